From an optimization exercise on the open Yosys and OpenROAD flow, aimed at small area, a short achievable clock period and few clock cycles per item; shortcuts taken in it are not production practice.
At most, simulation tests tie the RTL to the original design; equivalence was not proved.
Runs are listed by start time; runs that overlapped did not see each other's results, and the first one shown may already differ from the original design.
Some runs may be left out. An edit can pass the tests and still lose a function that they never use.
Only the layout flow was run in runs 3, 4, 6, 7 and 10; the RTL was not checked for function there.
Power and IR drop assume default switching activity.

==> design/flow/design.v <==
module conv2d_window_ctr #(
  parameter int CH   = 1,
  parameter int OUT  = 5,
  parameter int CH_W = 1,
  parameter int RC_W = 4
) (
  input  logic            clock,
  input  logic            nreset,
  input  logic            clear,
  input  logic            inc_ch,
  input  logic            inc_pix,
  output logic [CH_W-1:0] ch,
  output logic [RC_W-1:0] row,
  output logic [RC_W-1:0] col,
  output logic            last_ch,
  output logic            last_pix
);
  logic last_col;
  assign last_ch  = (ch == CH_W'(CH - 1));
  assign last_col = (col == RC_W'(OUT - 1));
  assign last_pix = last_col && (row == RC_W'(OUT - 1));
  always_ff @(posedge clock or negedge nreset) begin
    if (!nreset) begin
      ch  <= '0;
      row <= '0;
      col <= '0;
    end else if (clear) begin
      ch  <= '0;
      row <= '0;
      col <= '0;
    end else if (inc_pix) begin
      ch <= '0;
      if (last_col) begin
        col <= '0;
        row <= last_pix ? '0 : row + 1'b1;
      end else begin
        col <= col + 1'b1;
      end
    end else if (inc_ch) begin
      ch <= ch + 1'b1;
    end
  end
endmodule
module conv2d_engine #(
  parameter int IMG       = 7,
  parameter int KER       = 3,
  parameter int STRIDE    = 1,
  parameter int CH        = 2,
  parameter int WIDTH_BIT = 8,
  parameter int SHIFT     = 8,
  parameter int OUT       = (IMG - KER) / STRIDE + 1,
  parameter int RC_W      = $clog2(OUT) + 1
) (
  input  logic                            clock,
  input  logic                            nreset,
  input  logic                            start,
  input  logic [CH*IMG*IMG*WIDTH_BIT-1:0] inp_matrix,
  input  logic [CH*KER*KER*WIDTH_BIT-1:0] kernel,
  output logic                            busy,
  output logic                            done,
  output logic                            pix_valid,
  output logic [RC_W-1:0]                 pix_row,
  output logic [RC_W-1:0]                 pix_col,
  output logic [WIDTH_BIT-1:0]            pix_data,
  output logic [OUT*OUT*WIDTH_BIT-1:0]    out_matrix
);
  localparam int ACC_W = 2 * WIDTH_BIT + $clog2(KER * KER * CH);
  localparam logic signed [ACC_W-1:0] Q_MAX = (1 <<< (WIDTH_BIT - 1)) - 1;
  localparam logic signed [ACC_W-1:0] Q_MIN = -(1 <<< (WIDTH_BIT - 1));
  localparam int IW    = $clog2(CH * IMG * IMG * WIDTH_BIT);
  localparam int KW    = $clog2(CH * KER * KER * WIDTH_BIT);
  localparam int OW    = $clog2(OUT * OUT * WIDTH_BIT);
  localparam int CH_W  = (CH > 1) ? $clog2(CH) : 1;
  localparam int SAT_W = ACC_W - SHIFT;
  localparam logic [2:0] IDLE  = 3'd0;
  localparam logic [2:0] LOAD  = 3'd1;
  localparam logic [2:0] MAC   = 3'd2;
  localparam logic [2:0] WRITE = 3'd3;
  localparam logic [2:0] FIN   = 3'd4;
  logic [2:0]                  state;
  logic signed [ACC_W-1:0]     acc;
  logic signed [ACC_W-1:0]     mac_sum;
  logic signed [ACC_W-1:0]     acc_sh;
  logic [KER*KER*WIDTH_BIT-1:0] win;
  logic [KER*KER*WIDTH_BIT-1:0] kwin;
  logic [WIDTH_BIT-1:0]        q;
  logic [CH_W-1:0]             ch;
  logic [RC_W-1:0]             row;
  logic [RC_W-1:0]             col;
  logic                        last_ch;
  logic                        last_pix;
  logic [IW-1:0]               ibase;
  logic [KW-1:0]               kbase;
  logic [OW-1:0]               obase;
  conv2d_window_ctr #(
    .CH  (CH),
    .OUT (OUT),
    .CH_W(CH_W),
    .RC_W(RC_W)
  ) u_ctr (
    .clock   (clock),
    .nreset  (nreset),
    .clear   (state == IDLE && start),
    .inc_ch  (state == MAC && !last_ch),
    .inc_pix (state == WRITE),
    .ch      (ch),
    .row     (row),
    .col     (col),
    .last_ch (last_ch),
    .last_pix(last_pix)
  );
  always_comb begin
    mac_sum = '0;
    for (int k = 0; k < KER * KER; k++)
      mac_sum = mac_sum + $signed(win[k*WIDTH_BIT +: WIDTH_BIT]) *
                          $signed(kwin[k*WIDTH_BIT +: WIDTH_BIT]);
  end
  always_comb begin
    acc_sh = acc >>> SHIFT;
    if (acc_sh > Q_MAX)
      q = {1'b0, {(WIDTH_BIT-1){1'b1}}};
    else if (acc_sh < Q_MIN)
      q = {1'b1, {(WIDTH_BIT-1){1'b0}}};
    else
      q = acc_sh[WIDTH_BIT-1:0];
  end
  always_comb begin
    ibase = IW'(ch) * IW'(IMG * IMG * WIDTH_BIT) + IW'(row) * IW'(STRIDE * IMG * WIDTH_BIT) +
            IW'(col) * IW'(STRIDE * WIDTH_BIT);
    kbase = KW'(ch) * KW'(KER * KER * WIDTH_BIT);
    obase = OW'(row) * OW'(OUT * WIDTH_BIT) + OW'(col) * OW'(WIDTH_BIT);
  end
  always_ff @(posedge clock) begin
    if (state == LOAD) begin
      for (int k = 0; k < KER; k++)
        for (int l = 0; l < KER; l++) begin
          win[(k*KER + l)*WIDTH_BIT +: WIDTH_BIT] <=
            inp_matrix[ibase + IW'((k * IMG + l) * WIDTH_BIT) +: WIDTH_BIT];
          kwin[(k*KER + l)*WIDTH_BIT +: WIDTH_BIT] <=
            kernel[kbase + KW'((k * KER + l) * WIDTH_BIT) +: WIDTH_BIT];
        end
    end
  end
  always_ff @(posedge clock or negedge nreset) begin
    if (!nreset) begin
      state      <= IDLE;
      acc        <= '0;
      busy       <= 1'b0;
      done       <= 1'b0;
      pix_valid  <= 1'b0;
      pix_row    <= '0;
      pix_col    <= '0;
      pix_data   <= '0;
      out_matrix <= '0;
    end else begin
      done      <= 1'b0;
      pix_valid <= 1'b0;
      case (state)
        IDLE: if (start) begin
          acc   <= '0;
          busy  <= 1'b1;
          state <= LOAD;
        end
        LOAD: state <= MAC;
        MAC: begin
          acc   <= acc + mac_sum;
          state <= last_ch ? WRITE : LOAD;
        end
        WRITE: begin
          pix_valid <= 1'b1;
          pix_row   <= row;
          pix_col   <= col;
          pix_data  <= q;
          out_matrix[obase +: WIDTH_BIT] <= q;
          acc       <= '0;
          state     <= last_pix ? FIN : LOAD;
        end
        FIN: begin
          done  <= 1'b1;
          busy  <= 1'b0;
          state <= IDLE;
        end
        default: state <= IDLE;
      endcase
    end
  end
endmodule
==> design/flow/run.sh <==
#!/bin/bash
# synth_recipe.tcl (not shown) runs the flow's synth.tcl, then flattens the netlist and writes it again
# the make line also repeats each setting of config.mk as NAME=value (left out here)
make -C /OpenROAD-flow-scripts/flow DESIGN_CONFIG=/design/flow/config.mk WORK_HOME=/design/flow/orfs CLKGATE_MAP_FILE= SYNTH_SCRIPT=/design/flow/synth_recipe.tcl finish
==> design/flow/config.mk <==
export PLATFORM = sky130hd
export DESIGN_NAME = conv2d_engine
export DESIGN_NICKNAME = conv2d_engine
export VERILOG_FILES = /design/flow/design.v
export SDC_FILE = /design/flow/constraint.sdc
export NUM_CORES = 4
export LEC_CHECK = 0
export CAP_MARGIN = 20
export CORE_MARGIN = 2
export CORE_UTILIZATION = 30
export SLEW_MARGIN = 20
==> design/flow/constraint.sdc <==
create_clock -name core_clock -period 12.0 [get_ports {clock}]
set_input_delay 2.4000 -clock core_clock [delete_from_list [all_inputs] [get_ports {clock}]]
set_output_delay 2.4000 -clock core_clock [all_outputs]
set_load 0.01 [all_outputs]
==> results.cfg, run 1 <==
[status]
outcome = timing/DRC/antenna clean

[synth]
syn_avg_cell_area_um2 = 11.07
ys_seq_elements = 396
ys_seq_area_share_pct = 15.08
synth_area_um2 = 70510
yosys_warnings = 2
synthCells = 6372
synth_edf_count = 144
synth_cell_types = 79
synth-main-ff-cell = dfrtp_1
synthArstFlopShare_pct = 63.64

[critical_path]
r2r_slack_ns = 3.26
cp-start-kind = flip-flop
startpoint = win[55]
crit_path_end_kind = flip-flop
cp_slowest_stage_delay_ns = 0.86
reg2reg_to = acc[17]
cpLargestDelayFamily = adder cells
cp_slowest_cell = a2111oi_0
critical_path_class = flip-flop to flip-flop
cp.depth = 25
cp.arrival_ns = 9.29
reg2reg_from = win[55]
cp_num_buf_inv = 8
crit_fanout = 8
ff2ff_path_depth = 25
crit_top_cell = fa_1
required_ns = 12.55

[cts]
cts_tree = done
cts-root-buf = clkbuf_16
cts_resized = 0
numCtsBuffers = 52
postCtsSetupBuffers = 0
htreeDepth = 2
cts.hold.buffers_added = 0
clkTransAtPathRegs_ns = 0.06
clkSinkCount = 396
clock_path_buffers = 3
insertion_delay_ns = 0.66

[place]
gp_congestion = 1.057
dpl.cell_count = 10390
io_buffer_count = 1149
hpwl_um = 289200

[final_layout]
final_nets = 9303
final_common_cell = clkdlybuf4s50_1
fill_cells = 23010
final_cell_count_no_fill = 10570
final_cell_mix = clkdlybuf4s50_1 (1148), inv_1 (963), fa_1 (826)
drive_above_1_share_pct = 16.96
area_growth_pct = 23.49

[global_routing]
antenna_found_initial = 112
grt_max_degree = 144
grt_pass1_vias = 59930
grt_overflow = 0
grt_pass1_wl_um = 470400
grt_usage_pct = 28.07

[timing]
final-setup-viol-count = 0
maxSlewViolCount = 0
finClkSkew_ns = 0.02060
tightest_slew_ns = 1.244
fmax_mhz = 114.4
hold_violations = 0
maxSlewHeadroom_pct = 16.70
fin_crit_sh_pct = 72.85
timing.final.crit_period_ns = 8.742
fin_tns_setup_ns = 0
rsz0062_at_grt = no

[floorplan]
pin_count = 1150
rows = 177
die_y_um = 488.8
dieArea_um2 = 238900
start_util_pct = 30.24
die_w_um = 488.8
core_area_um2 = 233200

[detailed_routing]
drt-initial-drc-count = 5274
wl_per_cell_um = 32.21
route.detailed.drc = 0
via_per_inst = 5.430
drtPass1Iterations = 8
ant_nets = 0
drt_wl_total_um = 340600
vias = 57410

[job]
maxCapViolations = 0

[min_path]
hp-start = pix_data[0]
min_to = pix_data[0]
worstHoldPathType = flip-flop to flip-flop
min_path_cells = 2
## registers in the layout, summed over array words and instances, names as in the netlist
name and count:
acc 21, busy 1, done 1, kwin 72, out_matrix 200, pix_col 4
pix_data 8, pix_row 4, pix_valid 1, state 3, u_ctr.ch 1, u_ctr.col 4
u_ctr.row 4, win 72
## cell families (layout without fill, tap and decap cells)
family	Yosys count	after routing	share of synthesized area, %
mux	1731	1731	34.96
buf+inv	1319	2305	7.753
simple gates	1286	1286	8.654
fa+ha+maj	1056	1056	27.55
compound gates	503	503	4.566
flops	396	396	15.08
xor+xnor	81	81	1.439
other cells	0	84	0
## how the worst max path moves through the flow
stage | endpoint | slack [ns]
6_report | acc[17] | 3.26
5_1_grt | acc[17] | 2.80
4_1_cts | acc[17] | 3.25
3_5_place_dp | acc[17] | 3.29
3_3_place_gp | acc[17] | 3.31
2_1_floorplan | acc[17] | 4.20
## worst reg2reg max path: cells and delay by family (launching register included)
family,cells,cell delay (ns)
AND/OR/NAND/NOR,4,0.82
adder cells (fa/ha/maj),11,5.33
buffers and inverters,8,0.82
flip-flops,1,0.51
AO/OA/AOI/OAI,2,1.13
## stage by stage
step | hold WS [ns] | cell area [µm²] | util (%) | worst slack, ns
finish | 0.4750 | 87070 | 37.34 | 3.258
global route | 0.5071 | 87040 | 37.32 | 2.798
CTS | 0.4777 | 86810 | 37.23 | 3.254
detailed placement | 0.4629 | 85090 | 36.49 | 3.290
global placement | 0.4612 | 85080 | 36.48 | 3.308
floorplan | 0.4498 | 70510 | - | 4.203
## routing by layer
layer  vias to the layer above  share of wire, %  track usage [%]
met4                        22               8.4            20.29
met1                     29650                36            32.15
met5                         -             0.045                0
met3                       794               7.4            5.652
li1                      24060                 -                -
met2                      2886                48            46.74
## Yosys cell counts, types with 11 or more instances
library cell | number | share of area, %
inv_1 | 964 | 5.1
fa_1 | 828 | 24
mux2i_1 | 709 | 10
nand2_1 | 642 | 3.4
mux4_2 | 522 | 17
mux2_2 | 488 | 7.8
and2_1 | 315 | 2.8
dfrtp_1 | 252 | 8.9
ha_1 | 228 | 4.0
o21ai_0 | 169 | 1.2
edfxtp_1 | 144 | 6.1
clkbuf_1 | 129 | 0.69
nor2_1 | 121 | 0.64
a21oi_1 | 103 | 0.73
buf_2 | 100 | 0.71
buf_4 | 80 | 0.85
nand2b_1 | 50 | 0.44
xnor2_1 | 42 | 0.52
o211ai_1 | 41 | 0.44
nor2b_1 | 40 | 0.35
nand3_1 | 37 | 0.26
nor3_1 | 32 | 0.23
buf_1 | 29 | 0.15
a211oi_1 | 25 | 0.27
a31oi_1 | 20 | 0.18
xnor3_1 | 17 | 0.54
xor2_1 | 15 | 0.19
a21o_1 | 12 | 0.13
buf_6 | 12 | 0.19
a22oi_1 | 11 | 0.12
a2bb2oi_1 | 11 | 0.14
and3_1 | 11 | 0.098
mux4_1 | 11 | 0.41
o22ai_1 | 11 | 0.098
## area by class of cell
| type | count | area [µm²] | area share (%) |
|---|---|---|---|
| multi-input cells | 4657 | 54670 | 62.79 |
| repair buffers | 1240 | 12270 | 14.09 |
| flip-flops and latches | 396 | 10630 | 12.21 |
| well taps | 3132 | 3919 | 4.501 |
| inverters | 969 | 3646 | 4.187 |
| clock buffers | 73 | 1493 | 1.714 |
| clock inverters | 23 | 229.0 | 0.2630 |
| diodes | 84 | 210.2 | 0.2414 |
Testbench counts, summed over its fixed seeds: cycles 24,384, frames 192.
Power of run 1 is left out: the tool's default activity adds up to more than one toggle a clock period on the data nets, which glitch-free logic cannot reach.
--- run 2: outline of the changes from run 1 ---
design/flow/design.v: 187 -> 3839 lines; modules unchanged: 0
  conv2d_window_ctr: edited, 43 -> 5 lines
  conv2d_engine: edited, 144 -> 3815 lines, shown in part
  conv2d_fa: new, 10 lines
  conv2d_ha: new, 9 lines
==> module conv2d_window_ctr as of run 2 <==
module conv2d_window_ctr (
  input  logic clock,
  input  logic nreset
);
endmodule
==> module conv2d_engine as of run 2, first 50 of 3815 lines <==
module conv2d_engine #(
  parameter int IMG       = 7,
  parameter int KER       = 3,
  parameter int STRIDE    = 1,
  parameter int CH        = 2,
  parameter int WIDTH_BIT = 8,
  parameter int SHIFT     = 8,
  parameter int OUT       = (IMG - KER) / STRIDE + 1,
  parameter int RC_W      = $clog2(OUT) + 1
) (
  input  logic                            clock,
  input  logic                            nreset,
  input  logic                            start,
  input  logic [CH*IMG*IMG*WIDTH_BIT-1:0] inp_matrix,
  input  logic [CH*KER*KER*WIDTH_BIT-1:0] kernel,
  output logic                            busy,
  output logic                            done,
  output logic                            pix_valid,
  output logic [RC_W-1:0]                 pix_row,
  output logic [RC_W-1:0]                 pix_col,
  output logic [WIDTH_BIT-1:0]            pix_data,
  output logic [OUT*OUT*WIDTH_BIT-1:0]    out_matrix
);
  localparam int NS = 2;    
  logic [4:0]  rs, cs;
  logic        running;
  logic        active, last;
  logic [NS:0] vld, lst;             
  assign active = start | running;
  assign last   = rs[4] & cs[4];
  always_ff @(posedge clock or negedge nreset) begin
    if (!nreset) begin
      rs      <= 5'b00001;
      cs      <= 5'b00001;
      running <= 1'b0;
    end else if (active) begin
      cs      <= {cs[3:0], cs[4]};
      if (cs[4]) rs <= {rs[3:0], rs[4]};
      running <= !last;
    end
  end
  logic [7:0] w  [18];
  logic [7:0] wd [18];
  always_comb begin
    for (int ch = 0; ch < 2; ch++)
      for (int k = 0; k < 3; k++) begin
        for (int l = 0; l < 2; l++) begin
          wd[(ch*3 + k)*3 + l] = cs[0] ? 8'd0 : w[(ch*3 + k)*3 + l + 1];
          for (int r = 0; r < 5; r++)
            wd[(ch*3 + k)*3 + l] = wd[(ch*3 + k)*3 + l] |
==> module conv2d_fa as of run 2 <==
module conv2d_fa (
  input  logic a,
  input  logic b,
  input  logic c,
  output logic s,
  output logic co
);
  assign s  = a ^ b ^ c;
  assign co = (a & b) | (a & c) | (b & c);
endmodule
==> module conv2d_ha as of run 2 <==
module conv2d_ha (
  input  logic a,
  input  logic b,
  output logic s,
  output logic co
);
  assign s  = a ^ b;
  assign co = a & b;
endmodule
--- a/design/flow/config.mk
+++ b/design/flow/config.mk
@@ -9,3 +9,5 @@
 export CORE_MARGIN = 2
 export CORE_UTILIZATION = 30
 export SLEW_MARGIN = 20
+export SYNTH_HIERARCHICAL = 1
+export SYNTH_MINIMUM_KEEP_SIZE = 0
==> run 2 against run 1 <==
Clock skew grew 0.071 ns; area after synthesis shrank 18%; non-clock buffer count shrank 37; largest cell class unchanged; cell count shrank 17%; sequential share of layout area grew 12 points.
==> results.cfg, run 2 <==
[synth]
synth_area_leaders = fa_1 (24%), dfxtp_1 (21%), a22oi_1 (13%)
synth_edf_count = 0
yosysTopAreaCellShare_pct = 23.60
synthCells = 5356
synth-main-ff-cell = dfxtp_1
syn_avg_cell_area_um2 = 10.82
ys_top_cells_by_count = a22oi_1 (1034), fa_1 (683), dfxtp_1 (604)
synth_cell_types = 49
synth_area_um2 = 57940
yosys_warnings = 17
ys_seq_elements = 832
synthArstFlopShare_pct = 27.40
post-synth-top-count-cell = a22oi_1
synth_top_area_cell = fa_1
ys_seq_area_share_pct = 30.72

[critical_path]
crit_chain = clkdlybuf4s50_1
cp-start-kind = flip-flop
critical_path_class = flip-flop to primary output
cpLargestDelayFamily = buffers and inverters
cp.arrival_ns = 1.83
cp_num_buf_inv = 1
crit_path_end_kind = primary output
cp_slowest_stage_delay_ns = 0.63
required_ns = 9.60
cp_slowest_cell = clkdlybuf4s50_1
crit_fanout = 3

[final_layout]
final_common_cell = clkdlybuf4s50_1
final_cell_count_no_fill = 8790
seqCellArea_um2 = 17810
drive_above_1_share_pct = 7.354
largest_reg_flops = 206
reg_top3 = cut0: 206 flops, out_matrix: 200 flops, w: 144 flops
final_nets = 7749
final_util_pct = 38.75
fill_cells = 18790
regMostFlops = cut0
area_growth_pct = 28.52
final_cell_mix = clkdlybuf4s50_1 (1148), a22oi_1 (1034), fa_1 (683)
multiInputGateArea_um2 = 37900

[floorplan]
die_y_um = 443.5
pin_count = 1150
rows = 161
die_w_um = 443.5
core_area_um2 = 192200
dieArea_um2 = 196700
start_util_pct = 30.15

[power_and_ir_drop]
p_per_area_nw_per_um2 = 234.7
p_leak_nw = 26.22
vdd_drop_max_mv = 0.6136

[global_routing]
grt_pass1_wl_um = 456200
grt_overflow = 0
grt_max_degree = 179
grt_usage_pct = 33.96
grt_pass1_vias = 52220
antenna_found_initial = 171

[cts]
clkTransAtPathRegs_ns = 0.06
cts-root-buf = clkbuf_16
postCtsSetupBuffers = 0
cts_resized = 0
clock_path_buffers = 3
htreeDepth = 3
clkSinkCount = 832
cts_tree = done
cts.hold.buffers_added = 0
insertion_delay_ns = 0.77
numCtsBuffers = 99

[detailed_routing]
vias = 51670
route.detailed.drc = 0
drtPass1Iterations = 8
ant_nets = 0
via_per_inst = 5.878
drt_wl_total_um = 344600
drt-initial-drc-count = 6411
wl_per_cell_um = 39.21

[place]
hpwl_um = 286300
dpl.cell_count = 8506
gp_congestion = 1.045
io_buffer_count = 1149

[timing]
maxSlewViolCount = 0
fin_crit_sh_pct = 35.27
fmax_mhz = 236.3
hold_violations = 0
final-setup-viol-count = 0
fin_tns_setup_ns = 0
maxSlewHeadroom_pct = 17.32
timing.final.crit_period_ns = 4.233
tightest_slew_ns = 1.240
rsz0062_at_grt = no
finClkSkew_ns = 0.09208

[job]
maxCapViolations = 0

[status]
outcome = timing/DRC/antenna clean

[min_path]
worstHoldPathType = flip-flop to flip-flop
[run 2: cell count changes after synthesis, moves of 144 or more]
cell,delta
a22oi_1,+1023
inv_1,-947
mux2i_1,-708
dfxtp_1,+604
xnor2_1,+538
mux4_2,-522
nand2_1,-441
clkbuf_1,+378
and2_1,-290
mux2_2,-286
ha_1,-175
fa_1,-145
edfxtp_1,-144
[run 2: cells by family (layout without fill, tap and decap cells)]
kind of cell / count (synthesis) / in the layout / synth area share, %
xor gates and xnor gates: 710 / 710 / 10.73
DFF: 832 / 832 / 30.72
and+or+nand+nor: 727 / 727 / 6.206
AOI/OAI and AO/OA: 1553 / 1553 / 19.71
buffers and inverters: 595 / 1399 / 3.945
other: 0 / 104 / 0
adders and majority gates: 736 / 736 / 24.74
muxes: 203 / 203 / 3.943
[run 2: stage by stage]
stage          hold WS, ns  total power [W]  worst slack (ns)  area (µm²)
6_report            0.3345          0.01748             7.767       74470
4_1_cts             0.3226          0.01748             7.632       74200
3_5_place_dp        0.3434          0.01437             7.169       70860
3_3_place_gp        0.3371          0.01416             5.819       70820
5_1_grt             0.3282          0.01847             7.670       74400
2_1_floorplan       0.3290         0.009452             8.450       57940
[run 2: routing by layer]
metal	vias to the layer above	share of wire, %	global-route usage [%]
li1	20880	-	-
met1	26220	33	35.47
met2	3404	48	56.64
met3	1097	8.2	8.293
met4	70	11	30.66
met5	-	0.13	0
[run 2: report_power, final]
| part | switching (W) | internal, W | leakage (nW) |
|---|---|---|---|
| clock network | 0.00133 | 0.00175 | 1.61 |
| logic | 0.00522 | 0.00470 | 17.0 |
| registers | 0.000713 | 0.00376 | 7.62 |
[run 2: final cells by class]
type | instances | share of cell area, %
Multi-Input combinational cell | 3929 | 50.90
Sequential cell | 832 | 23.91
Timing Repair Buffer | 1203 | 16.02
Tap cell | 2526 | 4.244
Clock buffer | 138 | 3.797
Clock inverter | 41 | 0.6939
Antenna cell | 104 | 0.3495
Inverter | 17 | 0.08569
[run 2: final timing paths]
check                             endpoint      startpoint  depth (start not counted)  slack, ns
min in group asynchronous  out_matrix[155]          nreset                          1       1.64
max                         out_matrix[65]  out_matrix[65]                          1       7.77
min reg2reg                         vld[2]          vld[1]                          0       0.33
max in group asynchronous   out_matrix[35]          nreset                          3       8.05
max reg2reg                      cut0[105]         w[7][7]                          7       7.81
min                                 vld[2]          vld[1]                          0       0.33
[run 2: per-module statistics from Yosys, one instance, submodules excluded]
| module | flops+latches | cell area (µm²) | times used |
|---|---|---|---|
| conv2d_ha | 0 | 12.51 | 29 |
| conv2d_fa | 0 | 20.02 | 683 |
| conv2d_engine | 832 | 43910 | 1 |
Testbench counts for the RTL of run 2, summed over its fixed seeds: cycles 5,376, frames 192.
==> inputs of run 3 (changes only) <==
--- a/design/flow/design.v
+++ b/design/flow/design.v
@@ -27,39 +27,39 @@
   output logic [OUT*OUT*WIDTH_BIT-1:0]    out_matrix
 );
   localparam int NS = 2;    
-  logic [4:0]  rs, cs;
+  logic [24:0] pos;
   logic        running;
   logic        active, last;
   logic [NS:0] vld, lst;             
   assign active = start | running;
-  assign last   = rs[4] & cs[4];
+  assign last   = pos[24];
   always_ff @(posedge clock or negedge nreset) begin
     if (!nreset) begin
-      rs      <= 5'b00001;
-      cs      <= 5'b00001;
+      pos     <= 25'd1;
       running <= 1'b0;
     end else if (active) begin
-      cs      <= {cs[3:0], cs[4]};
-      if (cs[4]) rs <= {rs[3:0], rs[4]};
+      pos     <= {pos[23:0], pos[24]};
       running <= !last;
     end
   end
   logic [7:0] w  [18];
   logic [7:0] wd [18];
+  logic       row0;                  
   always_comb begin
+    row0 = pos[0] | pos[5] | pos[10] | pos[15] | pos[20];
     for (int ch = 0; ch < 2; ch++)
       for (int k = 0; k < 3; k++) begin
         for (int l = 0; l < 2; l++) begin
-          wd[(ch*3 + k)*3 + l] = cs[0] ? 8'd0 : w[(ch*3 + k)*3 + l + 1];
+          wd[(ch*3 + k)*3 + l] = row0 ? 8'd0 : w[(ch*3 + k)*3 + l + 1];
           for (int r = 0; r < 5; r++)
             wd[(ch*3 + k)*3 + l] = wd[(ch*3 + k)*3 + l] |
-              ({8{rs[r] & cs[0]}} & inp_matrix[((ch*7 + r + k)*7 + l)*8 +: 8]);
+              ({8{pos[5*r]}} & inp_matrix[((ch*7 + r + k)*7 + l)*8 +: 8]);
         end
         wd[(ch*3 + k)*3 + 2] = 8'd0;
         for (int r = 0; r < 5; r++)
           for (int c = 0; c < 5; c++)
             wd[(ch*3 + k)*3 + 2] = wd[(ch*3 + k)*3 + 2] |
-              ({8{rs[r] & cs[c]}} & inp_matrix[((ch*7 + r + k)*7 + c + 2)*8 +: 8]);
+              ({8{pos[5*r + c]}} & inp_matrix[((ch*7 + r + k)*7 + c + 2)*8 +: 8]);
       end
   end
   logic [3:0] k1 [18];
==> design/flow/flow/run.sh (new file) <==
#!/bin/bash
# The standard layout (standard.sh, all steps), with two changes to how it is made:
# the port buffers are buf_1 cells (buffer_ports' default is a slow delay cell; timing
# repair upsizes the ones on critical paths), and timing repair aims for 8.3 ns of setup
# slack instead of 0, so that it speeds up the paths the 12 ns clock leaves slack on.
export BUFFER_PORTS_ARGS="-buffer_cell sky130_fd_sc_hd__buf_1"
export SETUP_SLACK_MARGIN=8.3
bash standard.sh > standard.log 2>&1
==> design/flow/standard.sh (new file) <==
#!/bin/bash
# synth_recipe.tcl (not shown) runs the flow's synth.tcl, then flattens the netlist and writes it again
# the make line also repeats each setting of config.mk as NAME=value (left out here)
make -C /OpenROAD-flow-scripts/flow DESIGN_CONFIG=/design/flow/config.mk WORK_HOME=/design/flow/orfs CLKGATE_MAP_FILE= SYNTH_SCRIPT=/design/flow/synth_recipe.tcl "${@:-finish}"
--- a/design/flow/config.mk
+++ b/design/flow/config.mk
@@ -7,7 +7,7 @@
 export LEC_CHECK = 0
 export CAP_MARGIN = 20
 export CORE_MARGIN = 2
-export CORE_UTILIZATION = 30
+export CORE_UTILIZATION = 50
 export SLEW_MARGIN = 20
 export SYNTH_HIERARCHICAL = 1
 export SYNTH_MINIMUM_KEEP_SIZE = 0
removed: design/flow/run.sh
==> run 3 against run 2 <==
Sequential share of layout area rose by 3.4 points; count of clock-buffer cells in the layout fell by 2; first-iteration DRC count is 56% higher; clock skew down 0.047 ns; combinational power down 3.6%; design area decreased by 9.5%; routed wire length rose by 0.14%; critical path type unchanged; cell count fell by 11%; total power shrank 1.6%; global-route usage is 24 points higher; via count increased by 7.2%; largest cell class unchanged.
==> results.cfg, run 3 <==
[timing]
tightest_slew_ns = 1.243
finClkSkew_ns = 0.04524
final-setup-viol-count = 0
fin_tns_setup_ns = 0
rsz0062_at_grt = yes
timing.final.crit_period_ns = 3.805
hold_violations = 0
fmax_mhz = 262.8
fin_crit_sh_pct = 31.71
maxSlewHeadroom_pct = 17.12
maxSlewViolCount = 0

[critical_path]
required_ns = 9.60
crit_fanout = 3
cp-endpoint = out_matrix[97]
crit_path_end_kind = primary output
cp_slowest_cell = dfrtp_2
cpLargestDelayFamily = flip-flops
cp_num_buf_inv = 1
ff2ff_path_depth = 6
reg2reg_to = cut0[146]
cp-start-kind = flip-flop
cp.arrival_ns = 1.40
critical_path_class = flip-flop to primary output
cp_slowest_stage_delay_ns = 0.52
cp.depth = 1
r2r_slack_ns = 8.21
startpoint = out_matrix[97]
crit_chain = buf_6
reg2reg_from = w[8][3]

[final_layout]
final_common_cell = a22oi_1
regMostFlops = cut0
fill_cells = 10010
drive_above_1_share_pct = 14.25
seqCellArea_um2 = 18410
area_growth_pct = 16.59
multiInputGateArea_um2 = 37380
final_cell_count_no_fill = 7841
largest_reg_flops = 206
reg_top3 = cut0: 206 flops, out_matrix: 200 flops, w: 144 flops
final_cell_mix = a22oi_1 (1033), buf_1 (978), fa_1 (678)
final_nets = 7736

[synth]
synth_edf_count = 0
ys_top_cells_by_count = a22oi_1 (1033), fa_1 (683), dfxtp_1 (604)
synthAdderAreaFrac_pct = 24.80
synth_cell_types = 51
ys_seq_area_share_pct = 31.43
synth-simple-area-share_pct = 5.703
syn_avg_cell_area_um2 = 10.99
ys_seq_elements = 847
yosys_warnings = 17
synth_comb_area_leader = adder cells
synth_mux_area_share_pct = 4.244
synth-compound-area-share_pct = 19.06
yosysTopAreaCellShare_pct = 23.65
post-synth-top-count-cell = a22oi_1
synth_area_leaders = fa_1 (24%), dfxtp_1 (21%), a22oi_1 (13%)
synthCells = 5263
synth-main-ff-cell = dfxtp_1
synth_top_area_cell = fa_1
synth_area_um2 = 57810
synth_xor_area_share_pct = 10.79
synthArstFlopShare_pct = 28.69

[global_routing]
grt_util_met3_pct = 30.63
grt_usage_pct = 57.58
antenna_found_initial = 212
use_met2_pct = 78.67
gr-max-usage-layer = met2
grt_use_met1_pct = 62.33
grt_max_degree = 164
grt_pass1_vias = 52940
grt_pass1_wl_um = 458000
grt_overflow = 0

[cts]
clkTransAtPathRegs_ns = 0.07
insertion_delay_ns = 0.72
cts_tree = done
numCtsBuffers = 93
htreeDepth = 3
cts.hold.buffers_added = 0
clock_path_buffers = 3
clkSinkCount = 847
cts-root-buf = clkbuf_16

[min_path]
worstHoldPathType = flip-flop to flip-flop
hp-start = vld[1]

[detailed_routing]
ant_nets = 0
drt_wl_total_um = 345100
vias = 55380
route.detailed.drc = 0
wl_per_cell_um = 44.01
drt-initial-drc-count = 9980
via_per_inst = 7.063
drtPass1Iterations = 12

[floorplan]
die_y_um = 344.0
pin_count = 1150
dieArea_um2 = 118400
rows = 124
core_area_um2 = 114500
die_w_um = 344.0
start_util_pct = 50.49

[place]
hpwl_um = 273700
gp_congestion = 1.181
dpl.cell_count = 7386
io_buffer_count = 1149

[power_and_ir_drop]
vdd_drop_max_mv = 0.5772
p_per_area_nw_per_um2 = 255.1
p_leak_nw = 23.99

[job]
maxCapViolations = 0

[status]
outcome = timing/DRC/antenna clean
run 3: cell types whose count changed in the layout (fill, tap and decap cells not counted), moves of 96 or more:
cell,before,now
dfxtp_2,0,121
a21oi_1,114,8
a222oi_1,48,144
buf_1,0,978
clkdlybuf4s50_1,1148,0
dfxtp_1,604,483
run 3: worst min-delay path by stage:
| stage | cells past startpoint | to |
|---|---|---|
| after floorplan | 0 | cut0[0] |
| after global placement | 0 | vld[1] |
| after detailed placement | 0 | vld[2] |
| after CTS | 0 | vld[2] |
| after global routing | 0 | lst[2] |
| final | 0 | vld[2] |
run 3: per-stage QoR:
stage | worst slack (ns) | power [W] | utilization (%) | area, µm² | hold WS, ns
final | 8.195 | 0.01720 | 58.87 | 67410 | 0.3549
after global routing | 8.192 | 0.01803 | 58.73 | 67240 | 0.3559
after detailed placement | 6.907 | 0.01346 | 54.33 | 62210 | 0.3364
after CTS | 8.178 | 0.01676 | 57.96 | 66360 | 0.3516
after global placement | 6.934 | 0.01312 | 54.33 | 62210 | 0.3327
after floorplan | 8.309 | 0.009496 | - | 57810 | 0.3290
run 3: repair_timing:
action | CTS | global route
setup buffers | 71 | 26
resized for setup | 213 | 202
pin swaps | 0 | 4
setup endpoints to repair | 224 | 242
hold endpoints to repair | 0 | 0
run 3: cells by family (layout without fill, tap and decap cells):
family	after synthesis	count (layout)
other	0	183
flip-flops	847	847
AND/OR/NAND/NOR	699	699
multiplexers	218	218
adder cells (fa/ha/maj)	736	736
AO/OA/AOI/OAI	1447	1447
buffers and inverters	604	1487
XOR/XNOR	712	712
run 3: per-module statistics from Yosys, one instance, submodules excluded:
module         cell area (µm²)  times used
conv2d_ha                12.51          29
conv2d_fa                20.02         683
conv2d_engine            43780           1
run 3: layout make-up:
cell class	count	area share [%]
antenna	183	0.6794
clock buffer	136	4.007
clock inverter	36	0.7406
inverter	21	0.1169
multi-input combinational	3812	55.46
sequential	847	27.31
tap	1512	2.806
timing repair buffer	1294	8.884
run 3: power breakdown:
part	total (W)	switching, W	internal, W
clock network	0.00301	0.00132	0.00170
logic	0.00956	0.00526	0.00429
registers	0.00463	0.000802	0.00382
total	0.0172	0.00738	0.00981
run 3: routing by layer:
| layer | share of wire [%] | vias up |
|---|---|---|
| li1 | - | 20940 |
| met1 | 32 | 27600 |
| met2 | 40 | 5155 |
| met3 | 15 | 1632 |
| met4 | 13 | 62 |
| met5 | 0.15 | - |
==> run 4: too many edits to list; what changed since run 3 <==
design/flow/design.v: 3839 -> 3702 lines; modules unchanged: 3
  conv2d_engine: edited, 3815 -> 3678 lines, shown in part
==> module conv2d_engine as of run 4, first 49 of 3678 lines <==
module conv2d_engine #(
  parameter int IMG       = 7,
  parameter int KER       = 3,
  parameter int STRIDE    = 1,
  parameter int CH        = 2,
  parameter int WIDTH_BIT = 8,
  parameter int SHIFT     = 8,
  parameter int OUT       = (IMG - KER) / STRIDE + 1,
  parameter int RC_W      = $clog2(OUT) + 1
) (
  input  logic                            clock,
  input  logic                            nreset,
  input  logic                            start,
  input  logic [CH*IMG*IMG*WIDTH_BIT-1:0] inp_matrix,
  input  logic [CH*KER*KER*WIDTH_BIT-1:0] kernel,
  output logic                            busy,
  output logic                            done,
  output logic                            pix_valid,
  output logic [RC_W-1:0]                 pix_row,
  output logic [RC_W-1:0]                 pix_col,
  output logic [WIDTH_BIT-1:0]            pix_data,
  output logic [OUT*OUT*WIDTH_BIT-1:0]    out_matrix
);
  localparam int NS = 2;    
  logic [24:0] pos;
  logic        running;
  logic        active, last;
  logic [NS:0] vld, lst;             
  assign active = start | running;
  assign last   = pos[24];
  always_ff @(posedge clock or negedge nreset) begin
    if (!nreset) begin
      pos     <= 25'd1;
      running <= 1'b0;
    end else if (active) begin
      pos     <= {pos[23:0], pos[24]};
      running <= !last;
    end
  end
  logic [7:0] w  [18];
  logic [7:0] wd [18];
  logic       row0;                  
  always_comb begin
    row0 = pos[0] | pos[5] | pos[10] | pos[15] | pos[20];
    for (int ch = 0; ch < 2; ch++)
      for (int k = 0; k < 3; k++) begin
        for (int l = 0; l < 2; l++) begin
          wd[(ch*3 + k)*3 + l] = row0 ? 8'd0 : w[(ch*3 + k)*3 + l + 1];
          for (int r = 0; r < 5; r++)
==> design/flow/flow/run.sh (replaced) <==
#!/bin/bash
# The standard layout (standard.sh, all steps), with two changes to how it is made:
# the port buffers are buf_1 cells (buffer_ports' default is a slow delay cell; timing
# repair upsizes the ones on critical paths), and timing repair aims for 8.4 ns of setup
# slack instead of 0, so that it speeds up the paths the 12 ns clock leaves slack on.
export BUFFER_PORTS_ARGS="-buffer_cell sky130_fd_sc_hd__buf_1"
export SETUP_SLACK_MARGIN=8.4
bash standard.sh > standard.log 2>&1
--- a/design/flow/config.mk
+++ b/design/flow/config.mk
@@ -7,7 +7,7 @@
 export LEC_CHECK = 0
 export CAP_MARGIN = 20
 export CORE_MARGIN = 2
-export CORE_UTILIZATION = 50
+export CORE_UTILIZATION = 35
 export SLEW_MARGIN = 20
 export SYNTH_HIERARCHICAL = 1
 export SYNTH_MINIMUM_KEEP_SIZE = 0
==> run 4 against run 3 <==
Core utilization shrank 16 points; critical endpoint is now pix_data[3]; global-route usage down 20 points; highest routed layer unchanged; area after synthesis fell by 3.2%.
==> results.cfg, run 4 <==
[final_layout]
regMostFlops = out_matrix
final_nets = 7757
design_area_um2 = 67840
drive_above_1_share_pct = 20.62
reg_top3 = out_matrix: 200 flops, w: 144 flops, cut0: 125 flops
fill_cells = 15100
largest_reg_flops = 200
area_growth_pct = 21.19
final_cell_mix = a22oi_1 (1029), buf_1 (930), fa_1 (678)
final_util_pct = 42.79
final_common_cell = a22oi_1
final_cell_count_no_fill = 8351

[critical_path]
reg2reg_from = w[0][1]
cp_num_buf_inv = 1
cp_slowest_cell = dfrtp_1
crit_path_end_kind = primary output
crit_fanout = 3
cpLargestDelayFamily = flip-flops
startpoint = out_matrix[195]
cp_slowest_stage_delay_ns = 0.44
ff2ff_path_depth = 7
crit_chain = buf_6
reg2reg_to = cut0[10]
cp-start-kind = flip-flop
r2r_slack_ns = 8.36
required_ns = 9.60
cp.arrival_ns = 1.33
critical_path_class = flip-flop to primary output

[global_routing]
grt_pass1_vias = 52450
grt_usage_pct = 37.57
antenna_found_initial = 172
grt_pass1_wl_um = 425700
grt_overflow = 0
grt_max_degree = 181

[floorplan]
rows = 146
die_y_um = 403.9
start_util_pct = 35.30
dieArea_um2 = 163200
die_w_um = 403.9
core_area_um2 = 158600
pin_count = 1150

[timing]
finClkSkew_ns = 0.05722
timing.final.crit_period_ns = 3.728
fin_ws_ns = 8.272
fin_tns_setup_ns = 0
maxSlewHeadroom_pct = 30.54
tightest_slew_ns = 1.042
hold_violations = 0
final-setup-viol-count = 0
fmax_mhz = 268.3
fin_crit_sh_pct = 31.06
rsz0062_at_grt = yes
maxSlewViolCount = 0

[synth]
yosys_warnings = 17
synth_edf_count = 0
synth_area_um2 = 55980
ys_top_cells_by_count = a22oi_1 (1030), fa_1 (684), xnor2_1 (583)
ys_seq_elements = 766
yosysTopAreaCellShare_pct = 24.46
synth-main-ff-cell = dfxtp_1
synth_area_leaders = fa_1 (24%), dfxtp_1 (19%), a22oi_1 (14%)
synthArstFlopShare_pct = 31.72
synth_cell_types = 51
synthCells = 5157
post-synth-top-count-cell = a22oi_1
ys_seq_area_share_pct = 29.57
synth_top_area_cell = fa_1
syn_avg_cell_area_um2 = 10.86

[cts]
numCtsBuffers = 93
clkSinkCount = 766
htreeDepth = 3
cts_tree = done
insertion_delay_ns = 0.74
clock_path_buffers = 3
clkTransAtPathRegs_ns = 0.06
cts-root-buf = clkbuf_16

[job]
maxCapViolations = 0

[place]
place_ws_ns = 7.836
dpl.cell_count = 7829
place_area_um2 = 60960
hpwl_um = 253100
gp_congestion = 1.069
io_buffer_count = 1149

[status]
outcome = timing/DRC/antenna clean

[min_path]
min_path_cells = 0
hp-start = cut0[4]
worstHoldPathType = flip-flop to flip-flop
min_to = cut1[2]

[power_and_ir_drop]
p_per_area_nw_per_um2 = 226.8
vdd_drop_max_mv = 0.5896
p_leak_nw = 24.17

[detailed_routing]
ant_nets = 0
vias = 53480
via_per_inst = 6.404
wl_per_cell_um = 38.42
drt_wl_total_um = 320800
drtPass1Iterations = 12
drt-initial-drc-count = 8550
route.detailed.drc = 0
run 4: changes by cell type after synthesis, sizes merged, moves of 4 or more:
| cell | previous run | this run |
|---|---|---|
| dfxtp | 604 | 523 |
| and2b | 0 | 5 |
| ha | 53 | 32 |
| inv | 21 | 16 |
| nor2b | 26 | 22 |
run 4: worst max path at each step:
stage | endpoint | depth (start not counted)
after global placement | out_matrix[31] | 2
after floorplan | pos[10] | 3
after CTS | out_matrix[199] | 1
after global routing | out_matrix[82] | 1
final | pix_data[3] | 1
after detailed placement | out_matrix[34] | 2
run 4: cell type report:
type | instances | area (µm²) | share of cell area, %
multi-input combinational | 3789 | 37140 | 54.75
sequential | 766 | 17130 | 25.25
timing repair buffer | 1444 | 7468 | 11.01
tap | 2072 | 2592 | 3.821
clock buffer | 116 | 2536 | 3.738
clock inverter | 58 | 684.4 | 1.009
antenna | 90 | 225.2 | 0.3320
inverter | 16 | 60.06 | 0.08853
run 4: cells by family (layout without fill, tap and decap cells):
kind of cell,Yosys count,after routing,share of synthesized area [%]
DFF,766,766,29.57
AOI/OAI and AO/OA,1445,1445,19.66
other,0,90,0
buffers and inverters,602,1634,4.175
muxes,218,218,4.383
adders and majority gates,716,716,25.18
xor gates and xnor gates,715,715,11.19
and+or+nand+nor,695,695,5.849
run 4: timing repair:
action | 4_1_cts | 5_1_grt
hold buffers | 0 | 0
pin swaps | 0 | 4
gates resized for setup | 458 | 284
setup endpoints to repair | 260 | 379
setup buffers | 188 | 70
run 4: per-layer routing:
layer	track usage (%)	wire, µm
met1	41.96	107300
met2	57.26	139100
met3	14.08	41260
met4	30.51	32280
met5	0.4460	838
run 4: report_power, final:
part | total (W) | internal, W | leakage (nW) | switching, W
Clock | 0.00300 | 0.00170 | 1.55 | 0.00130
Combinational | 0.00822 | 0.00382 | 15.3 | 0.00440
Sequential | 0.00416 | 0.00344 | 7.27 | 0.000725
Total | 0.0154 | 0.00896 | 24.2 | 0.00642
run 4: metrics by stage:
stage / power, W / hold slack, ns
final: 0.01539 / 0.3303
after global routing: 0.01621 / 0.3338
after CTS: 0.01491 / 0.3301
after detailed placement: 0.01119 / 0.3157
after global placement: 0.01105 / 0.3134
after floorplan: 0.007605 / 0.3096
run 4: modules after synthesis, one instance, submodules excluded:
| module | cells inside | cell area [µm²] |
|---|---|---|
| conv2d_ha | 1 | 12.51 |
| conv2d_engine | 4464 | 42170 |
| conv2d_fa | 1 | 20.02 |
==> inputs of run 5 (changes only) <==
--- a/design/flow/design.v
+++ b/design/flow/design.v
@@ -3647,6 +3647,19 @@
     else
       q = acc[15:8];
   end
+  logic [2:0]  nrow, ncol;
+  logic [24:0] wr;
+  always_comb begin
+    if (pix_valid && !(pix_row == RC_W'(OUT - 1) && pix_col == RC_W'(OUT - 1))) begin
+      nrow = (pix_col == RC_W'(OUT - 1)) ? pix_row[2:0] + 3'd1 : pix_row[2:0];
+      ncol = (pix_col == RC_W'(OUT - 1)) ? 3'd0 : pix_col[2:0] + 3'd1;
+    end else begin
+      nrow = 3'd0;
+      ncol = 3'd0;
+    end
+    for (int p = 0; p < 25; p++)
+      wr[p] = vld[NS] && nrow == 3'(p / 5) && ncol == 3'(p % 5);
+  end
   always_ff @(posedge clock or negedge nreset) begin
     if (!nreset) begin
       vld        <= '0;
@@ -3664,22 +3677,15 @@
       done      <= lst[NS];
       pix_valid <= vld[NS];
       if (vld[NS]) begin
-        out_matrix <= {q, out_matrix[OUT*OUT*WIDTH_BIT-1:WIDTH_BIT]};
-        if (pix_valid && !(pix_row == RC_W'(OUT - 1) && pix_col == RC_W'(OUT - 1))) begin
-          if (pix_col == RC_W'(OUT - 1)) begin
-            pix_col <= '0;
-            pix_row <= pix_row + 1'b1;
-          end else begin
-            pix_col <= pix_col + 1'b1;
-          end
-        end else begin
-          pix_row <= '0;
-          pix_col <= '0;
-        end
+        pix_row <= RC_W'(nrow);
+        pix_col <= RC_W'(ncol);
       end
+      for (int p = 0; p < 25; p++)
+        if (wr[p]) out_matrix[p*WIDTH_BIT +: WIDTH_BIT] <= q;
     end
   end
-  assign pix_data = out_matrix[OUT*OUT*WIDTH_BIT-1 -: WIDTH_BIT];
+  always_ff @(posedge clock)
+    pix_data <= q;
 endmodule
 module conv2d_fa (
   input  logic a,
==> design/flow/flow/run.sh (replaced) <==
#!/bin/bash
# The standard layout (standard.sh, all steps), with three changes to how it is made:
# - the port buffers are buf_1 cells (buffer_ports' default is a slow delay cell; timing
#   repair upsizes the ones on critical paths);
# - timing repair aims for 8.25 ns of setup slack instead of 0, so that it speeds up the
#   paths the 12 ns clock leaves slack on;
# - clock tree synthesis clusters up to 20 flip-flops within 100 um per leaf buffer and
#   adds no dummy loads.
# All output goes to standard.log here and to ORFS's logs under orfs/logs.
export BUFFER_PORTS_ARGS="-buffer_cell sky130_fd_sc_hd__buf_1"
export SETUP_SLACK_MARGIN=8.25
export CTS_ARGS="-sink_clustering_enable -repair_clock_nets -sink_clustering_size 20 -sink_clustering_max_diameter 100 -dont_use_dummy_load"
bash standard.sh > standard.log 2>&1
==> run 5 against run 4 <==
Largest cell class unchanged; via count down 1.4%; largest power group unchanged; still clean; critical path depth up 8; combinational power about the same; fmax down 1.1%; sequential power down 6.2%; synthesized cell count up 1.9%; sequential share of layout area up 1.3 points; area after synthesis up 1.5%.
==> results.cfg, run 5 <==
[floorplan]
core_area_um2 = 160900
dieArea_um2 = 165600
start_util_pct = 35.31
die_y_um = 406.9
pin_count = 1150
die_w_um = 406.9
rows = 147

[final_layout]
final_common_cell = buf_1
final_util_pct = 39.54
final_nets = 7560
final_cell_mix = buf_1 (1140), a22oi_1 (1034), fa_1 (684)
reg_top3 = out_matrix: 200 flops, w: 144 flops, cut0: 125 flops
final_cell_count_no_fill = 8177
drive_above_1_share_pct = 9.102
largest_reg_flops = 200
fill_cells = 16010
regMostFlops = out_matrix
design_area_um2 = 63630
area_growth_pct = 11.98

[place]
place_ws_ns = 7.305
dpl.cell_count = 8019
place_area_um2 = 61890
hpwl_um = 263600
gp_congestion = 1.034
io_buffer_count = 1147

[critical_path]
startpoint = cut1[4]
cp_slowest_cell = a22oi_4
cp-start-kind = flip-flop
required_ns = 12.55
cp_slowest_stage_delay_ns = 0.95
cp.arrival_ns = 4.32
crit_fanout = 26
crit_top_cell = nand4_1
ff2ff_path_depth = 9
crit_path_end_kind = flip-flop
reg2reg_from = cut1[4]
crit_chain = ha_1 -> nand4_1 -> a21boi_0 -> nand4_1 -> a21oi_2 -> mux2i_1 -> nand3_2 -> a22oi_4 -> mux2_2
r2r_slack_ns = 8.23
cp-endpoint = out_matrix[74]
reg2reg_to = out_matrix[74]
critical_path_class = flip-flop to flip-flop

[global_routing]
grt_pass1_wl_um = 427600
grt_pass1_vias = 50720
antenna_found_initial = 177
grt_overflow = 0
grt_max_degree = 71
grt_usage_pct = 37.49

[timing]
hold_violations = 0
maxSlewViolCount = 0
timing.final.crit_period_ns = 3.769
final-setup-viol-count = 0
rsz0062_at_grt = yes
fin_ws_ns = 8.231
fin_tns_setup_ns = 0
tightest_slew_ns = 1.010
finClkSkew_ns = 0.09917
fin_crit_sh_pct = 31.41
fmax_mhz = 265.3
maxSlewHeadroom_pct = 32.67

[synth]
synth_area_um2 = 56820
synth_area_leaders = fa_1 (24%), dfxtp_1 (19%), a22oi_1 (14%)
synth-simple-area-share_pct = 6.183
syn_avg_cell_area_um2 = 10.81
ys_top_cells_by_count = a22oi_1 (1035), fa_1 (684), xnor2_1 (579)
yosys_warnings = 17
post-synth-top-count-cell = a22oi_1
ys_seq_elements = 772
synth_top_area_cell = fa_1
synth-compound-area-share_pct = 20.06
synth_xor_area_share_pct = 10.91
synthAdderAreaFrac_pct = 24.80
yosysTopAreaCellShare_pct = 24.10
synthCells = 5255
synth-main-ff-cell = dfxtp_1
synth_mux_area_share_pct = 4.519
ys_seq_area_share_pct = 29.32
synth_comb_area_leader = adder cells
synth_cell_types = 66
synthArstFlopShare_pct = 31.22
synth_edf_count = 0

[cts]
clkTransAtPathRegs_ns = 0.08
cts-root-buf = clkbuf_16
clock_path_buffers = 3
insertion_delay_ns = 0.71
htreeDepth = 2
cts.hold.buffers_added = 0
cts_tree = done
numCtsBuffers = 49
clkSinkCount = 772

[power_and_ir_drop]
power.internal_w = 0.007278
switchingPower_w = 0.006495
p_comb_share_pct = 59.8
p_leak_nw = 21.90
p_clk_share_pct = 11.9
vdd_drop_max_mv = 0.7151
seqPwrFrac_pct = 28.3
p_per_area_nw_per_um2 = 216.5
p_sw_share_pct = 47.16

[job]
maxCapViolations = 0

[detailed_routing]
wl_met2_um = 139500
ant_nets = 0
drt_wl_total_um = 321000
m1WireLength_um = 109100
vias = 52720
wl_per_cell_um = 39.26
drtPass1Iterations = 14
via_per_inst = 6.447
wl_met3_um = 41320
route.detailed.drc = 0
drt-initial-drc-count = 9066
highest_layer = met5

[min_path]
worstHoldPathType = flip-flop to flip-flop

[status]
outcome = timing/DRC/antenna clean
run 5: logic make-up (layout without fill, tap and decap cells):
logic type	after synthesis	count (layout)
multiplexers	228	228
buffers and inverters	603	1258
XOR/XNOR	708	708
other	1	108
flip-flops	772	772
AO/OA/AOI/OAI	1484	1484
AND/OR/NAND/NOR	743	743
adder cells (fa/ha/maj)	716	716
run 5: worst min-delay path by stage:
stage | startpoint | endpoint | slack, ns | cells past startpoint
6_report | cut0[1] | cut1[1] | 0.33 | 0
5_1_grt | cut0[1] | cut1[1] | 0.34 | 0
2_1_floorplan | cut0[0] | cut1[0] | 0.31 | 0
3_3_place_gp | cut0[1] | cut1[1] | 0.32 | 0
4_1_cts | cut0[1] | cut1[1] | 0.34 | 0
3_5_place_dp | cut0[1] | cut1[1] | 0.32 | 0
run 5: per-module statistics from Yosys (local to each module, per instance):
module         cells  flops+latches  times used
conv2d_engine   4562            772           1
conv2d_fa          1              0         684
conv2d_ha          1              0           9
run 5: cell type report:
type                    instances  area (µm²)  share of cell area, %
inverters                      18       67.56                 0.1062
flip-flops and latches        772       16900                  26.57
clock buffers                  49        1226                  1.927
well taps                    2160        2703                  4.247
repair buffers               1191        4658                  7.321
diodes                        106       265.3                 0.4169
multi-input cells            3881       37810                  59.42
run 5: timing repair:
action	4_1_cts	5_1_grt
setup endpoints to repair	100	210
cloned	0	0
gates resized for setup	86	86
setup buffers	2	1
endpoints found under the hold margin	0	0
pin swaps	1	3
run 5: worst max-delay path, delay by kind of cell, from the launching register on:
| kind | cells | cell delay [ns] |
|---|---|---|
| adder cells (fa/ha/maj) | 1 | 0.29 |
| AO/OA/AOI/OAI | 3 | 1.57 |
| AND/OR/NAND/NOR | 3 | 0.78 |
| multiplexers | 2 | 0.74 |
| flip-flops | 1 | 0.31 |
run 5: power groups by stage:
stage	clock network [W]	registers, W	logic, W
final	0.00164	0.00390	0.00823
after floorplan	0	0.00381	0.00441
after CTS	0.00167	0.00388	0.00804
after detailed placement	0	0.00394	0.00801
after global routing	0.00175	0.00397	0.00881
after global placement	0	0.00391	0.00793
run 5: layer usage:
| metal | up-vias | track usage [%] |
|---|---|---|
| met5 | - | 0 |
| met4 | 148 | 28.53 |
| met3 | 1187 | 14.70 |
| met2 | 4419 | 56.60 |
| met1 | 26450 | 42.63 |
| li1 | 20510 | - |
run 5: metrics by stage:
stage	power [W]	hold slack [ns]
after floorplan	0.008223	0.3096
after global placement	0.01184	0.3154
after detailed placement	0.01195	0.3192
after CTS	0.01359	0.3372
after global routing	0.01453	0.3432
final	0.01377	0.3341
Testbench counts for the RTL of run 5, summed over its fixed seeds: cycles 5,376, frames 192.
==> inputs of run 6 (changes only) <==
--- a/design/flow/design.v
+++ b/design/flow/design.v
@@ -78,7 +78,6 @@
   end
   logic [19:0] sum_a, sum_b;
   logic [124:0] cut0;
-  logic [38:0] cut1;
   logic pp_0_0_0;
   logic pp_0_0_1;
   logic pp_0_0_2;
@@ -3593,59 +3592,22 @@
     cut0[123] <= fc593;
     cut0[124] <= fc594;
   end
+  assign sum_a = {1'b1, hc8, fs684, fs683, fs682, fs681, fs680, fs679, fs678, fs677, fs676, fs675, fs674, fs673, fs672, fs671, fs670, hs10, cut0[4], cut0[0]};
+  assign sum_b = {1'b0, fc684, fc683, fc682, fc681, fc680, fc679, fc678, fc677, fc676, fc675, fc674, fc673, fc672, fc671, fc670, hc10, hc9, hs9, cut0[1]};
+  logic [8:0]  lo;
+  logic [11:0] hi_a, hi_b;
+  logic        c8;
+  logic [11:0] acc_hi;
+  logic [7:0]  q [6];
+  assign lo = {1'b0, sum_a[7:0]} + {1'b0, sum_b[7:0]};
   always_ff @(posedge clock) begin
-    cut1[0] <= cut0[0];
-    cut1[1] <= cut0[1];
-    cut1[2] <= cut0[4];
-    cut1[3] <= hs9;
-    cut1[4] <= hs10;
-    cut1[5] <= hc9;
-    cut1[6] <= fs670;
-    cut1[7] <= hc10;
-    cut1[8] <= fs671;
-    cut1[9] <= fc670;
-    cut1[10] <= fs672;
-    cut1[11] <= fc671;
-    cut1[12] <= fs673;
-    cut1[13] <= fc672;
-    cut1[14] <= fs674;
-    cut1[15] <= fc673;
-    cut1[16] <= fs675;
-    cut1[17] <= fc674;
-    cut1[18] <= fs676;
-    cut1[19] <= fc675;
-    cut1[20] <= fs677;
-    cut1[21] <= fc676;
-    cut1[22] <= fs678;
-    cut1[23] <= fc677;
-    cut1[24] <= fs679;
-    cut1[25] <= fc678;
-    cut1[26] <= fs680;
-    cut1[27] <= fc679;
-    cut1[28] <= fs681;
-    cut1[29] <= fc680;
-    cut1[30] <= fs682;
-    cut1[31] <= fc681;
-    cut1[32] <= fs683;
-    cut1[33] <= fc682;
-    cut1[34] <= fs684;
-    cut1[35] <= fc683;
-    cut1[36] <= hc8;
-    cut1[37] <= fc684;
-    cut1[38] <= 1'b1;
+    hi_a <= sum_a[19:8];
+    hi_b <= sum_b[19:8];
+    c8   <= lo[8];
   end
-  assign sum_a = {cut1[38], cut1[36], cut1[34], cut1[32], cut1[30], cut1[28], cut1[26], cut1[24], cut1[22], cut1[20], cut1[18], cut1[16], cut1[14], cut1[12], cut1[10], cut1[8], cut1[6], cut1[4], cut1[2], cut1[0]};
-  assign sum_b = {1'b0, cut1[37], cut1[35], cut1[33], cut1[31], cut1[29], cut1[27], cut1[25], cut1[23], cut1[21], cut1[19], cut1[17], cut1[15], cut1[13], cut1[11], cut1[9], cut1[7], cut1[5], cut1[3], cut1[1]};
-  logic [19:0] acc;
-  logic [7:0]  q;
-  always_comb begin
-    acc = sum_a + sum_b;
-    if (!acc[19] && acc[18:15] != 4'b0000)
-      q = 8'h7f;
-    else if (acc[19] && acc[18:15] != 4'b1111)
-      q = 8'h80;
-    else
-      q = acc[15:8];
+  assign acc_hi = hi_a + hi_b + {11'd0, c8};
+  for (genvar g = 0; g < 6; g++) begin : g_sat
+    conv2d_sat u_sat (.acc(acc_hi), .q(q[g]));
   end
   logic [2:0]  nrow, ncol;
   logic [24:0] wr;
@@ -3681,11 +3643,24 @@
         pix_col <= RC_W'(ncol);
       end
       for (int p = 0; p < 25; p++)
-        if (wr[p]) out_matrix[p*WIDTH_BIT +: WIDTH_BIT] <= q;
+        if (wr[p]) out_matrix[p*WIDTH_BIT +: WIDTH_BIT] <= q[p / 5];
     end
   end
   always_ff @(posedge clock)
-    pix_data <= q;
+    pix_data <= q[5];
+endmodule
+module conv2d_sat (
+  input  logic [11:0] acc,
+  output logic [7:0]  q
+);
+  always_comb begin
+    if (!acc[11] && acc[10:7] != 4'b0000)
+      q = 8'h7f;
+    else if (acc[11] && acc[10:7] != 4'b1111)
+      q = 8'h80;
+    else
+      q = acc[7:0];
+  end
 endmodule
 module conv2d_fa (
   input  logic a,
==> run 6 against run 5 <==
Via count grew 2.2%; design area grew 1.4%; global-route usage grew 1.9 points; routed wire length grew 6.3%; sequential share of layout area shrank 0.79 points; critical path type unchanged; highest routed layer unchanged.
==> results.cfg, run 6 <==
[min_path]
worstHoldPathType = flip-flop to flip-flop

[power_and_ir_drop]
p_leak_nw = 22.03
vdd_drop_max_mv = 0.4407
p_per_area_nw_per_um2 = 237.3

[floorplan]
dieArea_um2 = 167300
die_y_um = 409.0
start_util_pct = 35.27
rows = 148
core_area_um2 = 162800
die_w_um = 409.0
pin_count = 1150

[timing]
tightest_slew_ns = 1.240
fin_crit_sh_pct = 31.18
fmax_mhz = 267.3
rsz0062_at_grt = no
hold_ws_ns = 0.3474
maxSlewHeadroom_pct = 17.35
fin_ws_ns = 8.259
final-setup-viol-count = 0
timing.final.crit_period_ns = 3.741
finClkSkew_ns = 0.08778
maxSlewViolCount = 0
hold_violations = 0
fin_tns_setup_ns = 0

[final_layout]
largest_reg_flops = 200
regMostFlops = out_matrix
final_util_pct = 39.65
final_nets = 7627
final_cell_mix = buf_1 (1134), a22oi_1 (936), fa_1 (684)
drive_above_1_share_pct = 10.54
area_growth_pct = 12.43
fill_cells = 16270
final_common_cell = buf_1
design_area_um2 = 64540
reg_top3 = out_matrix: 200 flops, w: 144 flops, cut0: 125 flops

[job]
maxCapViolations = 0

[detailed_routing]
ant_nets = 0
drt-initial-drc-count = 8574
via_per_inst = 6.541
route.detailed.drc = 0
vias = 53860
drtPass1Iterations = 13
wl_per_cell_um = 41.44
drt_wl_total_um = 341300

[critical_path]
cp_slowest_cell = fa_1
crit_top_cell = fa_1
crit_chain = a22oi_1 -> xnor2_1 -> fa_1 -> fa_1 -> fa_1 -> fa_1 -> fa_1
cp_slowest_stage_delay_ns = 0.60
cp.arrival_ns = 4.32
crit_fanout = 9
crit_path_end_kind = flip-flop
cp-start-kind = flip-flop
required_ns = 12.57
critical_path_class = flip-flop to flip-flop

[global_routing]
grt_util_met3_pct = 12.67
grt_overflow = 0
grt_pass1_vias = 52080
antenna_found_initial = 156
grt_max_degree = 90
gr-max-usage-layer = met2
grt_usage_pct = 39.36
use_met2_pct = 60.00
grt_pass1_wl_um = 453900
grt_use_met1_pct = 45.43

[synth]
ys_seq_area_share_pct = 28.50
yosysTopAreaCellShare_pct = 23.92
synth-main-ff-cell = dfxtp_1
post-synth-top-count-cell = a22oi_1
synth_area_um2 = 57400
yosys_warnings = 19
synth_area_leaders = fa_1 (24%), dfxtp_1 (18%), a22oi_1 (12%)
syn_avg_cell_area_um2 = 10.76
synth_edf_count = 0
ys_top_cells_by_count = a22oi_1 (936), fa_1 (686), xnor2_1 (582)
ys_seq_elements = 757
synthCells = 5337
synth_cell_types = 69
synth_top_area_cell = fa_1
synthArstFlopShare_pct = 31.84

[status]
outcome = timing/DRC/antenna clean

[place]
io_buffer_count = 1147
hpwl_um = 278100
gp_congestion = 1.079
place_ws_ns = 7.372
place_area_um2 = 62420

[cts]
clkTransAtPathRegs_ns = 0.09
clock_path_buffers = 3
cts-root-buf = clkbuf_16
cts_tree = done
htreeDepth = 2
clkSinkCount = 757
numCtsBuffers = 51
insertion_delay_ns = 0.71
[run 6: cell types whose count changed after synthesis, moves of 18 or more]
cell and delta:
clkbuf_1 +43, nor2_1 +69, buf_4 +18, a22oi_1 -99, nand4_1 +37, a221oi_1 +90, or3_1 -52, a22o_1 +47
buf_1 -32
[run 6: power by group]
| part | switching [W] | total [W] | leakage (nW) | internal (W) |
|---|---|---|---|---|
| clock network | 0.000924 | 0.00167 | 0.629 | 0.000749 |
| registers | 0.000511 | 0.00377 | 7.48 | 0.00326 |
| logic | 0.00605 | 0.00987 | 13.9 | 0.00382 |
[run 6: what timing repair did]
| action | in CTS | in global routing |
|---|---|---|
| hold buffers | 0 | 0 |
| pin swaps | 1 | 2 |
| setup endpoints to repair | 331 | 207 |
| resized for setup | 136 | 114 |
| setup buffers | 5 | 1 |
[run 6: worst paths after layout]
| path | startpoint | to | slack, ns | cells past startpoint |
|---|---|---|---|---|
| max in group asynchronous | nreset | pos[10] | 8.53 | 3 |
| max | k1[5][1] | cut0[35] | 8.26 | 7 |
| max reg2reg | k1[5][1] | cut0[35] | 8.26 | 7 |
| min reg2reg | vld[1] | vld[2] | 0.35 | 0 |
| min in group asynchronous | nreset | out_matrix[105] | 1.62 | 1 |
| min | vld[1] | vld[2] | 0.35 | 0 |
[run 6: Yosys stat by module, one instance, submodules excluded]
| module | copies in the design | cells | cell area [µm²] | flip-flops and latches |
|---|---|---|---|---|
| conv2d_sat | 6 | 29 | 210.2 | 0 |
| conv2d_ha | 9 | 1 | 12.51 | 0 |
| conv2d_fa | 684 | 1 | 20.02 | 0 |
| conv2d_engine | 1 | 4470 | 42340 | 757 |
[run 6: cells by family (layout without fill, tap and decap cells)]
| kind of cell | Yosys count | after routing | share of synthesized area, % |
|---|---|---|---|
| mux | 228 | 228 | 4.540 |
| flops | 757 | 757 | 28.50 |
| buf+inv | 631 | 1270 | 4.449 |
| compound gates | 1484 | 1484 | 20.01 |
| other cells | 1 | 85 | 0.006533 |
| fa+ha+maj | 717 | 717 | 24.60 |
| simple gates | 809 | 809 | 7.062 |
| xor+xnor | 710 | 710 | 10.83 |
[run 6: layout make-up]
type                       instances  area [µm²]  area share, %
inverter                          19       71.32         0.1105
tap                             2175        2721          4.217
timing repair buffer            1200        4765          7.383
clock buffer                      51        1276          1.977
multi-input combinational       3950       38860          60.21
sequential                       757       16640          25.78
antenna                           83       207.7         0.3218
[run 6: worst max-delay path: cells and delay by family, from the launching register on]
family	cells	cell delay, ns
xor+xnor	1	0.22
flops	1	0.59
compound gates	1	0.24
fa+ha+maj	5	2.60
[run 6: per-layer routing]
layer  vias up  wire length, µm
li1      20860                -
met1     27600           120300
met5         -              605
met4        96            33370
met3      1190            37370
met2      4120           149600
[run 6: metrics by stage]
stage                     std cells  total power (W)
final                          8235          0.01532
after global routing           8192          0.01617
after CTS                      8151          0.01505
after detailed placement       8095          0.01314
after global placement         8095          0.01292
after floorplan                5338         0.009259
==> inputs of run 7 (changes only) <==
==> design/flow/flow/run.sh (replaced) <==
#!/bin/bash
# The standard layout (standard.sh, all steps), with four changes to how it is made:
# - the port buffers are buf_1 cells (buffer_ports' default is a slow delay cell; timing
#   repair upsizes the ones on critical paths);
# - timing repair aims for 8.25 ns of setup slack instead of 0, so that it speeds up the
#   paths the 12 ns clock leaves slack on;
# - clock tree synthesis clusters up to 20 flip-flops within 100 um per leaf buffer and
#   adds no dummy loads;
# - pin placement puts the output pins on the top edge (flow/pre_io_placement.tcl).
# All output goes to standard.log here and to ORFS's logs under orfs/logs.
export BUFFER_PORTS_ARGS="-buffer_cell sky130_fd_sc_hd__buf_1"
export SETUP_SLACK_MARGIN=8.25
export CTS_ARGS="-sink_clustering_enable -repair_clock_nets -sink_clustering_size 20 -sink_clustering_max_diameter 100 -dont_use_dummy_load"
export PRE_IO_PLACEMENT_TCL="$PWD/flow/pre_io_placement.tcl"
bash standard.sh > standard.log 2>&1
==> design/flow/flow/pre_io_placement.tcl (new file) <==
# Place all output pins on the top edge of the die, near each other, so that the result
# bus that feeds the output registers stays short. Input pins take the other edges.
set_io_pin_constraint -direction output -region top:*
==> run 7 against run 6 <==
Sequential power grew 2%; critical path depth fell by 6; global-route usage is 1.1 points higher; die area unchanged; cell count is essentially flat; critical endpoint is now out_matrix[116]; non-clock buffer count increased by 2; total power is 4.6% higher; still clean; critical path type is now flip-flop to primary output; largest cell class unchanged; via count is 0.14% higher; sequential share of layout area hardly changed; flip-flop and latch count unchanged; register-to-register slack hardly changed.
==> results.cfg, run 7 <==
[status]
outcome = timing/DRC/antenna clean

[detailed_routing]
via_per_inst = 6.546
vias = 53940
ant_nets = 0
drt_wl_total_um = 349200
wl_per_cell_um = 42.38
drtPass1Iterations = 13
route.detailed.drc = 0
drt-initial-drc-count = 9421

[cts]
clkSinkCount = 757
insertion_delay_ns = 0.68
clock_path_buffers = 3
cts-root-buf = clkbuf_16
numCtsBuffers = 50
clkTransAtPathRegs_ns = 0.09
cts_tree = done
htreeDepth = 2

[critical_path]
cp_num_buf_inv = 1
cp.arrival_ns = 1.35
crit_path_end_kind = primary output
critical_path_class = flip-flop to primary output
required_ns = 9.60
cpLargestDelayFamily = flip-flops
crit_fanout = 2
cp_slowest_stage_delay_ns = 0.46
cp_slowest_cell = dfrtp_1
crit_chain = buf_2
cp-start-kind = flip-flop

[final_layout]
largest_reg_flops = 200
area_growth_pct = 13.15
fill_cells = 16130
seqCellArea_um2 = 16720
regMostFlops = out_matrix
reg_top3 = out_matrix: 200 flops, w: 144 flops, cut0: 125 flops
final_cell_mix = buf_1 (1068), a22oi_1 (936), fa_1 (686)
drive_above_1_share_pct = 12.83
final_common_cell = buf_1
multiInputGateArea_um2 = 38980
final_nets = 7628

[timing]
fin_ws_ns = 8.247
fin_tns_setup_ns = 0
maxSlewViolCount = 0
rsz0062_at_grt = yes
tightest_slew_ns = 1.094
final-setup-viol-count = 0
timing.final.crit_period_ns = 3.753
fin_crit_sh_pct = 31.27
finClkSkew_ns = 0.09352
maxSlewHeadroom_pct = 26.99
fmax_mhz = 266.5
hold_violations = 0

[floorplan]
rows = 148
core_area_um2 = 162800
dieArea_um2 = 167300
pin_count = 1150
start_util_pct = 35.27
die_y_um = 409.0
die_w_um = 409.0

[min_path]
worstHoldPathType = flip-flop to flip-flop

[synth]
synth_area_leaders = fa_1 (24%), dfxtp_1 (18%), a22oi_1 (12%)
syn_avg_cell_area_um2 = 10.76
ys_seq_area_share_pct = 28.50
ys_top_cells_by_count = a22oi_1 (936), fa_1 (686), xnor2_1 (582)
ys_seq_elements = 757
synthArstFlopShare_pct = 31.84
yosysTopAreaCellShare_pct = 23.92
synthCells = 5337
synth_area_um2 = 57400
synth-main-ff-cell = dfxtp_1
synth_edf_count = 0
yosys_warnings = 19
synth_cell_types = 69
synth_top_area_cell = fa_1
post-synth-top-count-cell = a22oi_1

[power_and_ir_drop]
p_sw_share_pct = 50.31
vdd_drop_max_mv = 0.6943
p_comb_share_pct = 65.5
switchingPower_w = 0.008058
p_per_area_nw_per_um2 = 246.6
p_leak_nw = 22.34
p_clk_share_pct = 10.4
seqPwrFrac_pct = 24.1
power.internal_w = 0.007960

[place]
place_ws_ns = 7.674
hpwl_um = 289400
io_buffer_count = 1147
gp_congestion = 1.038

[global_routing]
grt_overflow = 0
grt_pass1_vias = 52300
grt_max_degree = 81
grt_pass1_wl_um = 465500
antenna_found_initial = 139
grt_usage_pct = 40.45

[job]
maxCapViolations = 0
run 7: cell families (layout without fill, tap and decap cells):
logic type               count (synthesis)  count (layout)  share of synthesized area, %
multiplexers                           228             228                         4.540
buffers and inverters                  631            1271                         4.449
flip-flops                             757             757                         28.50
XOR/XNOR                               710             710                         10.83
AO/OA/AOI/OAI                         1484            1484                         20.01
AND/OR/NAND/NOR                        809             809                         7.062
adder cells (fa/ha/maj)                717             717                         24.60
other                                    1              89                      0.006533
run 7: per-module statistics from Yosys, one instance, submodules excluded:
module,flip-flops and latches,copies in the design
conv2d_fa,0,684
conv2d_ha,0,9
conv2d_sat,0,6
conv2d_engine,757,1
run 7: metrics by stage:
| step | total power, W | std cells | instance area, µm² | hold WS, ns | utilization, % |
|---|---|---|---|---|---|
| 2_1_floorplan | 0.009259 | 5338 | 57410 | 0.3308 | - |
| 3_3_place_gp | 0.01345 | 8092 | 62430 | 0.3360 | 38.36 |
| 3_5_place_dp | 0.01367 | 8092 | 62430 | 0.3394 | 38.36 |
| 4_1_cts | 0.01569 | 8147 | 64270 | 0.3639 | 39.49 |
| 5_1_grt | 0.01682 | 8213 | 64880 | 0.3739 | 39.86 |
| 6_report | 0.01602 | 8240 | 64950 | 0.3644 | 39.90 |
run 7: metal layers:
| metal | global-route usage (%) | routed length [µm] | share of wire (%) | vias up |
|---|---|---|---|---|
| met5 | 0 | 508 | 0.15 | - |
| met4 | 27.31 | 28640 | 8.2 | 80 |
| met3 | 13.33 | 42810 | 12 | 915 |
| met2 | 59.14 | 148800 | 43 | 4378 |
| met1 | 50.56 | 128500 | 37 | 27720 |
| li1 | - | - | - | 20850 |
run 7: worst paths after layout:
path / start / to / slack [ns] / cells after the start
setup reg to reg: k1[11][1] / cut0[101] / 8.26 / 7
hold / removal: lst[1] / lst[2] / 0.36 / 0
setup / recovery: out_matrix[116] / out_matrix[116] / 8.25 / 1
max in group asynchronous: nreset / pos[5] / 8.59 / 2
hold reg to reg: lst[1] / lst[2] / 0.36 / 0
min in group asynchronous: nreset / out_matrix[140] / 1.80 / 1
run 7: cell type report:
type | count | area share (%)
Timing Repair Buffer | 1202 | 7.669
Inverter | 19 | 0.1098
Clock buffer | 50 | 1.926
Sequential cell | 757 | 25.75
Tap cell | 2175 | 4.190
Multi-Input combinational cell | 3950 | 60.02
Antenna cell | 87 | 0.3352
run 7: repair_timing:
action | CTS | global route
endpoints found under the setup margin | 282 | 234
setup buffers | 5 | 6
resized for setup | 245 | 175
pin swaps | 0 | 4
endpoints found under the hold margin | 0 | 0
cloned | 0 | 0
hold buffers | 0 | 0
run 7: power by group through the flow:
stage	Clock (W)	Combinational, W	Sequential [W]
final	0.00166	0.0105	0.00386
after global routing	0.00177	0.0111	0.00391
after CTS	0.00169	0.0102	0.00383
after detailed placement	0	0.00978	0.00388
after global placement	0	0.00957	0.00388
after floorplan	0	0.00560	0.00366
## Run 8: large edit since run 7, in outline
design/flow/design.v: 3683 -> 3702 lines; modules unchanged: 4
  conv2d_engine: edited, 3646 -> 3665 lines, shown in part
==> module conv2d_engine, changes in run 8, first 111 of 1683 lines <==
@@ -72,7 +72,7 @@
     end
   end
   logic [19:0] sum_a, sum_b;
-  logic [124:0] cut0;
+  logic [146:0] cut0;
   logic pp_0_0_0;
   logic pp_0_0_1;
   logic pp_0_0_2;
@@ -1875,8 +1875,12 @@
   logic fc575;
   logic fs576;
   logic fc576;
+  logic hs0;
+  logic hc0;
   logic fs577;
   logic fc577;
+  logic hs1;
+  logic hc1;
   logic fs578;
   logic fc578;
   logic fs579;
@@ -1885,12 +1889,16 @@
   logic fc580;
   logic fs581;
   logic fc581;
+  logic hs2;
+  logic hc2;
   logic fs582;
   logic fc582;
   logic fs583;
   logic fc583;
   logic fs584;
   logic fc584;
+  logic hs3;
+  logic hc3;
   logic fs585;
   logic fc585;
   logic fs586;
@@ -1911,26 +1919,20 @@
   logic fc593;
   logic fs594;
   logic fc594;
-  logic hs0;
-  logic hc0;
   logic fs595;
   logic fc595;
-  logic hs1;
-  logic hc1;
   logic fs596;
   logic fc596;
   logic fs597;
   logic fc597;
-  logic hs2;
-  logic hc2;
   logic fs598;
   logic fc598;
   logic fs599;
   logic fc599;
   logic fs600;
   logic fc600;
-  logic hs3;
-  logic hc3;
+  logic hs4;
+  logic hc4;
   logic fs601;
   logic fc601;
   logic fs602;
@@ -1941,14 +1943,14 @@
   logic fc604;
   logic fs605;
   logic fc605;
+  logic hs5;
+  logic hc5;
   logic fs606;
   logic fc606;
   logic fs607;
   logic fc607;
   logic fs608;
   logic fc608;
-  logic hs4;
-  logic hc4;
   logic fs609;
   logic fc609;
   logic fs610;
@@ -1957,8 +1959,6 @@
   logic fc611;
   logic fs612;
   logic fc612;
-  logic hs5;
-  logic hc5;
   logic fs613;
   logic fc613;
   logic fs614;
@@ -1997,6 +1997,8 @@
   logic fc630;
   logic fs631;
   logic fc631;
+  logic hs6;
+  logic hc6;
   logic fs632;
   logic fc632;
   logic fs633;
@@ -2007,8 +2009,6 @@
   logic fc635;
   logic fs636;
   logic fc636;
-  logic hs6;
-  logic hc6;
   logic fs637;
   logic fc637;
removed: design/flow/flow/pre_io_placement.tcl
==> design/flow/flow/run.sh (replaced) <==
#!/bin/bash
# The standard layout (standard.sh, all steps), with three changes to how it is made:
# - the port buffers are buf_1 cells (buffer_ports' default is a slow delay cell; timing
#   repair upsizes the ones on critical paths);
# - timing repair aims for 8.3 ns of setup slack instead of 0, so that it speeds up the
#   paths the 12 ns clock leaves slack on;
# - clock tree synthesis clusters up to 20 flip-flops within 100 um per leaf buffer and
#   adds no dummy loads.
# All output goes to standard.log here and to ORFS's logs under orfs/logs.
export BUFFER_PORTS_ARGS="-buffer_cell sky130_fd_sc_hd__buf_1"
export SETUP_SLACK_MARGIN=8.3
export CTS_ARGS="-sink_clustering_enable -repair_clock_nets -sink_clustering_size 20 -sink_clustering_max_diameter 100 -dont_use_dummy_load"
bash standard.sh > standard.log 2>&1
--- a/design/flow/config.mk
+++ b/design/flow/config.mk
@@ -7,7 +7,7 @@
 export LEC_CHECK = 0
 export CAP_MARGIN = 20
 export CORE_MARGIN = 2
-export CORE_UTILIZATION = 35
+export CORE_UTILIZATION = 42
 export SLEW_MARGIN = 20
 export SYNTH_HIERARCHICAL = 1
 export SYNTH_MINIMUM_KEEP_SIZE = 0
==> run 8 against run 7 <==
Worst setup slack gained 0.035 ns; area after synthesis grew 0.45%; highest routed layer unchanged; global-route usage grew 9.7 points; largest power group unchanged; flip-flop and latch count grew 22; cell count shrank 3.5%; sequential power grew 1%; design area shrank 0.99%; hold slack lost 0.013 ns; non-clock buffer count shrank 1.
==> results.cfg, run 8 <==
[floorplan]
dieArea_um2 = 140300
core_area_um2 = 135800
start_util_pct = 42.46
die_y_um = 374.5
die_w_um = 374.5
pin_count = 1150
rows = 135

[critical_path]
cp_slowest_cell = dfxtp_1
cp_num_buf_inv = 0
cp.arrival_ns = 4.30
r2r_slack_ns = 8.28
crit_fanout = 9
crit_chain = a22oi_1 -> xnor2_1 -> fa_1 -> fa_1 -> fa_1 -> fa_1 -> fa_1
reg2reg_from = w[17][2]
cp-start-kind = flip-flop
crit_path_end_kind = flip-flop
cpLargestDelayFamily = adder cells
ff2ff_path_depth = 7
reg2reg_to = cut0[56]
critical_path_class = flip-flop to flip-flop
cp_slowest_stage_delay_ns = 0.86
crit_top_cell = fa_1
required_ns = 12.58

[place]
dpl.cell_count = 7716
gp_congestion = 1.480
place_area_um2 = 62150
place_ws_ns = 7.758
hpwl_um = 290400
io_buffer_count = 1147

[cts]
cts_tree = done
htreeDepth = 2
insertion_delay_ns = 0.73
cts-root-buf = clkbuf_16
clkSinkCount = 779
clkTransAtPathRegs_ns = 0.08
clock_path_buffers = 3
numCtsBuffers = 51

[timing]
finClkSkew_ns = 0.09157
fin_ws_ns = 8.283
hold_ws_ns = 0.3514
rsz0062_at_grt = yes
maxSlewHeadroom_pct = 30.25
maxSlewViolCount = 0
hold_violations = 0
tightest_slew_ns = 1.046
final-setup-viol-count = 0
fmax_mhz = 269.0
fin_crit_sh_pct = 30.98
timing.final.crit_period_ns = 3.717
fin_tns_setup_ns = 0

[synth]
synth_cell_types = 61
synthArstFlopShare_pct = 30.94
synth_edf_count = 0
yosys_warnings = 19
post-synth-top-count-cell = a22oi_1
synth_area_um2 = 57660
synthCells = 5361
ys_top_cells_by_count = a22oi_1 (936), fa_1 (685), xnor2_1 (583)
syn_avg_cell_area_um2 = 10.76
synth-main-ff-cell = dfxtp_1
synth_area_leaders = fa_1 (24%), dfxtp_1 (19%), a22oi_1 (12%)
ys_seq_area_share_pct = 29.14
ys_seq_elements = 779
synth_top_area_cell = fa_1
yosysTopAreaCellShare_pct = 23.78

[final_layout]
largest_reg_flops = 200
area_growth_pct = 11.53
multiInputGateArea_um2 = 38580
seqCellArea_um2 = 16860
drive_above_1_share_pct = 7.840
final_cell_count_no_fill = 7954
design_area_um2 = 64310
fill_cells = 12910
final_common_cell = buf_1
regMostFlops = out_matrix
final_nets = 7645
final_cell_mix = buf_1 (1111), a22oi_1 (936), fa_1 (685)
reg_top3 = out_matrix: 200 flops, cut0: 147 flops, w: 144 flops

[global_routing]
grt_pass1_wl_um = 477000
antenna_found_initial = 239
grt_pass1_vias = 52970
grt_max_degree = 176
grt_overflow = 0
grt_usage_pct = 50.15

[min_path]
min_path_cells = 0
min_to = lst[1]
hp-start = lst[0]
worstHoldPathType = flip-flop to flip-flop

[detailed_routing]
route.detailed.drc = 0
highest_layer = met5
wl_met3_um = 53360
ant_nets = 0
wl_met2_um = 147200
drtPass1Iterations = 15
wl_per_cell_um = 44.95
via_per_inst = 7.048
drt_wl_total_um = 357500
vias = 56060
m1WireLength_um = 115700
drt-initial-drc-count = 10970

[power_and_ir_drop]
vdd_drop_max_mv = 0.7087
p_sw_share_pct = 48.92
p_clk_share_pct = 10.7
switchingPower_w = 0.007873
p_comb_share_pct = 65.0
p_per_area_nw_per_um2 = 250.3
p_leak_nw = 22.23
seqPwrFrac_pct = 24.3
power.internal_w = 0.008223

[job]
maxCapViolations = 0

[status]
outcome = timing/DRC/antenna clean
run 8: changes by cell type in the layout (fill, tap and decap cells not counted), sizes merged, moves of 10 or more:
cell    before   now
nand4      140   152
dfxtp      516   538
buf       1190  1180
diode       87   178
nor4        10     0
clkbuf      62    72
run 8: cell type report:
cell class                      count  area share [%]
Timing Repair Buffer             1201           7.531
Clock buffer                       51           1.984
Multi-Input combinational cell   3943           59.99
Tap cell                         1781           3.465
Antenna cell                      178          0.6926
Sequential cell                   779           26.22
Inverter                           21          0.1226
run 8: Yosys stat by module, one instance, submodules excluded:
module         area (µm²)  copies in the design  flip-flops and latches  cells inside
conv2d_engine       42620                     1                     779          4495
conv2d_fa           20.02                   683                       0             1
conv2d_ha           12.51                     9                       0             1
conv2d_sat          210.2                     6                       0            29
run 8: repair_timing:
action / in CTS / in global routing
resized for setup: 57 / 42
endpoints found under the hold margin: 0 / 0
pin swaps: 0 / 3
hold buffers: 0 / 0
setup buffers: 5 / 3
endpoints found under the setup margin: 191 / 208
run 8: worst max path at each step:
stage | start | endpoint | slack (ns) | cells after the start
final | w[17][2] | cut0[56] | 8.28 | 7
after global routing | out_matrix[194] | out_matrix[194] | 8.27 | 1
after CTS | out_matrix[22] | out_matrix[22] | 8.28 | 1
after detailed placement | inp_matrix[596] | w[17][4] | 7.76 | 4
after global placement | inp_matrix[596] | w[17][4] | 7.76 | 4
after floorplan | start | pos[10] | 8.31 | 3
run 8: worst reg2reg max path: stages, from the launching register on:
cell	delay (ns)
dfxtp_1	0.86
a22oi_1	0.26
xnor2_1	0.21
fa_1	0.49
fa_1	0.42
fa_1	0.48
fa_1	0.42
fa_1	0.42
run 8: logic make-up after synthesis:
kind of cell             count (synthesis)  share of synthesized area (%)
AO/OA/AOI/OAI                         1485                          19.93
adder cells (fa/ha/maj)                717                          24.48
other                                    1                       0.006503
flip-flops                             779                          29.14
XOR/XNOR                               712                          10.81
AND/OR/NAND/NOR                        799                          6.683
buffers and inverters                  640                          4.505
multiplexers                           228                          4.448
run 8: metrics by stage:
stage / util (%) / power (W)
6_report: 47.35 / 0.01610
5_1_grt: 47.22 / 0.01703
4_1_cts: 46.92 / 0.01580
3_5_place_dp: 45.76 / 0.01380
3_3_place_gp: 45.76 / 0.01357
2_1_floorplan: - / 0.009820
run 8: routing by layer:
| metal | track usage, % | vias up |
|---|---|---|
| li1 | - | 21010 |
| met1 | 54.49 | 28050 |
| met2 | 70.01 | 5289 |
| met3 | 26.63 | 1621 |
| met4 | 45.31 | 98 |
| met5 | 2.710 | - |
run 8: power by group through the flow:
stage | registers [W] | logic, W | clock network, W
4_1_cts | 0.00389 | 0.0102 | 0.00173
3_5_place_dp | 0.00396 | 0.00984 | 0
5_1_grt | 0.00396 | 0.0112 | 0.00181
6_report | 0.00391 | 0.0105 | 0.00172
2_1_floorplan | 0.00379 | 0.00603 | 0
3_3_place_gp | 0.00395 | 0.00962 | 0
Testbench counts for the RTL of run 8, summed over its fixed seeds: cycles 5,376, frames 192.
==> inputs of run 9 (changes only) <==
--- a/design/flow/config.mk
+++ b/design/flow/config.mk
@@ -7,7 +7,7 @@
 export LEC_CHECK = 0
 export CAP_MARGIN = 20
 export CORE_MARGIN = 2
-export CORE_UTILIZATION = 42
+export CORE_UTILIZATION = 35
 export SLEW_MARGIN = 20
 export SYNTH_HIERARCHICAL = 1
 export SYNTH_MINIMUM_KEEP_SIZE = 0
==> run 9 against run 8 <==
Still clean on timing, DRC and antenna; via count decreased by 3.1%; area after synthesis unchanged; non-clock buffer count rose by 3; worst setup slack worse by 0.012 ns; global-route usage down 9.9 points; largest power group unchanged; highest routed layer unchanged.
==> results.cfg, run 9 <==
[timing]
fin_crit_sh_pct = 31.08
tightest_slew_ns = 1.095
final-setup-viol-count = 0
fin_ws_ns = 8.271
finClkSkew_ns = 0.1159
hold_violations = 0
maxSlewViolCount = 0
timing.final.crit_period_ns = 3.729
maxSlewHeadroom_pct = 27.02
rsz0062_at_grt = yes
hold_ws_ns = 0.3544
fmax_mhz = 268.2
fin_tns_setup_ns = 0

[power_and_ir_drop]
seqPwrFrac_pct = 23.5
power.internal_w = 0.008393
p_comb_share_pct = 66.4
p_leak_nw = 22.17
p_per_area_nw_per_um2 = 254.8
switchingPower_w = 0.008132
p_clk_share_pct = 10.1
p_sw_share_pct = 49.21
vdd_drop_max_mv = 0.7575

[floorplan]
pin_count = 1150
die_w_um = 409.9
core_area_um2 = 163100
dieArea_um2 = 168000
rows = 148
start_util_pct = 35.35
die_y_um = 409.9

[final_layout]
final_cell_count_no_fill = 8324
drive_above_1_share_pct = 7.937
final_common_cell = buf_1
final_cell_mix = buf_1 (1130), a22oi_1 (936), fa_1 (685)
largest_reg_flops = 200
final_nets = 7647
final_util_pct = 39.75
reg_top3 = out_matrix: 200 flops, cut0: 147 flops, w: 144 flops
regMostFlops = out_matrix
area_growth_pct = 12.47

[cts]
clock_path_buffers = 3
numCtsBuffers = 50
htreeDepth = 2
cts_tree = done
cts-root-buf = clkbuf_16
insertion_delay_ns = 0.73
clkSinkCount = 779
clkTransAtPathRegs_ns = 0.09

[synth]
synthArstFlopShare_pct = 30.94
ys_seq_elements = 779
ys_seq_area_share_pct = 29.14
yosysTopAreaCellShare_pct = 23.78
ys_top_cells_by_count = a22oi_1 (936), fa_1 (685), xnor2_1 (583)
synth_mux_area_share_pct = 4.448
synth_comb_area_leader = adder cells
yosys_warnings = 19
synth-simple-area-share_pct = 6.683
synth-compound-area-share_pct = 19.93
syn_avg_cell_area_um2 = 10.76
synth_area_leaders = fa_1 (24%), dfxtp_1 (19%), a22oi_1 (12%)
synth_area_um2 = 57660
synth_top_area_cell = fa_1
synth_xor_area_share_pct = 10.81
synthCells = 5361
post-synth-top-count-cell = a22oi_1
synth-main-ff-cell = dfxtp_1
synth_cell_types = 61
synthAdderAreaFrac_pct = 24.48
synth_edf_count = 0

[global_routing]
grt_pass1_vias = 52550
antenna_found_initial = 215
grt_max_degree = 83
grt_usage_pct = 40.26
grt_pass1_wl_um = 464900
grt_overflow = 0

[detailed_routing]
wl_per_cell_um = 41.71
drt-initial-drc-count = 8772
route.detailed.drc = 0
drtPass1Iterations = 14
ant_nets = 0
drt_wl_total_um = 347200
via_per_inst = 6.528
vias = 54340

[status]
outcome = timing/DRC/antenna clean

[critical_path]
crit_path_end_kind = flip-flop
critical_path_class = flip-flop to flip-flop
cp-start-kind = flip-flop
cp.arrival_ns = 4.28
crit_fanout = 9
required_ns = 12.55

[place]
place_ws_ns = 7.230
dpl.cell_count = 8111
gp_congestion = 1.104
io_buffer_count = 1147
hpwl_um = 283000

[min_path]
worstHoldPathType = flip-flop to flip-flop

[job]
maxCapViolations = 0
-- run 9: changes by cell type in the layout (fill, tap and decap cells not counted), sizes merged --
cell / before / now
buf: 1180 / 1200
clkbuf: 72 / 54
diode: 178 / 152
-- run 9: layout make-up --
class / count / area (µm²)
clock buffers: 50 / 1251
repair buffers: 1204 / 4853
multi-input cells: 3943 / 38680
fillers: 16240 / 98290
flip-flops and latches: 779 / 16890
well taps: 2175 / 2721
inverters: 21 / 78.83
diodes: 152 / 380.4
-- run 9: kinds of logic after synthesis --
| logic type | Yosys count |
|---|---|
| AO/OA/AOI/OAI | 1485 |
| AND/OR/NAND/NOR | 799 |
| adder cells (fa/ha/maj) | 717 |
| other | 1 |
| buffers and inverters | 640 |
| multiplexers | 228 |
| XOR/XNOR | 712 |
| flip-flops | 779 |
-- run 9: timing repair --
action                                  CTS  global route
endpoints found under the setup margin  283           254
resized for setup                        75            41
hold buffers                              0             0
setup buffers                             6             4
hold endpoints to repair                  0             0
pin swaps                                 0             3
gates cloned                              0             1
-- run 9: stage by stage --
stage	cell area, µm²	power, W
3_5_place_dp	62640	0.01416
3_3_place_gp	62640	0.01399
5_1_grt	64660	0.01754
6_report	64850	0.01652
4_1_cts	64210	0.01608
2_1_floorplan	57670	0.009820
-- run 9: critical path, cell delays in order, from the launching register on --
cell,delay [ns]
dfxtp_1,0.75
a22oi_1,0.17
xnor2_1,0.18
fa_1,0.50
fa_1,0.56
fa_1,0.51
fa_1,0.44
fa_1,0.43
-- run 9: Yosys stat by module (local to each module, per instance) --
module	flip-flops and latches	cells	times used	cell area [µm²]
conv2d_sat	0	29	6	210.2
conv2d_ha	0	1	9	12.51
conv2d_engine	779	4495	1	42620
conv2d_fa	0	1	683	20.02
-- run 9: worst paths after layout --
| check | depth (start not counted) | to | from | slack (ns) |
|---|---|---|---|---|
| worst max-delay path | 7 | cut0[99] | w[11][4] | 8.27 |
| worst min-delay path | 0 | hi_a[10] | cut0[146] | 0.35 |
| worst max register to register | 7 | cut0[99] | w[11][4] | 8.27 |
| worst min register to register | 0 | hi_a[10] | cut0[146] | 0.35 |
| max in group asynchronous | 3 | out_matrix[127] | nreset | 8.61 |
| min in group asynchronous | 1 | out_matrix[188] | nreset | 1.73 |
-- run 9: power groups by stage --
stage | Sequential [W] | Clock, W | Combinational (W)
finish | 0.00388 | 0.00167 | 0.0110
global route | 0.00395 | 0.00178 | 0.0118
CTS | 0.00388 | 0.00170 | 0.0105
detailed placement | 0.00394 | 0 | 0.0102
global placement | 0.00393 | 0 | 0.0101
floorplan | 0.00379 | 0 | 0.00603
-- run 9: routing by layer --
layer	vias up	track usage [%]	routed length, µm
met5	-	0	495
met4	78	32.12	34830
met3	1233	15.25	41460
met2	4359	61.13	152000
met1	27660	45.28	118400
li1	21010	-	-
==> inputs of run 10 (changes only) <==
--- a/design/flow/design.v
+++ b/design/flow/design.v
@@ -27,26 +27,32 @@
   output logic [OUT*OUT*WIDTH_BIT-1:0]    out_matrix
 );
   localparam int NS = 2;    
-  logic [24:0] pos;
+  logic [4:0]  rs, cs;
+  logic [24:0] pos;                  
   logic        running;
   logic        active, last;
   logic [NS:0] vld, lst;             
   assign active = start | running;
-  assign last   = pos[24];
+  assign last   = rs[4] & cs[4];
   always_ff @(posedge clock or negedge nreset) begin
     if (!nreset) begin
-      pos     <= 25'd1;
+      rs      <= 5'b00001;
+      cs      <= 5'b00001;
       running <= 1'b0;
     end else if (active) begin
-      pos     <= {pos[23:0], pos[24]};
+      cs      <= {cs[3:0], cs[4]};
+      if (cs[4]) rs <= {rs[3:0], rs[4]};
       running <= !last;
     end
   end
+  always_comb
+    for (int p = 0; p < 25; p++)
+      pos[p] = rs[p / 5] & cs[p % 5];
   logic [7:0] w  [18];
   logic [7:0] wd [18];
   logic       row0;                  
   always_comb begin
-    row0 = pos[0] | pos[5] | pos[10] | pos[15] | pos[20];
+    row0 = cs[0];
     for (int ch = 0; ch < 2; ch++)
       for (int k = 0; k < 3; k++) begin
         for (int l = 0; l < 2; l++) begin
==> run 10 against run 9 <==
Still clean on timing, DRC and antenna; cell count is 2.1% higher; non-clock buffer count up 45; global-route usage shrank 0.42 points; worst setup slack worse by 0.040 ns; hold slack got worse by 0.021 ns; critical endpoint is now w[7][5].
==> results.cfg, run 10 <==
[status]
outcome = timing/DRC/antenna clean

[timing]
timing.final.crit_period_ns = 3.769
fmax_mhz = 265.3
fin_tns_setup_ns = 0
maxSlewHeadroom_pct = 19.51
hold_violations = 0
hold_ws_ns = 0.3339
maxSlewViolCount = 0
finClkSkew_ns = 0.1297
final-setup-viol-count = 0
fin_crit_sh_pct = 31.41
tightest_slew_ns = 1.207
rsz0062_at_grt = yes

[synth]
ys_top_cells_by_count = a22oi_1 (1029), fa_1 (685), xnor2_1 (583)
synthCells = 5506
synth_area_um2 = 58430
synth_mux_area_share_pct = 4.026
ys_seq_elements = 764
synth-compound-area-share_pct = 22.15
synth_comb_area_leader = adder cells
synth-simple-area-share_pct = 6.212
syn_avg_cell_area_um2 = 10.61
post-synth-top-count-cell = a22oi_1
synth-main-ff-cell = dfxtp_1
ys_seq_area_share_pct = 28.12
synthAdderAreaFrac_pct = 24.15
synth_xor_area_share_pct = 10.64
synth_top_area_cell = fa_1
synth_cell_types = 83
synthArstFlopShare_pct = 29.58
synth_edf_count = 0
synth_area_leaders = fa_1 (23%), dfxtp_1 (18%), a22oi_1 (13%)
yosysTopAreaCellShare_pct = 23.47
yosys_warnings = 19

[critical_path]
cp-start-kind = flip-flop
ff2ff_path_depth = 6
crit_top_cell = buf_4
cp.arrival_ns = 4.27
reg2reg_to = w[7][5]
cpLargestDelayFamily = buffers and inverters
cp.depth = 6
required_ns = 12.50
r2r_slack_ns = 8.23
cp_slowest_stage_delay_ns = 0.64
critical_path_class = flip-flop to flip-flop
cp-endpoint = w[7][5]
crit_chain = buf_4 -> buf_4 -> and2_4 -> buf_4 -> a22oi_1 -> nand3_1
cp_slowest_cell = buf_4
cp_num_buf_inv = 3
crit_fanout = 52
crit_path_end_kind = flip-flop
startpoint = rs[4]
reg2reg_from = rs[4]

[min_path]
hp-start = lst[1]
worstHoldPathType = flip-flop to flip-flop

[place]
io_buffer_count = 1147
hpwl_um = 287500
gp_congestion = 1.062

[detailed_routing]
via_per_inst = 6.518
drtPass1Iterations = 14
wl_per_cell_um = 41.25
ant_nets = 0
drt-initial-drc-count = 9654
drt_wl_total_um = 350700
vias = 55410
route.detailed.drc = 0

[floorplan]
rows = 149
die_w_um = 412.6
die_y_um = 412.6
pin_count = 1150
start_util_pct = 35.33
core_area_um2 = 165400
dieArea_um2 = 170200

[global_routing]
grt_overflow = 0
use_met2_pct = 58.80
grt_max_degree = 170
antenna_found_initial = 207
grt_usage_pct = 39.85
grt_pass1_wl_um = 464500
grt_util_met3_pct = 13.87
grt_use_met1_pct = 47.53
gr-max-usage-layer = met2
grt_pass1_vias = 53100

[final_layout]
fill_cells = 16500
reg_top3 = out_matrix: 200 flops, cut0: 147 flops, w: 144 flops
largest_reg_flops = 200
regMostFlops = out_matrix
final_cell_mix = buf_1 (1044), a22oi_1 (1029), fa_1 (685)
final_common_cell = buf_1
area_growth_pct = 13.45
drive_above_1_share_pct = 9.938
final_nets = 7828

[job]
maxCapViolations = 0

[cts]
clock_path_buffers = 3
cts_tree = done
clkTransAtPathRegs_ns = 0.09
cts-root-buf = clkbuf_16
htreeDepth = 2
numCtsBuffers = 52
clkSinkCount = 764
insertion_delay_ns = 0.72
## run 10: cell count changes in the layout (fill, tap and decap cells not counted), sizes merged, moves of 25 or more
cell    before   now
nand4      152    54
a21oi        9    72
mux2       226   200
nor3         7    41
clkbuf      54    97
o21ai      130   155
nand2      288   244
a221oi     139    61
o22ai        0    79
nand3      152   126
a22oi      936  1029
## run 10: how the worst min path moves through the flow
stage,endpoint,depth (start not counted)
2_1_floorplan,hi_a[10],0
3_3_place_gp,lst[2],0
3_5_place_dp,hi_a[10],0
4_1_cts,lst[2],0
5_1_grt,lst[2],0
6_report,lst[2],0
## run 10: cell type report
type | instances | area [µm²] | share of cell area, %
Multi-Input combinational cell | 4078 | 39720 | 59.92
Sequential cell | 764 | 16500 | 24.89
Timing Repair Buffer | 1249 | 5555 | 8.381
Tap cell | 2189 | 2739 | 4.132
Clock buffer | 52 | 1301 | 1.963
Antenna cell | 134 | 335.3 | 0.5059
Inverter | 35 | 133.9 | 0.2020
## run 10: repair_timing
item	in CTS	in global routing
hold buffers	0	0
pin swaps	1	6
hold endpoints to repair	0	0
endpoints found under the setup margin	252	266
gates resized for setup	150	120
setup buffers	31	17
cloned	2	2
## run 10: cells by family (layout without fill, tap and decap cells)
logic type,Yosys count,count (layout)
AO/OA/AOI/OAI,1723,1723
XOR/XNOR,710,710
adder cells (fa/ha/maj),717,717
buffers and inverters,669,1336
flip-flops,764,764
multiplexers,201,201
other,1,136
AND/OR/NAND/NOR,721,725
## run 10: routing by layer
layer  vias to the layer above  share of wire [%]
li1                      21620                  -
met1                     28020                 36
met2                      4532                 43
met3                      1143                 12
met4                        98                8.9
met5                         -               0.18
## run 10: per-module statistics from Yosys (local to each module, per instance)
| module | cell area (µm²) | cells | flip-flops and latches |
|---|---|---|---|
| conv2d_ha | 12.51 | 1 | 0 |
| conv2d_fa | 20.02 | 1 | 0 |
| conv2d_engine | 43380 | 4640 | 764 |
| conv2d_sat | 210.2 | 29 | 0 |
## run 10: per-stage QoR
step,std cells,setup slack (ns),cell area (µm²),utilization [%]
3_5_place_dp,8260,7.561,63380,38.33
4_1_cts,8345,8.212,65360,39.52
3_3_place_gp,8259,6.940,63370,38.32
5_1_grt,8447,8.256,66150,40.01
2_1_floorplan,5507,8.333,58430,-
6_report,8501,8.231,66290,40.09
## run 10: worst register-to-register path: cells and delay by family, from the launching register on
| kind | cells | cell delay (ns) |
|---|---|---|
| flip-flops | 1 | 0.56 |
| AND/OR/NAND/NOR | 2 | 0.99 |
| AO/OA/AOI/OAI | 1 | 0.21 |
| buffers and inverters | 3 | 1.84 |
Power of run 10 is not shown: the default activity estimate is doubtful for this run.

-- port drivers added, routing unchanged --
The flow's constraints put no driver on any port. The routed layouts listed below were extracted and timed again, unchanged, in two steps.
Step 1 sets driving cells, clkbuf_16 on the clock port and buf_2 on the other inputs (assumed; they add their load-dependent delay and slew).
Step 2 moves the port delays by t, midway between the first and last clock arrival at a register: inputs arrive t later, outputs are due t later. That takes back most of the time a late clock gives input paths.
Three values: ideal, step 1, step 2; two values: the first two.
run	t (ns)	slack for setup (ns)	hold WS [ns]	latest minus earliest clock arrival (ns)	worst register clock-pin slew, ns
run 1	0.728	3.258 / 3.258 / 3.258	0.475 / 0.475 / 0.475	0.027 / 0.027	0.07 / 0.07
run 2	0.838	7.767 / 7.662 / 7.166	0.335 / 0.335 / 0.335	0.106 / 0.107	0.07 / 0.07
run 3	0.785	8.195 / 8.109 / 7.777	0.355 / 0.355 / 0.355	0.046 / 0.046	0.07 / 0.07
run 4	0.811	8.272 / 8.173 / 7.755	0.330 / 0.330 / 0.330	0.065 / 0.066	0.07 / 0.07
run 5	0.755	8.231 / 8.198 / 7.559	0.334 / 0.334 / 0.334	0.100 / 0.100	0.10 / 0.10
run 6	0.743	8.259 / 8.208 / 7.627	0.347 / 0.347 / 0.347	0.088 / 0.088	0.09 / 0.09
run 7	0.727	8.247 / 8.172 / 7.705	0.364 / 0.364 / 0.364	0.124 / 0.124	0.10 / 0.10
run 8	0.764	8.283 / 8.220 / 7.611	0.351 / 0.351 / 0.351	0.095 / 0.094	0.10 / 0.10
run 9	0.727	8.271 / 8.265 / 7.881	0.354 / 0.354 / 0.354	0.129 / 0.128	0.10 / 0.10
run 10	0.732	8.231 / 8.197 / 7.632	0.334 / 0.334 / 0.334	0.132 / 0.133	0.10 / 0.10
After both steps setup and hold are still met in every run listed. Setup slack includes reset recovery checks.
